Background: an optimization exercise with open tools, aiming at small area, a short achievable clock period and few clock cycles per item. Do not read the settings as production practice.
Only simulation tests tie the RTL to the original design; equivalence was not proved.
Order is by start time. A run may have started before the one above it ended, and the first run may already hold edits.
Not every run is shown, and edits may drop behaviour that the tests do not exercise.
Power and IR drop assume default switching activity.

==> design.v <==
`default_nettype none
package exec_pkg;
    typedef logic [32-1:0]      word_t;     
    typedef logic [2*32-1:0]    dword_t;    
    typedef logic [4-1:0] rob_tag_t;  
    typedef logic [2-1:0]      fu_sel_t;   
    typedef logic [3-1:0]      op_t;       
    localparam fu_sel_t FU_ALU = 2'd1;
    localparam fu_sel_t FU_MUL = 2'd2;
    localparam fu_sel_t FU_DIV = 2'd3;
    localparam op_t OP_ADD  = 3'd0;  
    localparam op_t OP_SUB  = 3'd1;
    localparam op_t OP_BEQ  = 3'd2;
    localparam op_t OP_BNE  = 3'd3;
    localparam op_t OP_BLT  = 3'd4;
    localparam op_t OP_BGE  = 3'd5;
    localparam op_t OP_MULH = 3'd1;  
    localparam op_t OP_REM  = 3'd1;  
    typedef enum logic [1:0] {IDLE, BUSY, DONE} seq_state_e;  
    typedef struct packed {rob_tag_t tag; fu_sel_t fu; op_t op; word_t vj; word_t vk;} issue_s;
    typedef struct packed {rob_tag_t tag; op_t op; word_t vj; word_t vk;} fu_req_s;
    typedef struct packed {rob_tag_t tag; word_t value; logic taken;} fu_res_s;
    typedef struct packed {
        logic     valid;
        rob_tag_t tag;
        word_t    value;
        logic     taken;  
    } cdb_s;
endpackage
`default_nettype wire
`default_nettype none
module fu_dispatch (
    input  logic             clk_i,
    input  logic             reset_i,
    input  logic             issue_valid_i,
    input  exec_pkg::issue_s issue_i,
    output logic             issue_ready_o,
    input  logic             alu_ready_i,
    input  logic             mul_ready_i,
    input  logic             div_ready_i,
    output logic             alu_valid_o,
    output logic             mul_valid_o,
    output logic             div_valid_o,
    output exec_pkg::fu_req_s req_o
);
    exec_pkg::issue_s issue_q;  
    logic             full_q;   
    logic             tgt_ready;  
    logic             move;       
    logic             accept;     
    always_comb begin
        case (issue_q.fu)
            exec_pkg::FU_ALU: tgt_ready = alu_ready_i;
            exec_pkg::FU_MUL: tgt_ready = mul_ready_i;
            exec_pkg::FU_DIV: tgt_ready = div_ready_i;
            default:          tgt_ready = 1'b0;  
        endcase
    end
    assign move          = full_q & tgt_ready;
    assign issue_ready_o = ~full_q | move;  
    assign accept        = issue_valid_i & issue_ready_o;
    always_ff @(posedge clk_i or posedge reset_i) begin
        if (reset_i) begin
            full_q <= 1'b0;
        end else if (accept) begin
            full_q <= 1'b1;  
        end else if (move) begin
            full_q <= 1'b0;
        end
    end
    always_ff @(posedge clk_i) begin
        if (accept) begin
            issue_q <= issue_i;  
        end
    end
    assign alu_valid_o = full_q & (issue_q.fu == exec_pkg::FU_ALU);
    assign mul_valid_o = full_q & (issue_q.fu == exec_pkg::FU_MUL);
    assign div_valid_o = full_q & (issue_q.fu == exec_pkg::FU_DIV);
    assign req_o.tag = issue_q.tag;  
    assign req_o.op  = issue_q.op;
    assign req_o.vj  = issue_q.vj;
    assign req_o.vk  = issue_q.vk;
endmodule
`default_nettype wire
`default_nettype none
module alu_unit (
    input  logic              clk_i,
    input  logic              reset_i,
    input  logic              req_valid_i,
    input  exec_pkg::fu_req_s req_i,
    output logic              ready_o,
    output logic              res_valid_o,
    output exec_pkg::fu_res_s res_o,
    input  logic              grant_i
);
    exec_pkg::fu_res_s res_q;    
    exec_pkg::fu_res_s res_nx;   
    logic              valid_q;  
    logic              eq;       
    logic              lt;       
    assign eq = (req_i.vj == req_i.vk);
    assign lt = ($signed(req_i.vj) < $signed(req_i.vk));
    always_comb begin
        res_nx.tag   = req_i.tag;
        res_nx.value = '0;  
        res_nx.taken = 1'b0;
        case (req_i.op)
            exec_pkg::OP_ADD: res_nx.value = req_i.vj + req_i.vk;  
            exec_pkg::OP_SUB: res_nx.value = req_i.vj - req_i.vk;
            exec_pkg::OP_BEQ: res_nx.taken = eq;
            exec_pkg::OP_BNE: res_nx.taken = ~eq;
            exec_pkg::OP_BLT: res_nx.taken = lt;
            exec_pkg::OP_BGE: res_nx.taken = ~lt;
            default:          res_nx.taken = 1'b0;
        endcase
    end
    always_ff @(posedge clk_i or posedge reset_i) begin
        if (reset_i) begin
            valid_q <= 1'b0;
        end else if (req_valid_i && ready_o) begin
            valid_q <= 1'b1;
        end else if (grant_i) begin
            valid_q <= 1'b0;  
        end
    end
    always_ff @(posedge clk_i) begin
        if (req_valid_i && ready_o) begin
            res_q <= res_nx;
        end
    end
    assign ready_o     = ~valid_q;  
    assign res_valid_o = valid_q;
    assign res_o       = res_q;
endmodule
`default_nettype wire
`default_nettype none
module booth_mult (
    input  logic              clk_i,
    input  logic              reset_i,
    input  logic              req_valid_i,
    input  exec_pkg::fu_req_s req_i,
    output logic              ready_o,
    output logic              res_valid_o,
    output exec_pkg::fu_res_s res_o,
    input  logic              grant_i
);
    exec_pkg::seq_state_e state_q;
    logic [5:0]           cnt_q;     
    logic [32:0]  acc_q;     
    logic [32:0]  mcand_q;   
    logic [32:0]  acc_nx;
    exec_pkg::word_t      mplr_q;    
    logic                 q_m1_q;    
    exec_pkg::rob_tag_t   tag_q;
    exec_pkg::op_t        op_q;
    exec_pkg::dword_t     prod;
    exec_pkg::fu_res_s    res_q;
    logic                 last;      
    always_comb begin
        case ({mplr_q[0], q_m1_q})
            2'b01:   acc_nx = acc_q + mcand_q;  
            2'b10:   acc_nx = acc_q - mcand_q;  
            default: acc_nx = acc_q;
        endcase
    end
    assign prod = {acc_q[32-1:0], mplr_q};
    assign last = (cnt_q == 6'(32));
    always_ff @(posedge clk_i or posedge reset_i) begin
        if (reset_i) begin
            state_q <= exec_pkg::IDLE;
            cnt_q   <= '0;
        end else begin
            case (state_q)
                exec_pkg::IDLE: if (req_valid_i) begin
                    state_q <= exec_pkg::BUSY;
                    cnt_q   <= '0;
                end
                exec_pkg::BUSY: if (last) state_q <= exec_pkg::DONE;
                    else cnt_q <= cnt_q + 6'd1;
                exec_pkg::DONE: if (grant_i) state_q <= exec_pkg::IDLE;
                default: state_q <= exec_pkg::IDLE;
            endcase
        end
    end
    always_ff @(posedge clk_i) begin
        if (state_q == exec_pkg::IDLE && req_valid_i) begin
            acc_q   <= '0;
            mcand_q <= {req_i.vj[32-1], req_i.vj};
            mplr_q  <= req_i.vk;
            q_m1_q  <= 1'b0;
            tag_q   <= req_i.tag;
            op_q    <= req_i.op;
        end else if (state_q == exec_pkg::BUSY && !last) begin
            acc_q  <= {acc_nx[32], acc_nx[32:1]};  
            mplr_q <= {acc_nx[0], mplr_q[32-1:1]};
            q_m1_q <= mplr_q[0];
        end else if (state_q == exec_pkg::BUSY) begin
            res_q.tag   <= tag_q;
            res_q.value <= (op_q == exec_pkg::OP_MULH) ? prod[2*32-1:32]
                                                       : prod[32-1:0];
            res_q.taken <= 1'b0;
        end
    end
    assign ready_o     = (state_q == exec_pkg::IDLE);
    assign res_valid_o = (state_q == exec_pkg::DONE);
    assign res_o       = res_q;
endmodule
`default_nettype wire
`default_nettype none
module nrd_div (
    input  logic              clk_i,
    input  logic              reset_i,
    input  logic              req_valid_i,
    input  exec_pkg::fu_req_s req_i,
    output logic              ready_o,
    output logic              res_valid_o,
    output exec_pkg::fu_res_s res_o,
    input  logic              grant_i
);
    exec_pkg::seq_state_e state_q;
    logic [5:0]           cnt_q;      
    logic [32:0]  rem_q;      
    logic [32:0]  dvs_q;      
    logic [32:0]  rem_sh;
    logic [32:0]  rem_nx;
    exec_pkg::word_t      quo_q;      
    exec_pkg::word_t      dvd_q;      
    logic                 dvd_neg_q;
    logic                 dvs_neg_q;
    exec_pkg::rob_tag_t   tag_q;
    exec_pkg::op_t        op_q;
    exec_pkg::word_t      quo_fix;    
    exec_pkg::word_t      rem_fix;
    exec_pkg::fu_res_s    res_q;
    logic                 iter;       
    logic                 last;       
    assign rem_sh = {rem_q[32-1:0], quo_q[32-1]};
    assign rem_nx = rem_q[32] ? rem_sh + dvs_q : rem_sh - dvs_q;  
    assign iter   = (state_q == exec_pkg::BUSY) && (cnt_q < 6'(32));
    assign last   = (cnt_q == 6'(32 + 1));
    always_comb begin
        quo_fix = (dvd_neg_q ^ dvs_neg_q) ? -quo_q : quo_q;
        rem_fix = dvd_neg_q ? -rem_q[32-1:0] : rem_q[32-1:0];  
        if (dvs_q == '0) begin
            quo_fix = '1;  
            rem_fix = dvd_q;
        end else if (dvs_neg_q && dvs_q == 1 && dvd_q == {1'b1, {(32-1){1'b0}}}) begin
            quo_fix = dvd_q;  
            rem_fix = '0;
        end
    end
    always_ff @(posedge clk_i or posedge reset_i) begin
        if (reset_i) begin
            state_q <= exec_pkg::IDLE;
            cnt_q   <= '0;
        end else begin
            case (state_q)
                exec_pkg::IDLE: if (req_valid_i) begin
                    state_q <= exec_pkg::BUSY;
                    cnt_q   <= '0;
                end
                exec_pkg::BUSY: if (last) state_q <= exec_pkg::DONE;
                    else cnt_q <= cnt_q + 6'd1;
                exec_pkg::DONE: if (grant_i) state_q <= exec_pkg::IDLE;
                default: state_q <= exec_pkg::IDLE;
            endcase
        end
    end
    always_ff @(posedge clk_i) begin
        if (state_q == exec_pkg::IDLE && req_valid_i) begin
            dvd_q     <= req_i.vj;
            dvd_neg_q <= req_i.vj[32-1];
            dvs_neg_q <= req_i.vk[32-1];
            quo_q     <= req_i.vj[32-1] ? -req_i.vj : req_i.vj;  
            dvs_q     <= {1'b0, req_i.vk[32-1] ? -req_i.vk : req_i.vk};
            rem_q     <= '0;
            tag_q     <= req_i.tag;
            op_q      <= req_i.op;
        end else if (iter) begin
            rem_q <= rem_nx;
            quo_q <= {quo_q[32-2:0], ~rem_nx[32]};
        end else if (state_q == exec_pkg::BUSY && !last) begin
            if (rem_q[32]) rem_q <= rem_q + dvs_q;  
        end else if (state_q == exec_pkg::BUSY) begin
            res_q.tag   <= tag_q;
            res_q.value <= (op_q == exec_pkg::OP_REM) ? rem_fix : quo_fix;
            res_q.taken <= 1'b0;
        end
    end
    assign ready_o     = (state_q == exec_pkg::IDLE);
    assign res_valid_o = (state_q == exec_pkg::DONE);
    assign res_o       = res_q;
endmodule
`default_nettype wire
`default_nettype none
module cdb_arbiter (
    input  logic              alu_valid_i,
    input  logic              mul_valid_i,
    input  logic              div_valid_i,
    input  exec_pkg::fu_res_s alu_res_i,
    input  exec_pkg::fu_res_s mul_res_i,
    input  exec_pkg::fu_res_s div_res_i,
    output logic              alu_grant_o,
    output logic              mul_grant_o,
    output logic              div_grant_o,
    output exec_pkg::cdb_s    cdb_o
);
    exec_pkg::fu_res_s sel_res;  
    always_comb begin
        alu_grant_o = 1'b0;
        mul_grant_o = 1'b0;
        div_grant_o = 1'b0;
        sel_res     = '0;
        if (alu_valid_i) begin
            alu_grant_o = 1'b1;  
            sel_res     = alu_res_i;
        end else if (mul_valid_i) begin
            mul_grant_o = 1'b1;
            sel_res     = mul_res_i;
        end else if (div_valid_i) begin
            div_grant_o = 1'b1;
            sel_res     = div_res_i;
        end
    end
    assign cdb_o.valid = alu_valid_i | mul_valid_i | div_valid_i;
    assign cdb_o.tag   = sel_res.tag;
    assign cdb_o.value = sel_res.value;
    assign cdb_o.taken = sel_res.taken;
endmodule
`default_nettype wire
`default_nettype none
module exec_core (
    input  logic             clk_i,
    input  logic             reset_i,
    input  logic             issue_valid_i,
    input  exec_pkg::issue_s issue_i,
    output logic             issue_ready_o,
    output exec_pkg::cdb_s   cdb_o
);
    exec_pkg::fu_req_s req;              
    exec_pkg::fu_res_s alu_res, mul_res, div_res;
    logic alu_req_v, mul_req_v, div_req_v;  
    logic alu_rdy, mul_rdy, div_rdy;
    logic alu_res_v, mul_res_v, div_res_v;
    logic alu_gnt, mul_gnt, div_gnt;     
    fu_dispatch dispatch_inst (
        .clk_i(clk_i), .reset_i(reset_i),
        .issue_valid_i(issue_valid_i), .issue_i(issue_i), .issue_ready_o(issue_ready_o),
        .alu_ready_i(alu_rdy), .mul_ready_i(mul_rdy), .div_ready_i(div_rdy),
        .alu_valid_o(alu_req_v), .mul_valid_o(mul_req_v), .div_valid_o(div_req_v),
        .req_o(req)
    );
    alu_unit alu_inst (
        .clk_i(clk_i), .reset_i(reset_i), .req_valid_i(alu_req_v), .req_i(req),
        .ready_o(alu_rdy), .res_valid_o(alu_res_v), .res_o(alu_res), .grant_i(alu_gnt)
    );
    booth_mult mul_inst (
        .clk_i(clk_i), .reset_i(reset_i), .req_valid_i(mul_req_v), .req_i(req),
        .ready_o(mul_rdy), .res_valid_o(mul_res_v), .res_o(mul_res), .grant_i(mul_gnt)
    );
    nrd_div div_inst (
        .clk_i(clk_i), .reset_i(reset_i), .req_valid_i(div_req_v), .req_i(req),
        .ready_o(div_rdy), .res_valid_o(div_res_v), .res_o(div_res), .grant_i(div_gnt)
    );
    cdb_arbiter arb_inst (
        .alu_valid_i(alu_res_v), .mul_valid_i(mul_res_v), .div_valid_i(div_res_v),
        .alu_res_i(alu_res), .mul_res_i(mul_res), .div_res_i(div_res),
        .alu_grant_o(alu_gnt), .mul_grant_o(mul_gnt), .div_grant_o(div_gnt),
        .cdb_o(cdb_o)
    );
endmodule
`default_nettype wire
`default_nettype none
module exec_top (
    input  logic        clk_i,
    input  logic        reset_i,
    input  logic        issue_valid_i,
    input  logic [3:0]  issue_tag_i,
    input  logic [1:0]  issue_fu_i,
    input  logic [2:0]  issue_op_i,
    input  logic [31:0] issue_vj_i,
    input  logic [31:0] issue_vk_i,
    output logic        issue_ready_o,
    output logic        cdb_valid_o,
    output logic [3:0]  cdb_tag_o,
    output logic [31:0] cdb_value_o,
    output logic        cdb_taken_o
);
    exec_pkg::issue_s issue;
    exec_pkg::cdb_s   cdb;
    assign issue.tag = issue_tag_i;
    assign issue.fu  = issue_fu_i;
    assign issue.op  = issue_op_i;
    assign issue.vj  = issue_vj_i;
    assign issue.vk  = issue_vk_i;
    exec_core core_inst (
        .clk_i(clk_i), .reset_i(reset_i),
        .issue_valid_i(issue_valid_i), .issue_i(issue), .issue_ready_o(issue_ready_o),
        .cdb_o(cdb)
    );
    assign cdb_valid_o = cdb.valid;
    assign cdb_tag_o   = cdb.tag;
    assign cdb_value_o = cdb.value;
    assign cdb_taken_o = cdb.taken;
endmodule
`default_nettype wire
==> run.sh <==
#!/bin/bash
# synth_recipe.tcl (not shown) runs the flow's synth.tcl, then flattens the netlist and writes it again
# the make line also repeats each setting of config.mk as NAME=value (left out here)
make -C /OpenROAD-flow-scripts/flow DESIGN_CONFIG=/design/flow/config.mk WORK_HOME=/design/flow/orfs CLKGATE_MAP_FILE= SYNTH_SCRIPT=/design/flow/synth_recipe.tcl finish
==> config.mk <==
export PLATFORM = sky130hd
export DESIGN_NAME = exec_top
export DESIGN_NICKNAME = exec_top
export VERILOG_FILES = /design/flow/design.v
export SDC_FILE = /design/flow/constraint.sdc
export NUM_CORES = 4
export LEC_CHECK = 0
export CAP_MARGIN = 20
export CORE_MARGIN = 2
export CORE_UTILIZATION = 40
export SLEW_MARGIN = 20
==> constraint.sdc <==
create_clock -name core_clock -period 5.5 [get_ports {clk_i}]
set_input_delay 1.1000 -clock core_clock [delete_from_list [all_inputs] [get_ports {clk_i}]]
set_output_delay 1.1000 -clock core_clock [all_outputs]
set_load 0.01 [all_outputs]
==> flow_summary.yaml, run 1 <==
status:
  status: "finished clean"
layout:
  fillers: 6916
  syn_to_final_growth_pct: 13.7
  num_antenna_cells: 0
  finalNetCount: 3446
  multi_input_area_mm2: 0.0159
  drive_gt1_frac: 0.0633
  regArea_mm2: 0.0125
detailed_routing:
  drc_errors: 0
  vias_per_cell: 5.80
  ant_nets: 0
  dr.pass1.iters: 5
  drt_iter0_drc: 2497
  vias: 24300
  wire_per_inst_um: 22.4
  postRouteWirelength_um: 93800
pwr:
  power.leakage_uw: 0.0123
  ir_worst_vdd_uv: 257
  combPwrFrac: 0.521
  clock_power_share: 0.186
  pwr_density_cell_mw_per_mm2: 590
  p_int_uw: 11200
  power.switching_uw: 8500
  swShare: 0.432
  seqPwrFrac: 0.293
grt:
  antenna_found_initial: 3
  first_global_vias: 23300
  grt_pass1_wl_um: 142000
  grt-ovfl-total: 0
  grtUsageTotal: 0.246
  grt_max_degree: 65
synth:
  synth_top_flop_cell: "edfxtp_1"
  netlist_top_cells_count: "edfxtp_1, o21ai_0, nand2_1, nor2_1, a21oi_1"
  synthArstFlopShare: 0.0408
  yosys.area.top_type: "edfxtp_1"
  synthCells: 3130
  synth_cell_types: 73
  avgSynthCellArea_um2: 9.36
  synth_most_common_cell: "edfxtp_1"
  ys_seq_area_frac: 0.426
  synth_warnings: 5
  synth_top_cell_area_share: 0.366
  ys_seq_elements: 441
  synth_area_mm2: 0.0293
  synth-edff-count: 357
  synthesis.nets: 3382
  synth_area_leaders: "edfxtp_1, ha_1, o21ai_0, xnor2_1, dfxtp_1"
die:
  start_util: 0.403
  placeableCoreArea_mm2: 0.0727
  design.portCount: 115
  die_w_um: 275
  dieHeight_um: 275
  num_rows: 99
  die_area_mm2: 0.0754
cts:
  postCtsSetupBuffers: 0
  cts_tree: "built"
  insertion_delay_ns: 0.62
  clockBufferDepth: 3
  clkTransAtPathRegs_ns: 0.06
  cts_resized: 0
  cts_buffers: 51
  htreeDepth: 2
  postCtsHoldBufs: 0
  cts_sinks: 441
  cts-root-buf: "clkbuf_16"
worst_setup_path:
  endpoint_kind: "register"
  r2r_slack_ns: 0.79
  critPathArrivalTime_ns: 5.25
  criticalPathCategory: "reg -> reg"
  crit_path_start_kind: "register"
  crit_path_max_fanout: 5
  crit_required_ns: 6.04
sta:
  fin_skew_ns: 0.0357
  max_slew_margin: 0.349
  slew_violations: 0
  setup_tns_ns: 0
  holdWs_ns: 0.416
  max_clock_freq_mhz: 212
  hold_violations: 0
  fin_crit_ns: 4.71
  finalCritPeriodShare: 0.856
  setup_viol: 0
  grt_setup_unrepaired: "false"
  max_slew.worst_pin.slew_ns: 0.970
placement:
  dp.final_hpwl_um: 71100
  gp_congestion: 0.944
  place.port_buffers: 114
hold_path:
  hp-class: "reg -> reg"
run:
  maxCapViolCount: 0
worst paths after layout:
| path | startpoint | cells after the start | end |
|---|---|---|---|
| max reg2reg | core_inst.mul_inst.mcand_q[6] | 15 | core_inst.mul_inst.acc_q[31] |
| max in group asynchronous | reset_i | 2 | core_inst.alu_inst.valid_q |
| min in group asynchronous | reset_i | 2 | core_inst.mul_inst.cnt_q[3] |
| min | core_inst.mul_inst.tag_q[3] | 0 | core_inst.mul_inst.res_q[36] |
| min reg2reg | core_inst.mul_inst.tag_q[3] | 0 | core_inst.mul_inst.res_q[36] |
| max | core_inst.mul_inst.mcand_q[6] | 15 | core_inst.mul_inst.acc_q[31] |
routing by layer:
layer | up-vias | GRT usage | part of all wire
met1 | 11600 | 0.351 | 0.46
met4 | 0 | 0.0664 | 0.025
li1 | 11800 | - | -
met2 | 869 | 0.392 | 0.45
met5 | - | 0 | 0
met3 | 111 | 0.0326 | 0.066
power by group through the flow:
stage          combinational (uW)  clock, uW  sequential [uW]
2_1_floorplan                7840          0             5340
3_3_place_gp                10100          0             5780
3_5_place_dp                10100          0             5780
4_1_cts                     10200       3710             5730
5_1_grt                     11400       3860             5850
6_report                    10200       3650             5750
worst max-delay path, cell delays in order, from the launching register on:
cell,delay (ns)
edfxtp_1,0.43
nor2_1,0.18
or4b_2,0.65
nor3_1,0.57
and2_1,0.30
nor2_1,0.07
xnor2_1,0.16
ha_1,0.35
and3_1,0.22
a221oi_1,0.30
nor2b_1,0.10
o311a_1,0.42
o311ai_0,0.40
a21oi_1,0.12
o21bai_1,0.18
mux2i_1,0.19
kinds of logic after synthesis:
group / Yosys count / share of synthesized area
mux: 56 / 0.0206
fa+ha+maj: 176 / 0.0764
flops: 441 / 0.426
buf+inv: 264 / 0.0338
simple gates: 926 / 0.151
compound gates: 979 / 0.205
xor+xnor: 288 / 0.0861
flip-flops by register name, indices dropped and copies added (netlist names), 32 cells and up:
| register | cells |
|---|---|
| core_inst.dispatch_inst.issue_q | 73 |
| core_inst.alu_inst.res_q | 37 |
| core_inst.div_inst.res_q | 36 |
| core_inst.mul_inst.res_q | 36 |
| core_inst.div_inst.rem_q | 33 |
| core_inst.div_inst.dvd_q | 32 |
| core_inst.div_inst.dvs_q | 32 |
| core_inst.div_inst.quo_q | 32 |
| core_inst.mul_inst.acc_q | 32 |
| core_inst.mul_inst.mcand_q | 32 |
| core_inst.mul_inst.mplr_q | 32 |
per-stage QoR:
step / std cells / setup slack, ns / utilization / area (um^2) / total power (uW)
6_report: 4195 / 0.789 / 0.458 / 33300 / 19600
5_1_grt: 4195 / 0.349 / 0.458 / 33300 / 21200
2_1_floorplan: 3130 / 1.32 / - / 29300 / 13200
3_3_place_gp: 4100 / 0.778 / 0.433 / 31500 / 15900
4_1_cts: 4195 / 0.830 / 0.458 / 33300 / 19600
3_5_place_dp: 4100 / 0.850 / 0.433 / 31500 / 15800
area by class of cell:
| class | instances | share of cell area |
|---|---|---|
| multi-input combinational | 2425 | 0.477 |
| sequential | 441 | 0.375 |
| timing repair buffer | 165 | 0.0458 |
| clock buffer | 66 | 0.0421 |
| tap | 959 | 0.0360 |
| inverter | 110 | 0.0125 |
| clock inverter | 29 | 0.0116 |
cells in the final DEF (no fill, tap or decap), types with 23 or more instances in the layout:
master,count
edfxtp_1,357
o21ai_0,328
nand2_1,278
nor2_1,245
a21oi_1,243
ha_1,170
xnor2_1,160
xor2_1,128
clkdlybuf4s50_1,114
inv_1,107
nand3_1,84
dfxtp_1,66
nor3_1,52
clkbuf_16,52
buf_4,51
a21o_1,50
a22oi_1,49
o31ai_1,42
a31oi_1,38
nor4_1,36
mux2_2,34
nand4_1,33
nor2b_1,33
nand2b_1,30
o41ai_1,29
o211ai_1,26
or4_1,24
o21a_1,23
Testbench counts, summed over its fixed seeds: cycles 23,958, items 3,200.
==> run 2, diff against run 1 <==
==> design.v (replaced) <==
`default_nettype none
package exec_pkg;
    typedef logic [32-1:0]      word_t;     
    typedef logic [2*32-1:0]    dword_t;    
    typedef logic [4-1:0] rob_tag_t;  
    typedef logic [2-1:0]      fu_sel_t;   
    typedef logic [3-1:0]      op_t;       
    localparam fu_sel_t FU_ALU = 2'd1;
    localparam fu_sel_t FU_MUL = 2'd2;
    localparam fu_sel_t FU_DIV = 2'd3;
    localparam op_t OP_ADD  = 3'd0;  
    localparam op_t OP_SUB  = 3'd1;
    localparam op_t OP_BEQ  = 3'd2;
    localparam op_t OP_BNE  = 3'd3;
    localparam op_t OP_BLT  = 3'd4;
    localparam op_t OP_BGE  = 3'd5;
    localparam op_t OP_MULH = 3'd1;  
    localparam op_t OP_REM  = 3'd1;  
    typedef enum logic [1:0] {IDLE, BUSY, DONE} seq_state_e;  
    typedef struct packed {rob_tag_t tag; fu_sel_t fu; op_t op; word_t vj; word_t vk;} issue_s;
    typedef struct packed {rob_tag_t tag; op_t op; word_t vj; word_t vk;} fu_req_s;
    typedef struct packed {rob_tag_t tag; word_t value; logic taken;} fu_res_s;
    typedef struct packed {
        logic     valid;
        rob_tag_t tag;
        word_t    value;
        logic     taken;  
    } cdb_s;
endpackage
`default_nettype wire
`default_nettype none
module alu_unit (
    input  logic [2:0]  op_i,
    input  logic [31:0] a_i,
    input  logic [31:0] b_i,
    output logic [31:0] value_o,
    output logic        taken_o
);
    logic [31:0] sum;
    logic        eq;
    logic        lt;
    assign sum = (op_i[0]) ? a_i - b_i : a_i + b_i;
    assign eq  = (a_i == b_i);
    assign lt  = ($signed(a_i) < $signed(b_i));
    always_comb begin
        value_o = '0;
        taken_o = 1'b0;
        case (op_i)
            3'd0, 3'd1: value_o = sum;
            3'd2:       taken_o = eq;
            3'd3:       taken_o = ~eq;
            3'd4:       taken_o = lt;
            3'd5:       taken_o = ~lt;
            default:    taken_o = 1'b0;
        endcase
    end
endmodule
`default_nettype wire
`default_nettype none
module booth_mult (
    input  logic        clk_i,
    input  logic        reset_i,
    input  logic        start_i,   
    input  logic [31:0] a_i,
    input  logic [31:0] b_i,
    input  logic [3:0]  tag_i,
    input  logic        hi_i,      
    input  logic        grant_i,
    output logic        free_o,    
    output logic        valid_o,
    output logic [3:0]  tag_o,
    output logic [31:0] value_o
);
    logic        busy_q;
    logic        done_q;
    logic [1:0]  cnt_q;
    logic [31:0] mcand_q;
    logic [31:0] mplr_q;    
    logic        qm1_q;     
    logic [33:0] acc_q;     
    logic [3:0]  tag_q;
    logic        hi_q;
    logic [41:0] sum;
    logic [8:0]  bits;
    assign bits = {mplr_q[7:0], qm1_q};
    always_comb begin
        sum = {{8{acc_q[33]}}, acc_q};
        for (int j = 0; j < 4; j++) begin
            logic [2:0]  d;
            logic        neg, one, two;
            logic [33:0] pp;
            d   = bits[2*j +: 3];
            neg = d[2] & ~(d[1] & d[0]);
            one = d[1] ^ d[0];
            two = (d[2] & ~d[1] & ~d[0]) | (~d[2] & d[1] & d[0]);
            pp  = ({34{one}} & {{2{mcand_q[31]}}, mcand_q}) |
                  ({34{two}} & {mcand_q[31], mcand_q, 1'b0});
            pp  = pp ^ {34{neg}};
            sum = sum + ({{8{pp[33]}}, pp} << (2*j)) + (42'(neg) << (2*j));
        end
    end
    always_ff @(posedge clk_i or posedge reset_i) begin
        if (reset_i) begin
            busy_q <= 1'b0;
            done_q <= 1'b0;
        end else if (start_i) begin
            busy_q <= 1'b1;
            done_q <= 1'b0;
        end else if (busy_q) begin
            if (cnt_q == 2'd3) begin
                busy_q <= 1'b0;
                done_q <= 1'b1;
            end
        end else if (grant_i) begin
            done_q <= 1'b0;
        end
    end
    always_ff @(posedge clk_i) begin
        if (start_i) begin
            mcand_q <= a_i;
            mplr_q  <= b_i;
            qm1_q   <= 1'b0;
            acc_q   <= '0;
            cnt_q   <= '0;
            tag_q   <= tag_i;
            hi_q    <= hi_i;
        end else if (busy_q) begin
            acc_q  <= sum[41:8];
            mplr_q <= {sum[7:0], mplr_q[31:8]};
            qm1_q  <= mplr_q[7];
            cnt_q  <= cnt_q + 2'd1;
        end
    end
    assign free_o  = ~busy_q & (~done_q | grant_i);
    assign valid_o = done_q;
    assign tag_o   = tag_q;
    assign value_o = hi_q ? acc_q[31:0] : mplr_q;
endmodule
`default_nettype wire
`default_nettype none
module nrd_div (
    input  logic        clk_i,
    input  logic        reset_i,
    input  logic        start_i,   
    input  logic [31:0] a_i,
    input  logic [31:0] b_i,
    input  logic [3:0]  tag_i,
    input  logic        rem_i,     
    input  logic        grant_i,
    output logic        free_o,    
    output logic        valid_o,
    output logic [3:0]  tag_o,
    output logic [31:0] value_o
);
    typedef enum logic [2:0] {S_IDLE, S_NORM, S_ITER, S_FIX, S_DONE} state_e;
    state_e      state_q;
    logic [3:0]  cnt_q;     
    logic [31:0] rem_q;     
    logic [32:0] dvs_q;     
    logic [31:0] quo_q;     
    logic        na_q;      
    logic        qneg_q;    
    logic        remop_q;
    logic [3:0]  tag_q;
    function automatic logic [5:0] msb_pos(input logic [31:0] x);
        msb_pos = 6'h3f;  
        for (int i = 0; i < 32; i++) if (x[i]) msb_pos = 6'(i);
    endfunction
    logic [5:0]  ma, mb;
    logic [5:0]  d;         
    logic [4:0]  s;         
    logic        bz;        
    logic        qzero;     
    assign ma    = msb_pos(rem_q);
    assign mb    = msb_pos(dvs_q[31:0]);
    assign d     = ma - mb;
    assign bz    = (dvs_q[31:0] == '0);
    assign qzero = (rem_q == '0) | d[5];
    assign s     = d[4:0] | 5'd1;
    logic [33:0] t1, t2;
    logic [31:0] r1, r2;
    logic        q1, q2;
    assign t1 = {2'b0, rem_q} - {1'b0, dvs_q};
    assign q1 = ~t1[33];
    assign r1 = q1 ? t1[31:0] : rem_q;
    assign t2 = {2'b0, r1} - {2'b0, dvs_q[32:1]};
    assign q2 = ~t2[33];
    assign r2 = q2 ? t2[31:0] : r1;
    logic [31:0] fix_val;
    logic        fix_neg;
    assign fix_val = remop_q ? rem_q : quo_q;
    assign fix_neg = remop_q ? na_q : qneg_q;
    always_ff @(posedge clk_i or posedge reset_i) begin
        if (reset_i) begin
            state_q <= S_IDLE;
        end else begin
            case (state_q)
                S_IDLE:  if (start_i) state_q <= S_NORM;
                S_NORM:  state_q <= (bz | qzero) ? S_DONE : S_ITER;
                S_ITER:  if (cnt_q == 4'd0) state_q <= fix_neg ? S_FIX : S_DONE;
                S_FIX:   state_q <= S_DONE;
                S_DONE:  if (start_i) state_q <= S_NORM;
                         else if (grant_i) state_q <= S_IDLE;
                default: state_q <= S_IDLE;
            endcase
        end
    end
    always_ff @(posedge clk_i) begin
        case (state_q)
            S_NORM: begin
                quo_q <= bz ? '1 : '0;
                if (bz | qzero) rem_q <= quo_q;  
                dvs_q <= dvs_q << s;
                cnt_q <= 4'(d[4:1]);
            end
            S_ITER: begin
                rem_q <= r2;
                dvs_q <= dvs_q >> 2;
                quo_q <= {quo_q[29:0], q1, q2};
                cnt_q <= cnt_q - 4'd1;
            end
            S_FIX: begin
                quo_q <= -fix_val;
                rem_q <= -fix_val;
            end
            default: ;
        endcase
        if (start_i) begin
            rem_q   <= a_i[31] ? -a_i : a_i;
            quo_q   <= a_i;
            dvs_q   <= {1'b0, b_i[31] ? -b_i : b_i};
            na_q    <= a_i[31];
            qneg_q  <= a_i[31] ^ b_i[31];
            remop_q <= rem_i;
            tag_q   <= tag_i;
        end
    end
    assign free_o  = (state_q == S_IDLE) | ((state_q == S_DONE) & grant_i);
    assign valid_o = (state_q == S_DONE);
    assign tag_o   = tag_q;
    assign value_o = remop_q ? rem_q : quo_q;
endmodule
`default_nettype wire
`default_nettype none
module cdb_arbiter (
    input  logic        alu_valid_i,
    input  logic [3:0]  alu_tag_i,
    input  logic [31:0] alu_value_i,
    input  logic        alu_taken_i,
    input  logic        mul_valid_i,
    input  logic [3:0]  mul_tag_i,
    input  logic [31:0] mul_value_i,
    input  logic        div_valid_i,
    input  logic [3:0]  div_tag_i,
    input  logic [31:0] div_value_i,
    output logic        mul_grant_o,
    output logic        div_grant_o,
    output logic        cdb_valid_o,
    output logic [3:0]  cdb_tag_o,
    output logic [31:0] cdb_value_o,
    output logic        cdb_taken_o
);
    assign mul_grant_o = ~alu_valid_i & mul_valid_i;
    assign div_grant_o = ~alu_valid_i & ~mul_valid_i & div_valid_i;
    assign cdb_valid_o = alu_valid_i | mul_valid_i | div_valid_i;
    assign cdb_tag_o   = alu_valid_i ? alu_tag_i   : mul_valid_i ? mul_tag_i   : div_tag_i;
    assign cdb_value_o = alu_valid_i ? alu_value_i : mul_valid_i ? mul_value_i : div_value_i;
    assign cdb_taken_o = alu_valid_i & alu_taken_i;
endmodule
`default_nettype wire
`default_nettype none
module exec_core (
    input  logic        clk_i,
    input  logic        reset_i,
    input  logic        issue_valid_i,
    input  logic [3:0]  issue_tag_i,
    input  logic [1:0]  issue_fu_i,
    input  logic [2:0]  issue_op_i,
    input  logic [31:0] issue_vj_i,
    input  logic [31:0] issue_vk_i,
    output logic        issue_ready_o,
    output logic        cdb_valid_o,
    output logic [3:0]  cdb_tag_o,
    output logic [31:0] cdb_value_o,
    output logic        cdb_taken_o
);
    logic        is_alu, is_mul, is_div;
    logic        mul_free, div_free;
    logic        mul_valid, div_valid;
    logic        mul_grant, div_grant;
    logic [3:0]  mul_tag, div_tag;
    logic [31:0] mul_value, div_value;
    logic        alu_v_q;
    logic [3:0]  alu_tag_q;
    logic [31:0] alu_value_q;
    logic        alu_taken_q;
    logic [31:0] alu_value;
    logic        alu_taken;
    assign is_alu = ~issue_fu_i[1];
    assign is_mul = issue_fu_i[1] & ~issue_fu_i[0];
    assign is_div = issue_fu_i[1] & issue_fu_i[0];
    assign issue_ready_o = is_alu | (is_mul & mul_free) | (is_div & div_free);
    alu_unit alu_inst (
        .op_i(issue_op_i), .a_i(issue_vj_i), .b_i(issue_vk_i),
        .value_o(alu_value), .taken_o(alu_taken)
    );
    always_ff @(posedge clk_i or posedge reset_i) begin
        if (reset_i) alu_v_q <= 1'b0;
        else         alu_v_q <= issue_valid_i & is_alu;
    end
    always_ff @(posedge clk_i) begin
        alu_tag_q   <= issue_tag_i;
        alu_value_q <= alu_value;
        alu_taken_q <= alu_taken;
    end
    booth_mult mul_inst (
        .clk_i(clk_i), .reset_i(reset_i),
        .start_i(issue_valid_i & is_mul & mul_free),
        .a_i(issue_vj_i), .b_i(issue_vk_i), .tag_i(issue_tag_i),
        .hi_i(issue_op_i == 3'd1),
        .grant_i(mul_grant), .free_o(mul_free),
        .valid_o(mul_valid), .tag_o(mul_tag), .value_o(mul_value)
    );
    nrd_div div_inst (
        .clk_i(clk_i), .reset_i(reset_i),
        .start_i(issue_valid_i & is_div & div_free),
        .a_i(issue_vj_i), .b_i(issue_vk_i), .tag_i(issue_tag_i),
        .rem_i(issue_op_i == 3'd1),
        .grant_i(div_grant), .free_o(div_free),
        .valid_o(div_valid), .tag_o(div_tag), .value_o(div_value)
    );
    cdb_arbiter arb_inst (
        .alu_valid_i(alu_v_q), .alu_tag_i(alu_tag_q), .alu_value_i(alu_value_q),
        .alu_taken_i(alu_taken_q),
        .mul_valid_i(mul_valid), .mul_tag_i(mul_tag), .mul_value_i(mul_value),
        .div_valid_i(div_valid), .div_tag_i(div_tag), .div_value_i(div_value),
        .mul_grant_o(mul_grant), .div_grant_o(div_grant),
        .cdb_valid_o(cdb_valid_o), .cdb_tag_o(cdb_tag_o), .cdb_value_o(cdb_value_o),
        .cdb_taken_o(cdb_taken_o)
    );
endmodule
`default_nettype wire
`default_nettype none
module exec_top (
    input  logic        clk_i,
    input  logic        reset_i,
    input  logic        issue_valid_i,
    input  logic [3:0]  issue_tag_i,
    input  logic [1:0]  issue_fu_i,
    input  logic [2:0]  issue_op_i,
    input  logic [31:0] issue_vj_i,
    input  logic [31:0] issue_vk_i,
    output logic        issue_ready_o,
    output logic        cdb_valid_o,
    output logic [3:0]  cdb_tag_o,
    output logic [31:0] cdb_value_o,
    output logic        cdb_taken_o
);
    exec_core core_inst (
        .clk_i(clk_i), .reset_i(reset_i),
        .issue_valid_i(issue_valid_i), .issue_tag_i(issue_tag_i), .issue_fu_i(issue_fu_i),
        .issue_op_i(issue_op_i), .issue_vj_i(issue_vj_i), .issue_vk_i(issue_vk_i),
        .issue_ready_o(issue_ready_o),
        .cdb_valid_o(cdb_valid_o), .cdb_tag_o(cdb_tag_o), .cdb_value_o(cdb_value_o),
        .cdb_taken_o(cdb_taken_o)
    );
endmodule
`default_nettype wire
--- a/config.mk
+++ b/config.mk
@@ -8,4 +8,5 @@
 export CAP_MARGIN = 20
 export CORE_MARGIN = 2
 export CORE_UTILIZATION = 40
+export SETUP_SLACK_MARGIN = 0.1
 export SLEW_MARGIN = 20
==> run 2 against run 1 <==
  * Design area up 15%
  * The layout now fails its checks (negative setup slack)
  * Synthesized cell count up 12%
  * Largest cell class unchanged
  * Synthesized area up 1.4%
  * First-iteration DRC count up 44%
==> flow_summary.yaml, run 2 <==
detailed_routing:
  vias: 29900
  wire_per_inst_um: 25.9
  top_layer_used: "met4"
  drt_iter0_drc: 3606
  ant_nets: 0
  vias_per_cell: 6.10
  dr.pass1.iters: 6
  drc_errors: 0
  postRouteWirelength_um: 127000
  route.met2.wl_um: 53500
  wl_met3_um: 12900
  routedLengthMet1_um: 54300
synth:
  synth_warnings: 4
  synthArstFlopShare: 0.0233
  synth_top_cell_area_share: 0.178
  netlist_top_cells_count: "nor2_1, nand2_1, inv_1, o21ai_0, a21oi_1"
  yosys.area.top_type: "edfxtp_1"
  synth_xor_area_frac: 0.0981
  synth_most_common_cell: "nor2_1"
  synthesis.nets: 3904
  synth_area_mm2: 0.0297
  synthCells: 3498
  avgSynthCellArea_um2: 8.50
  synth_comb_area_leader: "compound AO/OA/AOI/OAI gates"
  ys_seq_area_frac: 0.233
  ys_seq_elements: 257
  synth_area_leaders: "edfxtp_1, ha_1, fa_1, xnor2_1, dfxtp_1"
  synth_cell_types: 92
  synth_top_flop_cell: "edfxtp_1"
  synth_compound_area_frac: 0.243
  yosys.area_share.simple: 0.134
  synth.area.mux_share: 0.0616
  synthAdderAreaFrac: 0.168
  synth-edff-count: 176
layout:
  multi_input_area_mm2: 0.0226
  top_regs: "core_inst.mul_inst.acc_q: 34 flops, core_inst.div_inst.dvs_q: 33 flops"
  fin_cells: 4908
  final_cell_mix: "buf_4, nor2_1, nand2_1"
  drive_gt1_frac: 0.218
  finalNetCount: 4326
  largest_reg_flops: 34
  fillers: 6770
  regArea_mm2: 0.00694
  final_common_cell: "buf_4"
  syn_to_final_growth_pct: 28.8
  num_antenna_cells: 0
  regMostFlops: "core_inst.mul_inst.acc_q"
worst_setup_path:
  crit_buf_inv: 4
  crit_family: "compound AO/OA/AOI/OAI gates"
  crit_path_max_fanout: 9
  crit_chain: "ha_4, o21a_1, o21ai_2, a2111o_1, a211oi_4, o2111ai_2, a21oi_4, buf_6, buf_4, buf_4, mux2_2, ha_1, nand3_1, nor2_1, a221o_1, a31o_4, a211oi_4, o21ai_2, and2_4, clkbuf_16, a221oi_4, a21oi_1"
  cp_slowest_cell: "edfxtp_1"
  critical-path-max-stage-delay_ns: 0.50
  criticalPathCategory: "reg -> reg"
  crit_required_ns: 5.78
  crit_path_start_kind: "register"
  endpoint_kind: "register"
  critPathArrivalTime_ns: 5.80
cts:
  clkTransAtPathRegs_ns: 0.06
  clockBufferDepth: 3
  insertion_delay_ns: 0.60
  cts-root-buf: "clkbuf_16"
  cts_sinks: 257
  htreeDepth: 2
  cts_tree: "built"
  cts_buffers: 37
sta:
  fin_skew_ns: 0.0341
  max_slew_margin: 0.255
  slew_violations: 0
  fin_ws_ns: -0.0244
  grt_setup_unrepaired: "true"
  fin_crit_ns: 5.52
  max_slew.worst_pin.slew_ns: 1.12
  hold_violations: 0
  setup_viol: 9
  finalCritPeriodShare: 1.00
  max_clock_freq_mhz: 181
die:
  start_util: 0.406
  die_w_um: 277
  placeableCoreArea_mm2: 0.0732
  dieHeight_um: 277
  design.portCount: 115
  num_rows: 99
  die_area_mm2: 0.0765
hold_path:
  hp-class: "reg -> reg"
status:
  violations: "negative setup slack"
  status: "finished with violations"
placement:
  place.port_buffers: 114
  dp.cells: 4762
  gp_congestion: 1.02
  pre_cts_ws_ns: -0.464
  dp.final_hpwl_um: 99100
grt:
  first_global_vias: 28400
  antenna_found_initial: 3
  grtUsageTotal: 0.319
  grt-ovfl-total: 0
  grt_pass1_wl_um: 184000
  grt_max_degree: 93
run:
  maxCapViolCount: 0
run 2: changes by cell type after synthesis, moves of 32 or more:
| cell | delta |
|---|---|
| edfxtp_1 | -181 |
| inv_1 | +140 |
| fa_1 | +111 |
| mux2i_1 | +99 |
| a22oi_1 | +93 |
| o21ai_0 | -92 |
| nand3_1 | -45 |
| nor2_1 | +44 |
| ha_1 | +43 |
| a221oi_1 | +37 |
| xnor2_1 | +32 |
run 2: kinds of logic after synthesis:
logic type | after synthesis
xor+xnor | 333
fa+ha+maj | 330
compound gates | 1081
flops | 257
simple gates | 856
mux | 173
buf+inv | 468
run 2: path summary, 6_finish.rpt:
| path | from | to | slack [ns] | cells after the start |
|---|---|---|---|---|
| setup reg to reg | core_inst.div_inst.rem_q[26] | core_inst.div_inst.rem_q[10] | -0.02 | 22 |
| setup / recovery | core_inst.div_inst.rem_q[26] | core_inst.div_inst.rem_q[10] | -0.02 | 22 |
| hold / removal | core_inst.mul_inst.acc_q[33] | core_inst.mul_inst.acc_q[33] | 0.46 | 2 |
| hold reg to reg | core_inst.mul_inst.acc_q[33] | core_inst.mul_inst.acc_q[33] | 0.46 | 2 |
| max in group asynchronous | reset_i | core_inst.mul_inst.done_q | 4.17 | 2 |
| min in group asynchronous | reset_i | core_inst.div_inst.state_q[1] | 0.90 | 2 |
run 2: stage by stage:
stage | area (um^2) | TNS (ns) | util | hold slack (ns)
6_report | 38300 | -0.0826 | 0.523 | 0.458
5_1_grt | 38300 | -3.59 | 0.523 | 0.499
4_1_cts | 37100 | -0.0177 | 0.506 | 0.476
3_5_place_dp | 34600 | -10.57 | 0.473 | 0.465
3_3_place_gp | 34600 | -8.59 | 0.473 | 0.455
2_1_floorplan | 29800 | 0 | - | 0.432
run 2: worst register-to-register path, delay by kind of cell (launching register included):
family	cells	cell delay (ns)
AO/OA/AOI/OAI	12	2.61
adder cells (fa/ha/maj)	2	0.65
buffers and inverters	4	0.63
flip-flops	1	0.50
AND/OR/NAND/NOR	3	0.45
multiplexers	1	0.38
run 2: per-layer routing:
| layer | GRT usage | vias to the layer above |
|---|---|---|
| met4 | 0.145 | 0 |
| li1 | - | 13500 |
| met2 | 0.472 | 1676 |
| met1 | 0.449 | 14400 |
| met3 | 0.0628 | 292 |
| met5 | 0 | - |
run 2: timing repair:
item / 4_1_cts / 5_1_grt
hold buffers: 0 / 0
pin swaps: 78 / 105
setup buffers: 42 / 32
gates resized for setup: 144 / 159
gates cloned: 3 / 6
endpoints found under the setup margin: 47 / 95
run 2: cell type report:
class | count | area share
multi-input cells | 2773 | 0.589
flip-flops and latches | 257 | 0.181
repair buffers | 599 | 0.139
well taps | 959 | 0.0314
clock buffers | 54 | 0.0288
inverters | 252 | 0.0249
clock inverters | 14 | 0.00477
Testbench counts for the RTL of run 2, summed over its fixed seeds: cycles 4,991, items 3,200.
Power of run 2 is not shown: default switching activity piles up to over one toggle a cycle in this logic, so the estimate is an artifact.
==> run 3, diff against run 2 <==
--- a/design.v
+++ b/design.v
@@ -71,48 +71,83 @@
     output logic [3:0]  tag_o,
     output logic [31:0] value_o
 );
-    logic        busy_q;
-    logic        done_q;
+    logic        busy_q;    
+    logic        fin_q;     
     logic [1:0]  cnt_q;
     logic [31:0] mcand_q;
     logic [31:0] mplr_q;    
     logic        qm1_q;     
-    logic [33:0] acc_q;     
+    logic [33:0] s_q;       
+    logic [33:0] c_q;
+    logic [1:0]  cin_q;     
     logic [3:0]  tag_q;
     logic        hi_q;
-    logic [41:0] sum;
+    logic        res_v_q;
+    logic [3:0]  res_tag_q;
+    logic [31:0] res_val_q;
+    function automatic void csa(input logic [42:0] x, input logic [42:0] y, input logic [42:0] z,
+                                output logic [42:0] s, output logic [42:0] c);
+        s = x ^ y ^ z;
+        c = ((x & y) | (x & z) | (y & z)) << 1;
+    endfunction
     logic [8:0]  bits;
+    logic [3:0]  neg;
+    logic [33:0] u [4];      
+    logic [42:0] r0, r1, r2, r3, r4, r5;
+    logic [42:0] a1, b1, a2, b2, a3, b3, a4, b4;
+    logic [9:0]  low;
     assign bits = {mplr_q[7:0], qm1_q};
     always_comb begin
-        sum = {{8{acc_q[33]}}, acc_q};
         for (int j = 0; j < 4; j++) begin
             logic [2:0]  d;
-            logic        neg, one, two;
+            logic        one, two;
             logic [33:0] pp;
-            d   = bits[2*j +: 3];
-            neg = d[2] & ~(d[1] & d[0]);
-            one = d[1] ^ d[0];
-            two = (d[2] & ~d[1] & ~d[0]) | (~d[2] & d[1] & d[0]);
-            pp  = ({34{one}} & {{2{mcand_q[31]}}, mcand_q}) |
-                  ({34{two}} & {mcand_q[31], mcand_q, 1'b0});
-            pp  = pp ^ {34{neg}};
-            sum = sum + ({{8{pp[33]}}, pp} << (2*j)) + (42'(neg) << (2*j));
+            d      = bits[2*j +: 3];
+            neg[j] = d[2] & ~(d[1] & d[0]);
+            one    = d[1] ^ d[0];
+            two    = (d[2] & ~d[1] & ~d[0]) | (~d[2] & d[1] & d[0]);
+            pp     = ({34{one}} & {{2{mcand_q[31]}}, mcand_q}) |
+                     ({34{two}} & {mcand_q[31], mcand_q, 1'b0});
+            pp     = pp ^ {34{neg[j]}};
+            u[j]   = {~pp[33], pp[32:0]};
         end
+        r0 = 43'(u[0]);
+        r1 = (43'(u[1]) << 2) | 43'(neg[0]) | (43'(cin_q[1]) << 1);
+        r2 = (43'(u[2]) << 4) | 43'(cin_q[0]) | (43'(neg[1]) << 2);
+        r3 = (43'(u[3]) << 6) | (43'(neg[2]) << 4);
+        r4 = 43'(s_q);
+        r5 = 43'(c_q);
+        csa(r0, r1, r2, a1, b1);
+        csa(r3, r4, r5, a2, b2);
+        csa(a1, b1, a2, a3, b3);
+        csa(a3, b3, b2, a4, b4);
+        low = 10'(a4[7:0]) + 10'(b4[7:0]) + (10'(neg[3]) << 6);
     end
+    logic        fin_move;
+    logic [31:0] hi_val;
+    assign fin_move = fin_q & (~res_v_q | grant_i);
+    assign hi_val   = s_q[31:0] + c_q[31:0] + 32'(cin_q) + 32'h5555_5556;
     always_ff @(posedge clk_i or posedge reset_i) begin
         if (reset_i) begin
-            busy_q <= 1'b0;
-            done_q <= 1'b0;
-        end else if (start_i) begin
-            busy_q <= 1'b1;
-            done_q <= 1'b0;
-        end else if (busy_q) begin
-            if (cnt_q == 2'd3) begin
+            busy_q  <= 1'b0;
+            fin_q   <= 1'b0;
+            res_v_q <= 1'b0;
+        end else begin
+            if (start_i) begin
+                busy_q <= 1'b1;
+            end else if (busy_q && cnt_q == 2'd3) begin
                 busy_q <= 1'b0;
-                done_q <= 1'b1;
             end
-        end else if (grant_i) begin
-            done_q <= 1'b0;
+            if (busy_q && cnt_q == 2'd3) begin
+                fin_q <= 1'b1;
+            end else if (fin_move) begin
+                fin_q <= 1'b0;
+            end
+            if (fin_move) begin
+                res_v_q <= 1'b1;
+            end else if (grant_i) begin
+                res_v_q <= 1'b0;
+            end
         end
     end
     always_ff @(posedge clk_i) begin
@@ -120,21 +155,29 @@
             mcand_q <= a_i;
             mplr_q  <= b_i;
             qm1_q   <= 1'b0;
-            acc_q   <= '0;
+            s_q     <= '0;
+            c_q     <= '0;
+            cin_q   <= '0;
             cnt_q   <= '0;
             tag_q   <= tag_i;
             hi_q    <= hi_i;
         end else if (busy_q) begin
-            acc_q  <= sum[41:8];
-            mplr_q <= {sum[7:0], mplr_q[31:8]};
+            s_q    <= a4[41:8];
+            c_q    <= b4[41:8];
+            cin_q  <= low[9:8];
+            mplr_q <= {low[7:0], mplr_q[31:8]};
             qm1_q  <= mplr_q[7];
             cnt_q  <= cnt_q + 2'd1;
         end
+        if (fin_move) begin
+            res_tag_q <= tag_q;
+            res_val_q <= hi_q ? hi_val : mplr_q;
+        end
     end
-    assign free_o  = ~busy_q & (~done_q | grant_i);
-    assign valid_o = done_q;
-    assign tag_o   = tag_q;
-    assign value_o = hi_q ? acc_q[31:0] : mplr_q;
+    assign free_o  = ~busy_q & (~fin_q | fin_move);
+    assign valid_o = res_v_q;
+    assign tag_o   = res_tag_q;
+    assign value_o = res_val_q;
 endmodule
 `default_nettype wire
 `default_nettype none
@@ -155,15 +198,16 @@
     typedef enum logic [2:0] {S_IDLE, S_NORM, S_ITER, S_FIX, S_DONE} state_e;
     state_e      state_q;
     logic [3:0]  cnt_q;     
-    logic [31:0] rem_q;     
-    logic [32:0] dvs_q;     
-    logic [31:0] quo_q;     
+    logic [31:0] r_q;       
+    logic [31:0] aq_q;      
+    logic [31:0] b_q;       
+    logic [33:0] b3_q;      
     logic        na_q;      
     logic        qneg_q;    
     logic        remop_q;
     logic [3:0]  tag_q;
     function automatic logic [5:0] msb_pos(input logic [31:0] x);
-        msb_pos = 6'h3f;  
+        msb_pos = 6'h3f;
         for (int i = 0; i < 32; i++) if (x[i]) msb_pos = 6'(i);
     endfunction
     logic [5:0]  ma, mb;
@@ -171,25 +215,40 @@
     logic [4:0]  s;         
     logic        bz;        
     logic        qzero;     
-    assign ma    = msb_pos(rem_q);
-    assign mb    = msb_pos(dvs_q[31:0]);
+    assign ma    = msb_pos(aq_q);
+    assign mb    = msb_pos(b_q);
     assign d     = ma - mb;
-    assign bz    = (dvs_q[31:0] == '0);
-    assign qzero = (rem_q == '0) | d[5];
+    assign bz    = (b_q == '0);
+    assign qzero = (aq_q == '0) | d[5];
     assign s     = d[4:0] | 5'd1;
-    logic [33:0] t1, t2;
-    logic [31:0] r1, r2;
-    logic        q1, q2;
-    assign t1 = {2'b0, rem_q} - {1'b0, dvs_q};
-    assign q1 = ~t1[33];
-    assign r1 = q1 ? t1[31:0] : rem_q;
-    assign t2 = {2'b0, r1} - {2'b0, dvs_q[32:1]};
-    assign q2 = ~t2[33];
-    assign r2 = q2 ? t2[31:0] : r1;
+    logic [33:0] x;
+    logic [34:0] t1, t2, t3;
+    logic [1:0]  q;
+    logic [31:0] r_nx;
+    assign x  = {r_q, aq_q[31:30]};
+    assign t1 = {1'b0, x} - {3'b0, b_q};
+    assign t2 = {1'b0, x} - {2'b0, b_q, 1'b0};
+    assign t3 = {1'b0, x} - {1'b0, b3_q};
+    always_comb begin
+        if (!t3[34]) begin
+            q = 2'd3; r_nx = t3[31:0];
+        end else if (!t2[34]) begin
+            q = 2'd2; r_nx = t2[31:0];
+        end else if (!t1[34]) begin
+            q = 2'd1; r_nx = t1[31:0];
+        end else begin
+            q = 2'd0; r_nx = x[31:0];
+        end
+    end
+    logic        fixing;
     logic [31:0] fix_val;
     logic        fix_neg;
-    assign fix_val = remop_q ? rem_q : quo_q;
+    logic [31:0] neg_in, neg_out;
+    assign fixing  = (state_q == S_FIX);
+    assign fix_val = remop_q ? r_q : aq_q;
     assign fix_neg = remop_q ? na_q : qneg_q;
+    assign neg_in  = fixing ? fix_val : a_i;
+    assign neg_out = -neg_in;
     always_ff @(posedge clk_i or posedge reset_i) begin
         if (reset_i) begin
             state_q <= S_IDLE;
@@ -208,27 +267,30 @@
     always_ff @(posedge clk_i) begin
         case (state_q)
             S_NORM: begin
-                quo_q <= bz ? '1 : '0;
-                if (bz | qzero) rem_q <= quo_q;  
-                dvs_q <= dvs_q << s;
+                if (bz | qzero) begin
+                    aq_q <= bz ? '1 : '0;  
+                end else begin
+                    r_q  <= 32'(64'(aq_q) >> (6'(s) + 6'd1));
+                    aq_q <= aq_q << (5'd31 - s);
+                end
+                b3_q  <= 34'(b_q) + {1'b0, b_q, 1'b0};
                 cnt_q <= 4'(d[4:1]);
             end
             S_ITER: begin
-                rem_q <= r2;
-                dvs_q <= dvs_q >> 2;
-                quo_q <= {quo_q[29:0], q1, q2};
+                r_q   <= r_nx;
+                aq_q  <= {aq_q[29:0], q};
                 cnt_q <= cnt_q - 4'd1;
             end
             S_FIX: begin
-                quo_q <= -fix_val;
-                rem_q <= -fix_val;
+                r_q  <= neg_out;
+                aq_q <= neg_out;
             end
             default: ;
         endcase
         if (start_i) begin
-            rem_q   <= a_i[31] ? -a_i : a_i;
-            quo_q   <= a_i;
-            dvs_q   <= {1'b0, b_i[31] ? -b_i : b_i};
+            r_q     <= a_i;
+            aq_q    <= a_i[31] ? neg_out : a_i;
+            b_q     <= b_i[31] ? -b_i : b_i;
             na_q    <= a_i[31];
             qneg_q  <= a_i[31] ^ b_i[31];
             remop_q <= rem_i;
@@ -238,7 +300,7 @@
     assign free_o  = (state_q == S_IDLE) | ((state_q == S_DONE) & grant_i);
     assign valid_o = (state_q == S_DONE);
     assign tag_o   = tag_q;
-    assign value_o = remop_q ? rem_q : quo_q;
+    assign value_o = remop_q ? r_q : aq_q;
 endmodule
 `default_nettype wire
 `default_nettype none
--- a/config.mk
+++ b/config.mk
@@ -8,5 +8,5 @@
 export CAP_MARGIN = 20
 export CORE_MARGIN = 2
 export CORE_UTILIZATION = 40
-export SETUP_SLACK_MARGIN = 0.1
+export SETUP_SLACK_MARGIN = 0.4
 export SLEW_MARGIN = 20
==> run 3 against run 2 <==
  * Now clean on timing, DRC and antenna
  * Non-clock buffer count shrank 248
  * Core utilization shrank 6.3 points
  * Sequential share of layout area grew 3.7 points
  * First-iteration DRC count grew 36%
  * Synthesized cell count grew 32%
  * Via count grew 25%
  * Die area grew 30%
  * Critical path type is now reg -> out
  * Critical endpoint is now cdb_value_o[20]
==> flow_summary.yaml, run 3 <==
placement:
  place.port_buffers: 114
  gp_congestion: 1.05
  dp.cells: 5949
  pre_cts_ws_ns: 0.0682
  dp.final_hpwl_um: 127000
worst_setup_path:
  r2r_start: "core_inst.div_inst.b_q[2]"
  r2r-end: "core_inst.div_inst.aq_q[29]"
  reg2regPathDepth: 20
  crit_path_start_kind: "register"
  critPathArrivalTime_ns: 4.07
  criticalPathCategory: "reg -> out"
  endpoint_kind: "output pin"
  r2r_slack_ns: 0.38
  crit_required_ns: 4.40
  worstSetupStartpoint: "core_inst.div_inst.remop_q"
  crit_path_max_fanout: 17
sta:
  finalCritPeriodShare: 0.939
  fin_ws_ns: 0.333
  setup_tns_ns: 0
  hold_violations: 0
  max_slew_margin: 0.169
  setup_viol: 0
  max_slew.worst_pin.slew_ns: 1.23
  fin_skew_ns: 0.0408
  fin_crit_ns: 5.17
  max_clock_freq_mhz: 194
  grt_setup_unrepaired: "true"
  slew_violations: 0
detailed_routing:
  dr.pass1.iters: 6
  vias: 37400
  ant_nets: 0
  wire_per_inst_um: 26.7
  vias_per_cell: 6.17
  drt_iter0_drc: 4919
  postRouteWirelength_um: 162000
  drc_errors: 0
layout:
  fillers: 9434
  final_common_cell: "inv_1"
  syn_to_final_growth_pct: 14.1
  final_cell_mix: "inv_1, nand2_1, nor2_1"
  regMostFlops: "core_inst.div_inst.b3_q"
  largest_reg_flops: 34
  drive_gt1_frac: 0.0976
  fin_cells: 6063
  finalNetCount: 5272
synth:
  synth_top_flop_cell: "edfxtp_1"
  synth_warnings: 5
  synthArstFlopShare: 0.0195
  ys_seq_area_frac: 0.249
  synthCells: 4623
  synth_cell_types: 100
  yosys.area.top_type: "edfxtp_1"
  synth_area_leaders: "edfxtp_1, ha_1, fa_1, dfxtp_1, xnor2_1"
  synth-edff-count: 246
  avgSynthCellArea_um2: 8.41
  synth_most_common_cell: "inv_1"
  synth_top_cell_area_share: 0.190
  synthesis.nets: 5147
  ys_seq_elements: 359
  netlist_top_cells_count: "inv_1, nand2_1, nor2_1, ha_1, a21oi_1"
  synth_area_mm2: 0.0389
grt:
  grt-ovfl-total: 0
  grt_pass1_wl_um: 234000
  grtUsageTotal: 0.316
  antenna_found_initial: 5
  first_global_vias: 34900
  grt_max_degree: 82
hold_path:
  hold_end: "core_inst.mul_inst.res_tag_q[2]"
  whs_path_depth: 0
  hp-class: "reg -> reg"
  holdCritStartpoint: "core_inst.mul_inst.tag_q[2]"
cts:
  clockBufferDepth: 3
  cts_tree: "built"
  insertion_delay_ns: 0.64
  cts_sinks: 359
  clkTransAtPathRegs_ns: 0.06
  cts-root-buf: "clkbuf_16"
  htreeDepth: 2
  cts_buffers: 46
die:
  die_area_mm2: 0.0997
  num_rows: 114
  start_util: 0.403
  design.portCount: 115
  die_w_um: 316
  placeableCoreArea_mm2: 0.0966
  dieHeight_um: 316
status:
  status: "finished clean"
run:
  maxCapViolCount: 0
[run 3: changes by cell type after synthesis, sizes merged, moves of 62 or more]
cell / previous run / this run
ha: 214 / 312
o21ai: 245 / 307
nand2: 249 / 388
edfxtp: 176 / 246
inv: 248 / 441
a21oi: 228 / 306
[run 3: cell type report]
type / count / area [um^2] / share of cell area
Inverter: 442 / 1660 / 0.0374
Clock buffer: 55 / 1180 / 0.0267
Sequential cell: 359 / 9690 / 0.218
Tap cell: 1276 / 1600 / 0.0360
Timing Repair Buffer: 351 / 3120 / 0.0702
Multi-Input combinational cell: 3548 / 26800 / 0.604
Antenna cell: 2 / 5.00 / 0.000113
Clock inverter: 30 / 339 / 0.00764
[run 3: per-layer routing]
metal  track usage  routed length (um)  vias to the layer above
met5             0                 139                        -
met1         0.433               67100                    18000
met4         0.149                9180                        6
met3        0.0704               17200                      417
li1              -                   -                    16900
met2         0.474               68500                     2085
[run 3: cell families (layout without fill, tap and decap cells)]
kind of cell             after synthesis  in the layout  share of synthesized area
AO/OA/AOI/OAI                       1372           1372                      0.233
AND/OR/NAND/NOR                     1169           1169                      0.140
buffers and inverters                717            878                     0.0728
adder cells (fa/ha/maj)              448            448                      0.170
flip-flops                           359            359                      0.249
XOR/XNOR                             352            353                     0.0793
multiplexers                         206            206                     0.0552
other                                  0              2                          0
[run 3: through the flow]
stage / area, um^2 / hold WS [ns] / utilization
after floorplan: 38900 / 0.400 / -
after global placement: 42200 / 0.401 / 0.438
after detailed placement: 42200 / 0.406 / 0.438
after CTS: 43900 / 0.414 / 0.455
after global routing: 44400 / 0.424 / 0.459
final: 44400 / 0.408 / 0.460
[run 3: critical path, stage by stage, from the launching register on]
cell and delay, ns:
edfxtp_1 0.74, buf_4 0.32, o21ai_0 0.77, mux2i_1 0.33, o21ai_0 0.61, clkdlybuf4s50_1 0.66
[run 3: repair_timing]
| action | 4_1_cts | 5_1_grt |
|---|---|---|
| pin swaps | 5 | 17 |
| resized for setup | 19 | 51 |
| hold buffers | 0 | 0 |
| gates cloned | 0 | 4 |
| endpoints found under the setup margin | 88 | 97 |
| setup buffers | 8 | 14 |
[run 3: worst max path at each step]
stage                                       end  slack, ns  depth (start not counted)
floorplan            core_inst.div_inst.aq_q[6]       0.49                         20
global placement    core_inst.div_inst.aq_q[30]       0.06                         20
detailed placement  core_inst.div_inst.aq_q[30]       0.07                         20
CTS                 core_inst.div_inst.aq_q[30]       0.34                         21
global route        core_inst.div_inst.aq_q[30]       0.29                         21
finish                          cdb_value_o[20]       0.33                          5
Testbench counts for the RTL of run 3, summed over its fixed seeds: cycles 4,934, items 3,200.
Power of run 3 is left out for the same reason.
==> run 4, diff against run 3 <==
--- a/design.v
+++ b/design.v
@@ -1,31 +1,40 @@
 `default_nettype none
 package exec_pkg;
-    typedef logic [32-1:0]      word_t;     
-    typedef logic [2*32-1:0]    dword_t;    
-    typedef logic [4-1:0] rob_tag_t;  
-    typedef logic [2-1:0]      fu_sel_t;   
-    typedef logic [3-1:0]      op_t;       
-    localparam fu_sel_t FU_ALU = 2'd1;
-    localparam fu_sel_t FU_MUL = 2'd2;
-    localparam fu_sel_t FU_DIV = 2'd3;
-    localparam op_t OP_ADD  = 3'd0;  
-    localparam op_t OP_SUB  = 3'd1;
-    localparam op_t OP_BEQ  = 3'd2;
-    localparam op_t OP_BNE  = 3'd3;
-    localparam op_t OP_BLT  = 3'd4;
-    localparam op_t OP_BGE  = 3'd5;
-    localparam op_t OP_MULH = 3'd1;  
-    localparam op_t OP_REM  = 3'd1;  
-    typedef enum logic [1:0] {IDLE, BUSY, DONE} seq_state_e;  
-    typedef struct packed {rob_tag_t tag; fu_sel_t fu; op_t op; word_t vj; word_t vk;} issue_s;
-    typedef struct packed {rob_tag_t tag; op_t op; word_t vj; word_t vk;} fu_req_s;
-    typedef struct packed {rob_tag_t tag; word_t value; logic taken;} fu_res_s;
-    typedef struct packed {
-        logic     valid;
-        rob_tag_t tag;
-        word_t    value;
-        logic     taken;  
-    } cdb_s;
+    localparam int AW = 42;  
+    function automatic logic [AW:0] add(input logic [AW-1:0] a, input logic [AW-1:0] b,
+                                        input logic cin, input int w);
+        logic [AW-1:0] g, p, gg, pp, gn, pn;
+        logic [AW:0]   s;
+        g = a & b;
+        p = a ^ b;
+        gg = g;
+        pp = p;
+        gg[0] = g[0] | (p[0] & cin);
+        for (int lvl = 0; lvl < 6; lvl++) begin
+            gn = gg;
+            pn = pp;
+            for (int i = 0; i < AW; i++) begin
+                if (((i >> lvl) & 1) == 1) begin
+                    gn[i] = gg[i] | (pp[i] & gg[((i >> lvl) << lvl) - 1]);
+                    pn[i] = pp[i] & pp[((i >> lvl) << lvl) - 1];
+                end
+            end
+            gg = gn;
+            pp = pn;
+        end
+        s = '0;
+        for (int i = 0; i < AW; i++) begin
+            if (i < w) s[i] = p[i] ^ ((i == 0) ? cin : gg[i-1]);
+        end
+        s[w] = gg[w-1];
+        add = s;
+    endfunction
+    function automatic logic [2*AW-1:0] csa(input logic [AW-1:0] x, input logic [AW-1:0] y,
+                                            input logic [AW-1:0] z);
+        logic [AW-1:0] c;
+        c = ((x & y) | (x & z) | (y & z)) << 1;
+        csa = {x ^ y ^ z, c};
+    endfunction
 endpackage
 `default_nettype wire
 `default_nettype none
@@ -37,11 +46,15 @@
     output logic        taken_o
 );
     logic [31:0] sum;
+    logic        sub;
     logic        eq;
     logic        lt;
-    assign sum = (op_i[0]) ? a_i - b_i : a_i + b_i;
+    assign sub = (op_i != 3'd0);
+    logic [42:0] r;
+    assign r   = exec_pkg::add({10'b0, a_i}, {10'b0, b_i ^ {32{sub}}}, sub, 32);
+    assign sum = r[31:0];
     assign eq  = (a_i == b_i);
-    assign lt  = ($signed(a_i) < $signed(b_i));
+    assign lt  = (a_i[31] ^ b_i[31]) ? a_i[31] : sum[31];
     always_comb begin
         value_o = '0;
         taken_o = 1'b0;
@@ -71,113 +84,96 @@
     output logic [3:0]  tag_o,
     output logic [31:0] value_o
 );
-    logic        busy_q;    
-    logic        fin_q;     
+    logic        busy_q;
+    logic        done_q;
     logic [1:0]  cnt_q;
     logic [31:0] mcand_q;
     logic [31:0] mplr_q;    
-    logic        qm1_q;     
-    logic [33:0] s_q;       
-    logic [33:0] c_q;
-    logic [1:0]  cin_q;     
+    logic [3:0]  one_q;     
+    logic [3:0]  two_q;
+    logic [3:0]  neg_q;
+    logic [33:0] acc_q;     
     logic [3:0]  tag_q;
     logic        hi_q;
-    logic        res_v_q;
-    logic [3:0]  res_tag_q;
-    logic [31:0] res_val_q;
-    function automatic void csa(input logic [42:0] x, input logic [42:0] y, input logic [42:0] z,
-                                output logic [42:0] s, output logic [42:0] c);
-        s = x ^ y ^ z;
-        c = ((x & y) | (x & z) | (y & z)) << 1;
+    logic [41:0] sum;
+    function automatic void booth(input logic [8:0] bits, output logic [3:0] one,
+                                  output logic [3:0] two, output logic [3:0] neg);
+        for (int j = 0; j < 4; j++) begin
+            logic [2:0] d;
+            d      = bits[2*j +: 3];
+            neg[j] = d[2] & ~(d[1] & d[0]);
+            one[j] = d[1] ^ d[0];
+            two[j] = (d[2] & ~d[1] & ~d[0]) | (~d[2] & d[1] & d[0]);
+        end
     endfunction
-    logic [8:0]  bits;
-    logic [3:0]  neg;
-    logic [33:0] u [4];      
-    logic [42:0] r0, r1, r2, r3, r4, r5;
-    logic [42:0] a1, b1, a2, b2, a3, b3, a4, b4;
-    logic [9:0]  low;
-    assign bits = {mplr_q[7:0], qm1_q};
+    logic [3:0] one_ld, two_ld, neg_ld, one_nx, two_nx, neg_nx;
+    always_comb begin
+        booth({b_i[7:0], 1'b0}, one_ld, two_ld, neg_ld);
+        booth(mplr_q[15:7], one_nx, two_nx, neg_nx);
+    end
+    logic [41:0] row [6];
+    logic [41:0] a1, b1, a2, b2, a3, b3, a4, b4;
+    logic [42:0] total;
     always_comb begin
         for (int j = 0; j < 4; j++) begin
-            logic [2:0]  d;
-            logic        one, two;
             logic [33:0] pp;
-            d      = bits[2*j +: 3];
-            neg[j] = d[2] & ~(d[1] & d[0]);
-            one    = d[1] ^ d[0];
-            two    = (d[2] & ~d[1] & ~d[0]) | (~d[2] & d[1] & d[0]);
-            pp     = ({34{one}} & {{2{mcand_q[31]}}, mcand_q}) |
-                     ({34{two}} & {mcand_q[31], mcand_q, 1'b0});
-            pp     = pp ^ {34{neg[j]}};
-            u[j]   = {~pp[33], pp[32:0]};
+            pp  = ({34{one_q[j]}} & {{2{mcand_q[31]}}, mcand_q}) |
+                  ({34{two_q[j]}} & {mcand_q[31], mcand_q, 1'b0});
+            pp  = pp ^ {34{neg_q[j]}};
+            row[j] = {{8{pp[33]}}, pp} << (2*j);
         end
-        r0 = 43'(u[0]);
-        r1 = (43'(u[1]) << 2) | 43'(neg[0]) | (43'(cin_q[1]) << 1);
-        r2 = (43'(u[2]) << 4) | 43'(cin_q[0]) | (43'(neg[1]) << 2);
-        r3 = (43'(u[3]) << 6) | (43'(neg[2]) << 4);
-        r4 = 43'(s_q);
-        r5 = 43'(c_q);
-        csa(r0, r1, r2, a1, b1);
-        csa(r3, r4, r5, a2, b2);
-        csa(a1, b1, a2, a3, b3);
-        csa(a3, b3, b2, a4, b4);
-        low = 10'(a4[7:0]) + 10'(b4[7:0]) + (10'(neg[3]) << 6);
+        row[1][0] = neg_q[0];
+        row[2][2] = neg_q[1];
+        row[3][4] = neg_q[2];
+        row[4] = {{8{acc_q[33]}}, acc_q};
+        row[5] = 42'(neg_q[3]) << 6;
+        {a1, b1} = exec_pkg::csa(row[0], row[1], row[4]);
+        {a2, b2} = exec_pkg::csa(row[2], row[3], row[5]);
+        {a3, b3} = exec_pkg::csa(a1, b1, a2);
+        {a4, b4} = exec_pkg::csa(a3, b3, b2);
+        total = exec_pkg::add(a4, b4, 1'b0, 42);
+        sum   = total[41:0];
     end
-    logic        fin_move;
-    logic [31:0] hi_val;
-    assign fin_move = fin_q & (~res_v_q | grant_i);
-    assign hi_val   = s_q[31:0] + c_q[31:0] + 32'(cin_q) + 32'h5555_5556;
     always_ff @(posedge clk_i or posedge reset_i) begin
         if (reset_i) begin
-            busy_q  <= 1'b0;
-            fin_q   <= 1'b0;
-            res_v_q <= 1'b0;
-        end else begin
-            if (start_i) begin
-                busy_q <= 1'b1;
-            end else if (busy_q && cnt_q == 2'd3) begin
+            busy_q <= 1'b0;
+            done_q <= 1'b0;
+        end else if (start_i) begin
+            busy_q <= 1'b1;
+            done_q <= 1'b0;
+        end else if (busy_q) begin
+            if (cnt_q == 2'd3) begin
                 busy_q <= 1'b0;
+                done_q <= 1'b1;
             end
-            if (busy_q && cnt_q == 2'd3) begin
-                fin_q <= 1'b1;
-            end else if (fin_move) begin
-                fin_q <= 1'b0;
-            end
-            if (fin_move) begin
-                res_v_q <= 1'b1;
-            end else if (grant_i) begin
-                res_v_q <= 1'b0;
-            end
+        end else if (grant_i) begin
+            done_q <= 1'b0;
         end
     end
     always_ff @(posedge clk_i) begin
         if (start_i) begin
             mcand_q <= a_i;
             mplr_q  <= b_i;
-            qm1_q   <= 1'b0;
-            s_q     <= '0;
-            c_q     <= '0;
-            cin_q   <= '0;
+            one_q   <= one_ld;
+            two_q   <= two_ld;
+            neg_q   <= neg_ld;
+            acc_q   <= '0;
             cnt_q   <= '0;
             tag_q   <= tag_i;
             hi_q    <= hi_i;
         end else if (busy_q) begin
-            s_q    <= a4[41:8];
-            c_q    <= b4[41:8];
-            cin_q  <= low[9:8];
-            mplr_q <= {low[7:0], mplr_q[31:8]};
-            qm1_q  <= mplr_q[7];
+            acc_q  <= sum[41:8];
+            mplr_q <= {sum[7:0], mplr_q[31:8]};
+            one_q  <= one_nx;
+            two_q  <= two_nx;
+            neg_q  <= neg_nx;
             cnt_q  <= cnt_q + 2'd1;
         end
-        if (fin_move) begin
-            res_tag_q <= tag_q;
-            res_val_q <= hi_q ? hi_val : mplr_q;
-        end
     end
-    assign free_o  = ~busy_q & (~fin_q | fin_move);
-    assign valid_o = res_v_q;
-    assign tag_o   = res_tag_q;
-    assign value_o = res_val_q;
+    assign free_o  = ~busy_q & (~done_q | grant_i);
+    assign valid_o = done_q;
+    assign tag_o   = tag_q;
+    assign value_o = hi_q ? acc_q[31:0] : mplr_q;
 endmodule
 `default_nettype wire
 `default_nettype none
@@ -198,57 +194,64 @@
     typedef enum logic [2:0] {S_IDLE, S_NORM, S_ITER, S_FIX, S_DONE} state_e;
     state_e      state_q;
     logic [3:0]  cnt_q;     
-    logic [31:0] r_q;       
-    logic [31:0] aq_q;      
-    logic [31:0] b_q;       
-    logic [33:0] b3_q;      
+    logic [31:0] rem_q;     
+    logic [32:0] dvs_q;     
+    logic [31:0] quo_q;     
     logic        na_q;      
     logic        qneg_q;    
     logic        remop_q;
     logic [3:0]  tag_q;
     function automatic logic [5:0] msb_pos(input logic [31:0] x);
-        msb_pos = 6'h3f;
-        for (int i = 0; i < 32; i++) if (x[i]) msb_pos = 6'(i);
+        logic [4:0]  p;
+        logic [31:0] v;
+        v = x;
+        p[4] = |v[31:16]; v[15:0] = p[4] ? v[31:16] : v[15:0];
+        p[3] = |v[15:8];  v[7:0]  = p[3] ? v[15:8]  : v[7:0];
+        p[2] = |v[7:4];   v[3:0]  = p[2] ? v[7:4]   : v[3:0];
+        p[1] = |v[3:2];   v[1:0]  = p[1] ? v[3:2]   : v[1:0];
+        p[0] = v[1];
+        msb_pos = (x == '0) ? 6'h3f : {1'b0, p};
     endfunction
     logic [5:0]  ma, mb;
     logic [5:0]  d;         
     logic [4:0]  s;         
     logic        bz;        
     logic        qzero;     
-    assign ma    = msb_pos(aq_q);
-    assign mb    = msb_pos(b_q);
+    assign ma    = msb_pos(rem_q);
+    assign mb    = msb_pos(dvs_q[31:0]);
     assign d     = ma - mb;
-    assign bz    = (b_q == '0);
-    assign qzero = (aq_q == '0) | d[5];
+    assign bz    = (dvs_q[31:0] == '0);
+    assign qzero = (rem_q == '0) | d[5];
     assign s     = d[4:0] | 5'd1;
-    logic [33:0] x;
-    logic [34:0] t1, t2, t3;
-    logic [1:0]  q;
-    logic [31:0] r_nx;
-    assign x  = {r_q, aq_q[31:30]};
-    assign t1 = {1'b0, x} - {3'b0, b_q};
-    assign t2 = {1'b0, x} - {2'b0, b_q, 1'b0};
-    assign t3 = {1'b0, x} - {1'b0, b3_q};
+    logic [34:0] t1, t2n, t2p;
+    logic [31:0] r2;
+    logic        q1, q2;
+    logic [41:0] rx, dx, hx, ps, pc;
+    logic [42:0] s1, s2n, s2p;
+    assign rx = {10'b0, rem_q};
+    assign dx = ~{9'b0, dvs_q};
+    assign hx = ~{10'b0, dvs_q[32:1]};
+    assign {ps, pc} = exec_pkg::csa(rx, dx, hx);
+    assign s1  = exec_pkg::add(rx, dx, 1'b1, 35);
+    assign s2n = exec_pkg::add(rx, hx, 1'b1, 35);
+    assign s2p = exec_pkg::add(ps, pc | 42'd1, 1'b1, 35);
+    assign t1  = s1[34:0];
+    assign t2n = s2n[34:0];
+    assign t2p = s2p[34:0];
+    assign q1  = ~t1[34];
+    assign q2  = q1 ? ~t2p[34] : ~t2n[34];
     always_comb begin
-        if (!t3[34]) begin
-            q = 2'd3; r_nx = t3[31:0];
-        end else if (!t2[34]) begin
-            q = 2'd2; r_nx = t2[31:0];
-        end else if (!t1[34]) begin
-            q = 2'd1; r_nx = t1[31:0];
-        end else begin
-            q = 2'd0; r_nx = x[31:0];
-        end
+        case ({q1, q2})
+            2'b11:   r2 = t2p[31:0];
+            2'b10:   r2 = t1[31:0];
+            2'b01:   r2 = t2n[31:0];
+            default: r2 = rem_q;
+        endcase
     end
-    logic        fixing;
     logic [31:0] fix_val;
     logic        fix_neg;
-    logic [31:0] neg_in, neg_out;
-    assign fixing  = (state_q == S_FIX);
-    assign fix_val = remop_q ? r_q : aq_q;
+    assign fix_val = remop_q ? rem_q : quo_q;
     assign fix_neg = remop_q ? na_q : qneg_q;
-    assign neg_in  = fixing ? fix_val : a_i;
-    assign neg_out = -neg_in;
     always_ff @(posedge clk_i or posedge reset_i) begin
         if (reset_i) begin
             state_q <= S_IDLE;
@@ -267,30 +270,27 @@
     always_ff @(posedge clk_i) begin
         case (state_q)
             S_NORM: begin
-                if (bz | qzero) begin
-                    aq_q <= bz ? '1 : '0;  
-                end else begin
-                    r_q  <= 32'(64'(aq_q) >> (6'(s) + 6'd1));
-                    aq_q <= aq_q << (5'd31 - s);
-                end
-                b3_q  <= 34'(b_q) + {1'b0, b_q, 1'b0};
+                quo_q <= bz ? '1 : '0;
+                if (bz | qzero) rem_q <= quo_q;  
+                dvs_q <= dvs_q << s;
                 cnt_q <= 4'(d[4:1]);
             end
             S_ITER: begin
-                r_q   <= r_nx;
-                aq_q  <= {aq_q[29:0], q};
+                rem_q <= r2;
+                dvs_q <= dvs_q >> 2;
+                quo_q <= {quo_q[29:0], q1, q2};
                 cnt_q <= cnt_q - 4'd1;
             end
             S_FIX: begin
-                r_q  <= neg_out;
-                aq_q <= neg_out;
+                quo_q <= -fix_val;
+                rem_q <= -fix_val;
             end
             default: ;
         endcase
         if (start_i) begin
-            r_q     <= a_i;
-            aq_q    <= a_i[31] ? neg_out : a_i;
-            b_q     <= b_i[31] ? -b_i : b_i;
+            rem_q   <= a_i[31] ? -a_i : a_i;
+            quo_q   <= a_i;
+            dvs_q   <= {1'b0, b_i[31] ? -b_i : b_i};
             na_q    <= a_i[31];
             qneg_q  <= a_i[31] ^ b_i[31];
             remop_q <= rem_i;
@@ -300,7 +300,7 @@
     assign free_o  = (state_q == S_IDLE) | ((state_q == S_DONE) & grant_i);
     assign valid_o = (state_q == S_DONE);
     assign tag_o   = tag_q;
-    assign value_o = remop_q ? r_q : aq_q;
+    assign value_o = remop_q ? rem_q : quo_q;
 endmodule
 `default_nettype wire
 `default_nettype none
--- a/config.mk
+++ b/config.mk
@@ -8,5 +8,5 @@
 export CAP_MARGIN = 20
 export CORE_MARGIN = 2
 export CORE_UTILIZATION = 40
-export SETUP_SLACK_MARGIN = 0.4
+export SETUP_SLACK_MARGIN = 1.0
 export SLEW_MARGIN = 20
==> run 4 against run 3 <==
  * Synthesized cell count shrank 27%
  * First-iteration DRC count shrank 39%
  * Routed wire length shrank 28%
  * Via count shrank 25%
  * Global-route usage shrank 2.6 points
==> flow_summary.yaml, run 4 <==
layout:
  largest_reg_flops: 34
  finalNetCount: 4073
  top_regs: "core_inst.mul_inst.acc_q: 34 flops, core_inst.div_inst.dvs_q: 33 flops"
  final_common_cell: "nand2_1"
  drive_gt1_frac: 0.203
  fillers: 6738
  regMostFlops: "core_inst.mul_inst.acc_q"
  multi_input_area_mm2: 0.0226
  final_cell_mix: "nand2_1, xnor2_1, buf_4"
  syn_to_final_growth_pct: 25.4
  regArea_mm2: 0.00728
detailed_routing:
  vias: 27900
  top_layer_used: "met4"
  drc_errors: 0
  routedLengthMet1_um: 46300
  ant_nets: 0
  wl_met3_um: 9980
  dr.pass1.iters: 7
  postRouteWirelength_um: 117000
  wire_per_inst_um: 25.3
  drt_iter0_drc: 3014
  route.met2.wl_um: 52200
  vias_per_cell: 6.05
sta:
  max_clock_freq_mhz: 196
  setup_viol: 0
  fin_skew_ns: 0.0442
  max_slew_margin: 0.330
  grt_setup_unrepaired: "true"
  setup_tns_ns: 0
  fin_crit_ns: 5.10
  hold_violations: 0
  max_slew.worst_pin.slew_ns: 1.00
  finalCritPeriodShare: 0.928
  slew_violations: 0
die:
  placeableCoreArea_mm2: 0.0742
  die_area_mm2: 0.0769
  start_util: 0.403
  design.portCount: 115
  dieHeight_um: 277
  num_rows: 100
  die_w_um: 277
grt:
  first_global_vias: 26500
  grtUsageTotal: 0.291
  grt_max_degree: 67
  grt_pass1_wl_um: 170000
  antenna_found_initial: 3
  grt-ovfl-total: 0
cts:
  insertion_delay_ns: 0.59
  cts_sinks: 268
  postCtsHoldBufs: 0
  htreeDepth: 2
  clkTransAtPathRegs_ns: 0.06
  cts_buffers: 37
  clockBufferDepth: 3
  cts-root-buf: "clkbuf_16"
  cts_tree: "built"
synth:
  synth_most_common_cell: "nand2_1"
  yosys.area.top_type: "edfxtp_1"
  ys_seq_elements: 268
  synthCells: 3370
  synthArstFlopShare: 0.0224
  synth_warnings: 5
  synth_top_cell_area_share: 0.189
  synth_area_mm2: 0.0299
  synth_area_leaders: "edfxtp_1, fa_1, ha_1, xnor2_1, dfxtp_1"
  netlist_top_cells_count: "nand2_1, xnor2_1, nor2_1, inv_1, ha_1"
  avgSynthCellArea_um2: 8.86
  synth_top_flop_cell: "edfxtp_1"
  synth-edff-count: 188
  synth_cell_types: 83
  ys_seq_area_frac: 0.244
  synthesis.nets: 3824
worst_setup_path:
  crit_path_max_fanout: 11
  r2r_slack_ns: 0.40
  critPathArrivalTime_ns: 5.61
  endpoint_kind: "register"
  crit_required_ns: 6.00
  criticalPathCategory: "reg -> reg"
  crit_path_start_kind: "register"
status:
  status: "finished clean"
placement:
  gp_congestion: 0.966
  dp.final_hpwl_um: 86600
  place.port_buffers: 114
run:
  maxCapViolCount: 0
hold_path:
  hp-class: "reg -> reg"
-- run 4: cell types whose count changed after synthesis, moves of 32 or more --
cell,previous run,this run
inv_1,437,224
a21oi_1,306,173
o21ai_0,295,168
nand2_1,388,284
ha_1,312,219
o31ai_1,98,30
edfxtp_1,246,188
mux2i_1,156,100
nor2_1,324,271
xnor2_1,228,281
nand3_1,81,38
nor3_1,81,41
dfxtp_1,106,74
-- run 4: stage by stage --
stage | instance area (um^2) | util | setup WS, ns | std cells | hold WS, ns
floorplan | 30500 | - | 0.676 | 3370 | 0.440
global placement | 33200 | 0.447 | 0.118 | 4381 | 0.451
detailed placement | 33200 | 0.447 | 0.0303 | 4381 | 0.461
CTS | 35900 | 0.484 | 0.486 | 4535 | 0.470
global route | 37400 | 0.505 | 0.245 | 4617 | 0.512
finish | 37400 | 0.505 | 0.397 | 4618 | 0.463
-- run 4: repair_timing --
| action | CTS | global route |
|---|---|---|
| resized for setup | 122 | 189 |
| gates cloned | 11 | 4 |
| setup buffers | 75 | 78 |
| pin swaps | 75 | 116 |
| endpoints found under the setup margin | 138 | 126 |
-- run 4: cells by family (layout without fill, tap and decap cells) --
group,count (synthesis),after routing,share of synthesized area
AOI/OAI and AO/OA,876,876,0.197
and+or+nand+nor,843,843,0.131
buffers and inverters,457,734,0.0586
xor gates and xnor gates,408,409,0.120
adders and majority gates,378,378,0.198
DFF,268,268,0.244
muxes,140,140,0.0509
other,0,1,0
-- run 4: routing by layer --
| metal | GRT usage | up-vias |
|---|---|---|
| li1 | - | 12600 |
| met1 | 0.379 | 13600 |
| met2 | 0.462 | 1456 |
| met3 | 0.0488 | 358 |
| met4 | 0.154 | 0 |
| met5 | 0 | - |
-- run 4: layout make-up --
cell class | instances | area share
multi-input cells | 2646 | 0.603
well taps | 969 | 0.0324
diodes | 1 | 0.0000668
clock inverters | 21 | 0.00755
inverters | 229 | 0.0240
repair buffers | 437 | 0.111
flip-flops and latches | 268 | 0.194
clock buffers | 47 | 0.0268
-- run 4: critical path, cell delays in order, from the launching register on --
cell and delay (ns):
edfxtp_1 0.38, buf_6 0.17, buf_12 0.16, a22oi_2 0.19, xor2_1 0.12, fa_1 0.56, inv_1 0.06, fa_1 0.50
fa_1 0.56, ha_4 0.22, a21o_1 0.23, a2111oi_4 0.31, nor4_2 0.11, o211ai_1 0.21, o21ai_2 0.12, a221o_1 0.34
nand4_1 0.08, nand4b_1 0.14, or3b_4 0.41, a31oi_1 0.15
-- run 4: worst paths after layout --
path,from,cells after the start,endpoint
min,core_inst.mul_inst.cnt_q[1],2,core_inst.mul_inst.cnt_q[1]
max in group asynchronous,reset_i,2,core_inst.mul_inst.done_q
min reg2reg,core_inst.mul_inst.cnt_q[1],2,core_inst.mul_inst.cnt_q[1]
max reg2reg,core_inst.mul_inst.two_q[0],19,core_inst.mul_inst.acc_q[33]
max,core_inst.mul_inst.two_q[0],19,core_inst.mul_inst.acc_q[33]
min in group asynchronous,reset_i,2,core_inst.div_inst.state_q[1]
Testbench counts for the RTL of run 4, summed over its fixed seeds: cycles 4,991, items 3,200.
Power of run 4 is left out for the same reason.
==> run 5, diff against run 4 <==
--- a/design.v
+++ b/design.v
@@ -87,6 +87,7 @@
     logic        busy_q;
     logic        done_q;
     logic [1:0]  cnt_q;
+    logic [1:0]  last_q;    
     logic [31:0] mcand_q;
     logic [31:0] mplr_q;    
     logic [3:0]  one_q;     
@@ -107,8 +108,22 @@
         end
     endfunction
     logic [3:0] one_ld, two_ld, neg_ld, one_nx, two_nx, neg_nx;
+    function automatic logic [1:0] steps(input logic [31:0] x);
+        if (x[31:7] == '0 || x[31:7] == '1)        steps = 2'd0;
+        else if (x[31:15] == '0 || x[31:15] == '1) steps = 2'd1;
+        else if (x[31:23] == '0 || x[31:23] == '1) steps = 2'd2;
+        else                                       steps = 2'd3;
+    endfunction
+    logic [1:0]  sa, sb;
+    logic        swap;
+    logic [31:0] mcand_ld, mplr_ld;
+    assign sa       = steps(a_i);
+    assign sb       = steps(b_i);
+    assign swap     = (sa < sb);
+    assign mcand_ld = swap ? b_i : a_i;
+    assign mplr_ld  = swap ? a_i : b_i;
     always_comb begin
-        booth({b_i[7:0], 1'b0}, one_ld, two_ld, neg_ld);
+        booth({mplr_ld[7:0], 1'b0}, one_ld, two_ld, neg_ld);
         booth(mplr_q[15:7], one_nx, two_nx, neg_nx);
     end
     logic [41:0] row [6];
@@ -142,7 +157,7 @@
             busy_q <= 1'b1;
             done_q <= 1'b0;
         end else if (busy_q) begin
-            if (cnt_q == 2'd3) begin
+            if (cnt_q == last_q) begin
                 busy_q <= 1'b0;
                 done_q <= 1'b1;
             end
@@ -152,8 +167,9 @@
     end
     always_ff @(posedge clk_i) begin
         if (start_i) begin
-            mcand_q <= a_i;
-            mplr_q  <= b_i;
+            mcand_q <= mcand_ld;
+            mplr_q  <= mplr_ld;
+            last_q  <= swap ? sa : sb;
             one_q   <= one_ld;
             two_q   <= two_ld;
             neg_q   <= neg_ld;
@@ -173,7 +189,11 @@
     assign free_o  = ~busy_q & (~done_q | grant_i);
     assign valid_o = done_q;
     assign tag_o   = tag_q;
-    assign value_o = hi_q ? acc_q[31:0] : mplr_q;
+    logic [95:0] prod_w;
+    logic [63:0] prod;
+    assign prod_w  = {{30{acc_q[33]}}, acc_q, mplr_q};
+    assign prod    = 64'(prod_w >> {(2'd3 - last_q), 3'b000});
+    assign value_o = hi_q ? prod[63:32] : prod[31:0];
 endmodule
 `default_nettype wire
 `default_nettype none
@@ -191,14 +211,13 @@
     output logic [3:0]  tag_o,
     output logic [31:0] value_o
 );
-    typedef enum logic [2:0] {S_IDLE, S_NORM, S_ITER, S_FIX, S_DONE} state_e;
+    typedef enum logic [1:0] {S_IDLE, S_NORM, S_ITER, S_DONE} state_e;
     state_e      state_q;
     logic [3:0]  cnt_q;     
     logic [31:0] rem_q;     
     logic [32:0] dvs_q;     
     logic [31:0] quo_q;     
-    logic        na_q;      
-    logic        qneg_q;    
+    logic        neg_q;     
     logic        remop_q;
     logic [3:0]  tag_q;
     function automatic logic [5:0] msb_pos(input logic [31:0] x);
@@ -248,10 +267,6 @@
             default: r2 = rem_q;
         endcase
     end
-    logic [31:0] fix_val;
-    logic        fix_neg;
-    assign fix_val = remop_q ? rem_q : quo_q;
-    assign fix_neg = remop_q ? na_q : qneg_q;
     always_ff @(posedge clk_i or posedge reset_i) begin
         if (reset_i) begin
             state_q <= S_IDLE;
@@ -259,8 +274,7 @@
             case (state_q)
                 S_IDLE:  if (start_i) state_q <= S_NORM;
                 S_NORM:  state_q <= (bz | qzero) ? S_DONE : S_ITER;
-                S_ITER:  if (cnt_q == 4'd0) state_q <= fix_neg ? S_FIX : S_DONE;
-                S_FIX:   state_q <= S_DONE;
+                S_ITER:  if (cnt_q == 4'd0) state_q <= S_DONE;
                 S_DONE:  if (start_i) state_q <= S_NORM;
                          else if (grant_i) state_q <= S_IDLE;
                 default: state_q <= S_IDLE;
@@ -271,7 +285,10 @@
         case (state_q)
             S_NORM: begin
                 quo_q <= bz ? '1 : '0;
-                if (bz | qzero) rem_q <= quo_q;  
+                if (bz | qzero) begin
+                    rem_q <= quo_q;  
+                    neg_q <= 1'b0;
+                end
                 dvs_q <= dvs_q << s;
                 cnt_q <= 4'(d[4:1]);
             end
@@ -281,18 +298,13 @@
                 quo_q <= {quo_q[29:0], q1, q2};
                 cnt_q <= cnt_q - 4'd1;
             end
-            S_FIX: begin
-                quo_q <= -fix_val;
-                rem_q <= -fix_val;
-            end
             default: ;
         endcase
         if (start_i) begin
             rem_q   <= a_i[31] ? -a_i : a_i;
             quo_q   <= a_i;
             dvs_q   <= {1'b0, b_i[31] ? -b_i : b_i};
-            na_q    <= a_i[31];
-            qneg_q  <= a_i[31] ^ b_i[31];
+            neg_q   <= rem_i ? a_i[31] : a_i[31] ^ b_i[31];
             remop_q <= rem_i;
             tag_q   <= tag_i;
         end
@@ -300,11 +312,17 @@
     assign free_o  = (state_q == S_IDLE) | ((state_q == S_DONE) & grant_i);
     assign valid_o = (state_q == S_DONE);
     assign tag_o   = tag_q;
-    assign value_o = remop_q ? rem_q : quo_q;
+    logic [31:0] val;
+    logic [42:0] out_sum;
+    assign val     = remop_q ? rem_q : quo_q;
+    assign out_sum = exec_pkg::add({10'b0, val ^ {32{neg_q}}}, 42'b0, neg_q, 32);
+    assign value_o = out_sum[31:0];
 endmodule
 `default_nettype wire
 `default_nettype none
 module cdb_arbiter (
+    input  logic        clk_i,
+    input  logic        reset_i,
     input  logic        alu_valid_i,
     input  logic [3:0]  alu_tag_i,
     input  logic [31:0] alu_value_i,
@@ -324,10 +342,15 @@
 );
     assign mul_grant_o = ~alu_valid_i & mul_valid_i;
     assign div_grant_o = ~alu_valid_i & ~mul_valid_i & div_valid_i;
-    assign cdb_valid_o = alu_valid_i | mul_valid_i | div_valid_i;
-    assign cdb_tag_o   = alu_valid_i ? alu_tag_i   : mul_valid_i ? mul_tag_i   : div_tag_i;
-    assign cdb_value_o = alu_valid_i ? alu_value_i : mul_valid_i ? mul_value_i : div_value_i;
-    assign cdb_taken_o = alu_valid_i & alu_taken_i;
+    always_ff @(posedge clk_i or posedge reset_i) begin
+        if (reset_i) cdb_valid_o <= 1'b0;
+        else         cdb_valid_o <= alu_valid_i | mul_valid_i | div_valid_i;
+    end
+    always_ff @(posedge clk_i) begin
+        cdb_tag_o   <= alu_valid_i ? alu_tag_i   : mul_valid_i ? mul_tag_i   : div_tag_i;
+        cdb_value_o <= alu_valid_i ? alu_value_i : mul_valid_i ? mul_value_i : div_value_i;
+        cdb_taken_o <= alu_valid_i & alu_taken_i;
+    end
 endmodule
 `default_nettype wire
 `default_nettype none
@@ -352,12 +375,9 @@
     logic        mul_grant, div_grant;
     logic [3:0]  mul_tag, div_tag;
     logic [31:0] mul_value, div_value;
-    logic        alu_v_q;
-    logic [3:0]  alu_tag_q;
-    logic [31:0] alu_value_q;
-    logic        alu_taken_q;
     logic [31:0] alu_value;
     logic        alu_taken;
+    logic        alu_now;    
     assign is_alu = ~issue_fu_i[1];
     assign is_mul = issue_fu_i[1] & ~issue_fu_i[0];
     assign is_div = issue_fu_i[1] & issue_fu_i[0];
@@ -366,15 +386,7 @@
         .op_i(issue_op_i), .a_i(issue_vj_i), .b_i(issue_vk_i),
         .value_o(alu_value), .taken_o(alu_taken)
     );
-    always_ff @(posedge clk_i or posedge reset_i) begin
-        if (reset_i) alu_v_q <= 1'b0;
-        else         alu_v_q <= issue_valid_i & is_alu;
-    end
-    always_ff @(posedge clk_i) begin
-        alu_tag_q   <= issue_tag_i;
-        alu_value_q <= alu_value;
-        alu_taken_q <= alu_taken;
-    end
+    assign alu_now = issue_valid_i & is_alu;
     booth_mult mul_inst (
         .clk_i(clk_i), .reset_i(reset_i),
         .start_i(issue_valid_i & is_mul & mul_free),
@@ -392,8 +404,9 @@
         .valid_o(div_valid), .tag_o(div_tag), .value_o(div_value)
     );
     cdb_arbiter arb_inst (
-        .alu_valid_i(alu_v_q), .alu_tag_i(alu_tag_q), .alu_value_i(alu_value_q),
-        .alu_taken_i(alu_taken_q),
+        .clk_i(clk_i), .reset_i(reset_i),
+        .alu_valid_i(alu_now), .alu_tag_i(issue_tag_i), .alu_value_i(alu_value),
+        .alu_taken_i(alu_taken),
         .mul_valid_i(mul_valid), .mul_tag_i(mul_tag), .mul_value_i(mul_value),
         .div_valid_i(div_valid), .div_tag_i(div_tag), .div_value_i(div_value),
         .mul_grant_o(mul_grant), .div_grant_o(div_grant),
==> run 5 against run 4 <==
  * Sequential cell count unchanged
  * Critical path depth grew 2
  * Non-clock buffer count up 32
  * First-iteration DRC count grew 14%
  * Register-to-register slack got worse by 0.21 ns
  * Via count grew 8.9%
  * Global-route usage increased by 0.44 points
  * Synthesized cell count up 9.9%
  * Synthesized area grew 8.1%
  * Clock skew shrank 0.011 ns
  * Die area rose by 8.0%
  * Critical endpoint is now core_inst.mul_inst.acc_q[32]
  * Largest cell class unchanged
==> flow_summary.yaml, run 5 <==
status:
  status: "finished clean"
sta:
  holdWs_ns: 0.523
  slew_violations: 0
  max_slew.worst_pin.slew_ns: 1.07
  max_clock_freq_mhz: 188
  fin_skew_ns: 0.0336
  finalCritPeriodShare: 0.966
  fin_ws_ns: 0.188
  hold_violations: 0
  max_slew_margin: 0.286
  fin_crit_ns: 5.31
  grt_setup_unrepaired: "true"
  setup_viol: 0
layout:
  final_common_cell: "xnor2_1"
  top_regs: "core_inst.mul_inst.acc_q: 34 flops, core_inst.div_inst.dvs_q: 33 flops"
  largest_reg_flops: 34
  finalNetCount: 4379
  drive_gt1_frac: 0.191
  fillers: 7505
  syn_to_final_growth_pct: 23.2
  final_util: 0.496
  design_area_mm2: 0.0398
  final_cell_mix: "xnor2_1, buf_4, nand2_1"
  regMostFlops: "core_inst.mul_inst.acc_q"
detailed_routing:
  vias_per_cell: 6.08
  wire_per_inst_um: 25.4
  ant_nets: 0
  drt_iter0_drc: 3435
  vias: 30400
  dr.pass1.iters: 8
  drc_errors: 0
  postRouteWirelength_um: 127000
worst_setup_path:
  criticalPathCategory: "reg -> reg"
  crit_path_max_fanout: 8
  crit_chain: "buf_12, buf_6, a22oi_1, xor2_1, fa_1, inv_1, fa_1, fa_2, ha_4, o21ai_2, o21a_1, o21ai_2, a21oi_2, o31ai_4, buf_6, a2111oi_4, buf_4, nor3_4, o311ai_4, a21oi_1, o32ai_1"
  critPathArrivalTime_ns: 5.79
  endpoint_kind: "register"
  crit_path_start_kind: "register"
  r2r_slack_ns: 0.19
  crit_required_ns: 5.98
  cp_slowest_cell: "fa_2"
  critical-path-max-stage-delay_ns: 0.60
cts:
  cts_buffers: 35
  cts-root-buf: "clkbuf_16"
  cts_sinks: 268
  insertion_delay_ns: 0.58
  clockBufferDepth: 3
  htreeDepth: 2
  cts_tree: "built"
  clkTransAtPathRegs_ns: 0.06
synth:
  synth_top_cell_area_share: 0.176
  synthesis.nets: 4162
  synth_most_common_cell: "xnor2_1"
  synthAdderAreaFrac: 0.186
  yosys.area.top_type: "edfxtp_1"
  synth_area_mm2: 0.0323
  synth_warnings: 5
  synth_compound_area_frac: 0.200
  synth_top_flop_cell: "edfxtp_1"
  ys_seq_elements: 268
  synth_xor_area_frac: 0.119
  synthArstFlopShare: 0.0187
  netlist_top_cells_count: "xnor2_1, inv_1, nand2_1, clkbuf_1, ha_1"
  synth.area.mux_share: 0.0782
  synth_cell_types: 87
  avgSynthCellArea_um2: 8.72
  synth-edff-count: 189
  yosys.area_share.simple: 0.122
  synthCells: 3702
  synth_comb_area_leader: "compound AO/OA/AOI/OAI gates"
  synth_area_leaders: "edfxtp_1, fa_1, ha_1, xnor2_1, mux2i_1"
  ys_seq_area_frac: 0.226
grt:
  grt-ovfl-total: 0
  grt_pass1_wl_um: 184000
  antenna_found_initial: 2
  grtUsageTotal: 0.295
  first_global_vias: 28600
  grt_max_degree: 80
placement:
  gp_congestion: 0.984
  place.port_buffers: 114
  pre_cts_ws_ns: 0.172
  dp.final_hpwl_um: 97500
  dpl_cell_area_mm2: 0.0359
run:
  maxCapViolCount: 0
hold_path:
  hp-class: "reg -> reg"
die:
  dieHeight_um: 288
  num_rows: 104
  start_util: 0.403
  die_area_mm2: 0.0830
  design.portCount: 115
  die_w_um: 288
  placeableCoreArea_mm2: 0.0802
-- run 5: cell types whose count changed in the layout (fill, tap and decap cells not counted), sizes merged, moves of 23 or more --
cell and change:
mux2i +51, a31oi +23, o21ai +52, a21oi +34
nor2 -86, or3 +25, buf +33, xnor2 +39
inv +61, nand3 +30
-- run 5: per-stage QoR --
step	instances	TNS, ns
after floorplan	3702	0
after global placement	4809	0
after detailed placement	4809	0
after CTS	4939	0
after global routing	5005	-0.00311
final	5006	0
-- run 5: cells by family (layout without fill, tap and decap cells) --
kind of cell | count (synthesis) | count (layout)
multiplexers | 216 | 216
other | 0 | 1
AND/OR/NAND/NOR | 826 | 828
flip-flops | 268 | 268
adder cells (fa/ha/maj) | 385 | 385
buffers and inverters | 575 | 816
AO/OA/AOI/OAI | 997 | 997
XOR/XNOR | 435 | 435
-- run 5: worst paths after layout --
check                           cells after the start                         from                               to
worst max-delay path                               21  core_inst.mul_inst.two_q[0]     core_inst.mul_inst.acc_q[32]
worst min-delay path                                2  core_inst.div_inst.tag_q[0]  core_inst.arb_inst.cdb_tag_o[0]
worst max register to register                     21  core_inst.mul_inst.two_q[0]     core_inst.mul_inst.acc_q[32]
worst min register to register                      2  core_inst.div_inst.tag_q[0]  core_inst.arb_inst.cdb_tag_o[0]
max in group asynchronous                           2                      reset_i        core_inst.mul_inst.done_q
min in group asynchronous                           2                      reset_i   core_inst.arb_inst.cdb_valid_o
-- run 5: cell type report --
type | count | area [um^2] | share of cell area
Timing Repair Buffer | 469 | 4350 | 0.109
Inverter | 284 | 1110 | 0.0279
Clock inverter | 20 | 230 | 0.00579
Sequential cell | 268 | 7280 | 0.183
Clock buffer | 43 | 957 | 0.0241
Tap cell | 1060 | 1330 | 0.0334
Multi-Input combinational cell | 2861 | 24500 | 0.616
Antenna cell | 1 | 2.50 | 0.0000629
-- run 5: layer usage --
metal | global-route usage | wire, um | vias up
met3 | 0.0601 | 14000 | 280
met1 | 0.419 | 53300 | 14800
met4 | 0.101 | 5360 | 4
met5 | 0 | 69 | -
li1 | - | - | 13700
met2 | 0.445 | 54400 | 1675
-- run 5: what timing repair did --
item | CTS | global route
hold buffers | 0 | 0
endpoints found under the setup margin | 133 | 146
pin swaps | 63 | 89
resized for setup | 136 | 198
setup buffers | 62 | 59
cloned | 5 | 7
-- run 5: worst max-delay path, delay by kind of cell, from the launching register on --
family / cells / cell delay [ns]
AOI/OAI and AO/OA: 10 / 2.06
buffers and inverters: 5 / 0.70
xor gates and xnor gates: 1 / 0.13
adders and majority gates: 4 / 1.80
and+or+nand+nor: 1 / 0.06
DFF: 1 / 0.44
Testbench counts for the RTL of run 5, summed over its fixed seeds: cycles 4,437, items 3,200.
Power of run 5 is left out for the same reason.
==> run 6, diff against run 5 <==
--- a/config.mk
+++ b/config.mk
@@ -5,6 +5,7 @@
 export SDC_FILE = /design/flow/constraint.sdc
 export NUM_CORES = 4
 export LEC_CHECK = 0
+export ABC_AREA = 1
 export CAP_MARGIN = 20
 export CORE_MARGIN = 2
 export CORE_UTILIZATION = 40
==> run 6 against run 5 <==
  * Still clean
  * Register-to-register slack improved by 0.40 ns
  * Setup slack improved by 0.40 ns
  * Sequential share of layout area increased by 0.72 points
  * Critical path depth grew 2
  * Final cell count rose by 14%
  * Worst hold slack worse by 0.071 ns
==> flow_summary.yaml, run 6 <==
synth:
  netlist_top_cells_count: "nand2_1, inv_1, o21ai_0, a21oi_1, nor2_1"
  synth_area_mm2: 0.0323
  synth_area_leaders: "edfxtp_1, fa_1, nand2_1, ha_1, inv_1"
  synth_cell_types: 69
  synth-edff-count: 189
  synthArstFlopShare: 0.0187
  synth_most_common_cell: "nand2_1"
  synth_top_cell_area_share: 0.176
  ys_seq_area_frac: 0.226
  ys_seq_elements: 268
  synth_warnings: 5
  synthCells: 4475
  synthesis.nets: 4935
  avgSynthCellArea_um2: 7.21
  synth_top_flop_cell: "edfxtp_1"
  yosys.area.top_type: "edfxtp_1"
placement:
  pre_cts_ws_ns: 0.378
  place.port_buffers: 114
  dp.final_hpwl_um: 106000
  gp_congestion: 1.06
  dp.cells: 5569
layout:
  regMostFlops: "core_inst.mul_inst.acc_q"
  largest_reg_flops: 34
  syn_to_final_growth_pct: 18.5
  finalNetCount: 5104
  fin_cells: 5730
  final_cell_mix: "nand2_1, inv_1, o21ai_0"
  num_antenna_cells: 0
  fillers: 8077
  drive_gt1_frac: 0.123
  top_regs: "core_inst.mul_inst.acc_q: 34 flops, core_inst.div_inst.dvs_q: 33 flops"
  final_util: 0.477
  final_common_cell: "nand2_1"
sta:
  setup_tns_ns: 0
  finalCritPeriodShare: 0.894
  hold_violations: 0
  max_slew.worst_pin.slew_ns: 1.08
  max_clock_freq_mhz: 203
  grt_setup_unrepaired: "true"
  max_slew_margin: 0.273
  fin_crit_ns: 4.91
  slew_violations: 0
  fin_skew_ns: 0.0423
  setup_viol: 0
  fin_ws_ns: 0.585
worst_setup_path:
  critPathArrivalTime_ns: 5.38
  crit_chain: "clkinv_4, o22ai_4, xor2_2, fa_1, fa_1, inv_2, fa_1, ha_4, nand3_2, nand2_2, nand2_2, nand2_2, nand2_2, nand2_2, a21oi_4, o21ai_2, inv_2, nor2_4, nor2_4, o21ai_4, fa_2, a22oi_2, inv_1"
  crit_required_ns: 5.96
  crit_path_start_kind: "register"
  endpoint_kind: "register"
  criticalPathCategory: "reg -> reg"
  crit_path_max_fanout: 6
  cp_common_cell: "nand2_2"
  critical-path-max-stage-delay_ns: 0.53
  cp_slowest_cell: "fa_1"
die:
  dieHeight_um: 288
  die_area_mm2: 0.0829
  num_rows: 104
  design.portCount: 115
  start_util: 0.402
  placeableCoreArea_mm2: 0.0802
  die_w_um: 288
grt:
  grt_max_degree: 65
  grt-ovfl-total: 0
  grtUsageTotal: 0.321
  antenna_found_initial: 1
  first_global_vias: 30300
  grt_pass1_wl_um: 198000
detailed_routing:
  postRouteWirelength_um: 139000
  vias_per_cell: 5.79
  drt_iter0_drc: 3997
  wire_per_inst_um: 24.2
  ant_nets: 0
  drc_errors: 0
  dr.pass1.iters: 6
  vias: 33200
cts:
  postCtsHoldBufs: 0
  cts_buffers: 34
  insertion_delay_ns: 0.58
  clkTransAtPathRegs_ns: 0.07
  clockBufferDepth: 3
  cts_tree: "built"
  cts-root-buf: "clkbuf_16"
  htreeDepth: 2
  cts_sinks: 268
hold_path:
  hp-class: "reg -> reg"
run:
  maxCapViolCount: 0
status:
  status: "finished clean"
## run 6: kinds of logic (layout without fill, tap and decap cells)
group,Yosys count,in the layout,share of synthesized area
AND/OR/NAND/NOR,1524,1525,0.208
AO/OA/AOI/OAI,1103,1103,0.192
buffers and inverters,898,1092,0.107
adder cells (fa/ha/maj),384,384,0.186
XOR/XNOR,295,295,0.0801
flip-flops,268,268,0.226
multiplexers,3,3,0.000931
## run 6: area by class of cell
class	instances	area (um^2)	share of cell area
clock buffers	39	880	0.0230
clock inverters	23	273	0.00713
inverters	677	2600	0.0679
multi-input cells	3310	22500	0.588
flip-flops and latches	268	7280	0.190
well taps	1060	1330	0.0347
repair buffers	353	3410	0.0891
## run 6: critical path: cells and delay by family (launching register included)
| kind | cells | cell delay (ns) |
|---|---|---|
| compound gates | 5 | 0.85 |
| buf+inv | 4 | 0.32 |
| simple gates | 8 | 0.73 |
| flops | 1 | 0.42 |
| fa+ha+maj | 5 | 2.30 |
| xor+xnor | 1 | 0.20 |
## run 6: through the flow
step	cell area [um^2]	hold WS (ns)
after floorplan	32400	0.422
after global placement	35100	0.440
after detailed placement	35100	0.446
after CTS	37400	0.462
after global routing	38200	0.479
final	38200	0.453
## run 6: final timing paths
path                            slack (ns)                        start                               to  cells past startpoint
max in group asynchronous             4.27                      reset_i        core_inst.mul_inst.busy_q                      2
worst min-delay path                  0.45  core_inst.div_inst.tag_q[0]  core_inst.arb_inst.cdb_tag_o[0]                      2
worst max register to register        0.59  core_inst.mul_inst.one_q[0]     core_inst.mul_inst.acc_q[24]                     23
min in group asynchronous             0.87                      reset_i   core_inst.arb_inst.cdb_valid_o                      2
worst max-delay path                  0.59  core_inst.mul_inst.one_q[0]     core_inst.mul_inst.acc_q[24]                     23
worst min register to register        0.45  core_inst.div_inst.tag_q[0]  core_inst.arb_inst.cdb_tag_o[0]                      2
## run 6: repair_timing
item / in CTS / in global routing
pin swaps: 80 / 60
cloned: 7 / 4
resized for setup: 138 / 127
setup buffers: 54 / 34
endpoints found under the setup margin: 111 / 155
## run 6: layer usage
| metal | routed length (um) | track usage | vias up | part of all wire |
|---|---|---|---|---|
| met1 | 56300 | 0.442 | 15500 | 0.41 |
| met4 | 8570 | 0.160 | 2 | 0.062 |
| met5 | 13 | 0 | - | 0.000094 |
| li1 | - | - | 15300 | - |
| met3 | 15000 | 0.0583 | 390 | 0.11 |
| met2 | 58600 | 0.482 | 1910 | 0.42 |
Power of run 6 is left out for the same reason.
==> run 7, diff against run 6 <==
--- a/design.v
+++ b/design.v
@@ -126,6 +126,7 @@
         booth({mplr_ld[7:0], 1'b0}, one_ld, two_ld, neg_ld);
         booth(mplr_q[15:7], one_nx, two_nx, neg_nx);
     end
+    localparam logic [41:0] KOFF = 42'd426 << 33;
     logic [41:0] row [6];
     logic [41:0] a1, b1, a2, b2, a3, b3, a4, b4;
     logic [42:0] total;
@@ -135,12 +136,13 @@
             pp  = ({34{one_q[j]}} & {{2{mcand_q[31]}}, mcand_q}) |
                   ({34{two_q[j]}} & {mcand_q[31], mcand_q, 1'b0});
             pp  = pp ^ {34{neg_q[j]}};
-            row[j] = {{8{pp[33]}}, pp} << (2*j);
+            row[j] = 42'({~pp[33], pp[32:0]}) << (2*j);
         end
+        row[0] = row[0] | KOFF;
         row[1][0] = neg_q[0];
         row[2][2] = neg_q[1];
         row[3][4] = neg_q[2];
-        row[4] = {{8{acc_q[33]}}, acc_q};
+        row[4] = 42'({~acc_q[33], acc_q[32:0]});
         row[5] = 42'(neg_q[3]) << 6;
         {a1, b1} = exec_pkg::csa(row[0], row[1], row[4]);
         {a2, b2} = exec_pkg::csa(row[2], row[3], row[5]);
==> run 7 against run 6 <==
  * Routed wire length down 1.8%
  * Final cell count shrank 0.92%
  * Synthesized area down 0.29%
  * Register-to-register slack worse by 0.04 ns
  * First-iteration DRC count is 2.4% lower
  * Synthesized cell count down 0.22%
  * Core utilization is 0.20 points lower
  * Die area shrank 0.29%
  * Clock-buffer cell count grew 4
  * Via count fell by 1.8%
  * Critical path type unchanged
==> flow_summary.yaml, run 7 <==
status:
  status: "finished clean"
placement:
  dp.final_hpwl_um: 106000
  place.port_buffers: 114
  gp_congestion: 1.02
  pre_cts_ws_ns: 0.371
hold_path:
  holdCritStartpoint: "core_inst.div_inst.tag_q[1]"
  hp-class: "reg -> reg"
cts:
  clkTransAtPathRegs_ns: 0.06
  cts_tree: "built"
  cts_buffers: 35
  htreeDepth: 2
  cts_sinks: 267
  postCtsHoldBufs: 0
  cts-root-buf: "clkbuf_16"
  clockBufferDepth: 3
  insertion_delay_ns: 0.58
grt:
  first_global_vias: 30000
  grt_pass1_wl_um: 196000
  grtUsageTotal: 0.318
  grt-ovfl-total: 0
  grt_max_degree: 80
  antenna_found_initial: 2
synth:
  synth_cell_types: 68
  synth_area_mm2: 0.0322
  synthAdderAreaFrac: 0.182
  synth_area_leaders: "edfxtp_1, fa_1, nand2_1, ha_1, inv_1"
  synth.area.mux_share: 0.00124
  ys_seq_elements: 267
  synth_warnings: 5
  synth_comb_area_leader: "simple AND/OR/NAND/NOR gates"
  synth_top_cell_area_share: 0.176
  netlist_top_cells_count: "nand2_1, inv_1, o21ai_0, a21oi_1, xor2_1"
  ys_seq_area_frac: 0.226
  synth_top_flop_cell: "edfxtp_1"
  synth_xor_area_frac: 0.0828
  yosys.area.top_type: "edfxtp_1"
  avgSynthCellArea_um2: 7.20
  synthArstFlopShare: 0.0187
  synth_most_common_cell: "nand2_1"
  synth-edff-count: 189
  yosys.area_share.simple: 0.212
  synth_compound_area_frac: 0.188
  synthesis.nets: 4917
  synthCells: 4465
sta:
  finalCritPeriodShare: 0.901
  fin_skew_ns: 0.0427
  max_slew.worst_pin.slew_ns: 1.08
  max_slew_margin: 0.275
  fin_ws_ns: 0.546
  fin_crit_ns: 4.95
  hold_violations: 0
  grt_setup_unrepaired: "true"
  max_clock_freq_mhz: 202
  setup_viol: 0
  setup_tns_ns: 0
  slew_violations: 0
die:
  num_rows: 103
  die_area_mm2: 0.0827
  die_w_um: 288
  dieHeight_um: 288
  design.portCount: 115
  start_util: 0.406
  placeableCoreArea_mm2: 0.0793
layout:
  drive_gt1_frac: 0.116
  fillers: 8038
  top_regs: "core_inst.div_inst.dvs_q: 33 flops, core_inst.mul_inst.acc_q: 33 flops"
  syn_to_final_growth_pct: 17.1
  final_common_cell: "nand2_1"
  finalNetCount: 5052
  final_cell_mix: "nand2_1, inv_1, o21ai_0"
  num_antenna_cells: 0
worst_setup_path:
  criticalPathCategory: "reg -> reg"
  cp_common_cell: "nand2_1"
  crit_buf_inv: 4
  crit_required_ns: 5.93
  crit_path_start_kind: "register"
  endpoint_kind: "register"
  crit_path_max_fanout: 10
  r2r_slack_ns: 0.55
  cp_slowest_cell: "fa_2"
  critical-path-max-stage-delay_ns: 0.57
  r2r_start: "core_inst.mul_inst.one_q[0]"
  worstSetupStartpoint: "core_inst.mul_inst.one_q[0]"
  crit_family: "adder cells"
  critPathArrivalTime_ns: 5.38
detailed_routing:
  wire_per_inst_um: 24.0
  postRouteWirelength_um: 136000
  dr.pass1.iters: 6
  vias_per_cell: 5.74
  drt_iter0_drc: 3903
  ant_nets: 0
  drc_errors: 0
  vias: 32600
run:
  maxCapViolCount: 0
[run 7: logic make-up after synthesis]
family                     Yosys count
and+or+nand+nor                   1552
buffers and inverters              905
AOI/OAI and AO/OA                 1057
xor gates and xnor gates           304
adders and majority gates          376
muxes                                4
DFF                                267
[run 7: layer usage]
metal / global-route usage / part of all wire / wire length (um) / vias up
li1: - / - / - / 15200
met1: 0.425 / 0.41 / 55700 / 15400
met2: 0.498 / 0.44 / 60300 / 1710
met3: 0.0514 / 0.089 / 12100 / 332
met4: 0.156 / 0.058 / 7900 / 0
met5: 0 / 0 / 0 / -
[run 7: worst reg2reg max path, stage by stage, from the launching register on]
cell and delay [ns]:
edfxtp_1 0.47, clkinv_4 0.14, buf_12 0.18, o22ai_2 0.20
xor2_1 0.22, fa_1 0.46, fa_2 0.57, inv_1 0.05
fa_1 0.44, ha_2 0.21, a21oi_2 0.15, o21ai_1 0.08
a21oi_2 0.18, o21ai_1 0.09, nand2_1 0.08, nand2_1 0.06
nand2_1 0.05, nand2_1 0.07, a21oi_2 0.25, o21ai_4 0.12
buf_4 0.16, a21oi_4 0.16, nor2_1 0.07, nor2_1 0.11
xor2_1 0.15, o22ai_1 0.07
[run 7: final timing paths]
path                                                   end  cells after the start
max                           core_inst.mul_inst.acc_q[29]                     25
min                        core_inst.arb_inst.cdb_tag_o[1]                      2
max reg2reg                   core_inst.mul_inst.acc_q[29]                     25
min reg2reg                core_inst.arb_inst.cdb_tag_o[1]                      2
max in group asynchronous    core_inst.div_inst.state_q[1]                      2
min in group asynchronous        core_inst.mul_inst.busy_q                      2
[run 7: what timing repair did]
action                                  4_1_cts  5_1_grt
pin swaps                                    20       35
resized for setup                            61      193
endpoints found under the setup margin       88      143
setup buffers                                33       31
gates cloned                                  1        4
[run 7: metrics by stage]
step           area (um^2)   util  hold WS [ns]  cells
2_1_floorplan        32300      -         0.422   4465
3_3_place_gp         34900  0.441         0.437   5544
3_5_place_dp         34900  0.441         0.440   5544
4_1_cts              36500  0.461         0.456   5642
5_1_grt              37700  0.475         0.461   5677
6_report             37700  0.475         0.451   5677
[run 7: area by class of cell]
class                           instances  area [um^2]  share of cell area
Tap cell                             1050         1310              0.0349
Timing Repair inverter                  1         11.3            0.000299
Timing Repair Buffer                  320         3000              0.0798
Sequential cell                       267         7260               0.193
Inverter                              681         2600              0.0691
Clock inverter                         21          156             0.00415
Clock buffer                           43          947              0.0252
Multi-Input combinational cell       3294        22400               0.594
Testbench counts for the RTL of run 7, summed over its fixed seeds: cycles 4,437, items 3,200.
Power of run 7 is left out for the same reason.
==> run 8, diff against run 7 <==
--- a/design.v
+++ b/design.v
@@ -342,15 +342,15 @@
     output logic [31:0] cdb_value_o,
     output logic        cdb_taken_o
 );
-    assign mul_grant_o = ~alu_valid_i & mul_valid_i;
-    assign div_grant_o = ~alu_valid_i & ~mul_valid_i & div_valid_i;
+    assign div_grant_o = ~alu_valid_i & div_valid_i;
+    assign mul_grant_o = ~alu_valid_i & ~div_valid_i & mul_valid_i;
     always_ff @(posedge clk_i or posedge reset_i) begin
         if (reset_i) cdb_valid_o <= 1'b0;
         else         cdb_valid_o <= alu_valid_i | mul_valid_i | div_valid_i;
     end
     always_ff @(posedge clk_i) begin
-        cdb_tag_o   <= alu_valid_i ? alu_tag_i   : mul_valid_i ? mul_tag_i   : div_tag_i;
-        cdb_value_o <= alu_valid_i ? alu_value_i : mul_valid_i ? mul_value_i : div_value_i;
+        cdb_tag_o   <= alu_valid_i ? alu_tag_i   : div_valid_i ? div_tag_i   : mul_tag_i;
+        cdb_value_o <= alu_valid_i ? alu_value_i : div_valid_i ? div_value_i : mul_value_i;
         cdb_taken_o <= alu_valid_i & alu_taken_i;
     end
 endmodule
==> run 8 against run 7 <==
  * Still clean
  * Final cell count is 0.81% higher
  * First-iteration DRC count fell by 17%
  * Design area barely moved
  * Critical path type unchanged
  * Highest routed layer is now met5
==> flow_summary.yaml, run 8 <==
detailed_routing:
  routedLengthMet1_um: 53900
  route.met2.wl_um: 61500
  wire_per_inst_um: 23.7
  postRouteWirelength_um: 136000
  ant_nets: 0
  vias: 32400
  top_layer_used: "met5"
  drt_iter0_drc: 3245
  drc_errors: 0
  dr.pass1.iters: 6
  vias_per_cell: 5.67
  wl_met3_um: 10300
layout:
  fillers: 8108
  final_common_cell: "nand2_1"
  syn_to_final_growth_pct: 17.1
  final_cell_mix: "nand2_1, inv_1, o21ai_0"
  top_regs: "core_inst.div_inst.dvs_q: 33 flops, core_inst.mul_inst.acc_q: 33 flops"
  drive_gt1_frac: 0.117
  finalNetCount: 5085
cts:
  clockBufferDepth: 3
  cts_tree: "built"
  cts_sinks: 267
  insertion_delay_ns: 0.58
  htreeDepth: 2
  clkTransAtPathRegs_ns: 0.06
  cts_buffers: 35
  cts-root-buf: "clkbuf_16"
sta:
  grt_setup_unrepaired: "true"
  hold_violations: 0
  fin_skew_ns: 0.0297
  fin_ws_ns: 0.555
  max_clock_freq_mhz: 202
  max_slew.worst_pin.slew_ns: 0.973
  slew_violations: 0
  max_slew_margin: 0.352
  fin_crit_ns: 4.94
  setup_tns_ns: 0
  finalCritPeriodShare: 0.899
  setup_viol: 0
hold_path:
  whs_path_depth: 2
  hp-class: "reg -> reg"
grt:
  first_global_vias: 30300
  grt_pass1_wl_um: 196000
  antenna_found_initial: 5
  grt_max_degree: 107
  grt-ovfl-total: 0
  grtUsageTotal: 0.319
worst_setup_path:
  reg2regPathDepth: 25
  crit_path_start_kind: "register"
  crit_required_ns: 5.96
  crit_path_max_fanout: 6
  endpoint_kind: "register"
  critPathArrivalTime_ns: 5.40
  criticalPathCategory: "reg -> reg"
synth:
  synth-edff-count: 189
  synth_warnings: 5
  synth_area_mm2: 0.0322
  synth_top_flop_cell: "edfxtp_1"
  synthesis.nets: 4941
  netlist_top_cells_count: "nand2_1, inv_1, o21ai_0, a21oi_1, nor2_1"
  ys_seq_area_frac: 0.226
  ys_seq_elements: 267
  synth_top_cell_area_share: 0.176
  avgSynthCellArea_um2: 7.17
  yosys.area.top_type: "edfxtp_1"
  synth_area_leaders: "edfxtp_1, nand2_1, fa_1, ha_1, inv_1"
  synth_cell_types: 72
  synthArstFlopShare: 0.0187
  synthCells: 4488
  synth_most_common_cell: "nand2_1"
placement:
  pre_cts_ws_ns: 0.249
  place.port_buffers: 114
  gp_congestion: 1.03
  dp.final_hpwl_um: 107000
run:
  maxCapViolCount: 0
die:
  die_w_um: 288
  start_util: 0.402
  num_rows: 104
  dieHeight_um: 288
  die_area_mm2: 0.0827
  placeableCoreArea_mm2: 0.0800
  design.portCount: 115
status:
  status: "finished clean"
-- run 8: worst max-delay path, cell delays in order, from the launching register on --
cell and delay [ns]:
edfxtp_1 0.38, clkinv_4 0.14, buf_4 0.17, o22ai_1 0.20, xor2_1 0.14, fa_2 0.38
fa_1 0.56, inv_2 0.04, fa_1 0.52, ha_4 0.30, nand3_2 0.06, nand2_2 0.07
nand2_2 0.05, nand2_2 0.06, nand2_2 0.07, nand2_4 0.09, a21oi_4 0.07, o21ai_4 0.21
a31oi_4 0.17, buf_6 0.15, o21ai_4 0.19, inv_2 0.06, fa_2 0.36, xnor2_2 0.14
a22oi_1 0.18, inv_1 0.05
-- run 8: final cells by class --
class | instances | area (um^2) | area share
diodes | 5 | 12.5 | 0.000332
clock buffers | 45 | 975 | 0.0259
clock inverters | 18 | 195 | 0.00518
inverters | 680 | 2600 | 0.0691
multi-input cells | 3329 | 22400 | 0.593
flip-flops and latches | 267 | 7260 | 0.193
well taps | 1060 | 1330 | 0.0352
repair buffers | 319 | 2950 | 0.0782
-- run 8: cells by family (layout without fill, tap and decap cells) --
group / after synthesis / after routing / synth area share
AND/OR/NAND/NOR: 1574 / 1575 / 0.214
AO/OA/AOI/OAI: 1073 / 1073 / 0.186
buffers and inverters: 893 / 1062 / 0.108
adder cells (fa/ha/maj): 377 / 377 / 0.182
XOR/XNOR: 299 / 299 / 0.0823
flip-flops: 267 / 267 / 0.226
multiplexers: 5 / 5 / 0.00156
other: 0 / 5 / 0
-- run 8: worst paths after layout --
path	end	slack, ns	from
setup / recovery	core_inst.mul_inst.acc_q[25]	0.56	core_inst.mul_inst.two_q[0]
hold / removal	core_inst.arb_inst.cdb_tag_o[0]	0.44	core_inst.mul_inst.tag_q[0]
setup reg to reg	core_inst.mul_inst.acc_q[25]	0.56	core_inst.mul_inst.two_q[0]
hold reg to reg	core_inst.arb_inst.cdb_tag_o[0]	0.44	core_inst.mul_inst.tag_q[0]
max in group asynchronous	core_inst.div_inst.state_q[1]	4.32	reset_i
min in group asynchronous	core_inst.arb_inst.cdb_valid_o	0.85	reset_i
-- run 8: repair_timing --
item                       CTS  global route
setup endpoints to repair   81           141
resized for setup           74           148
gates cloned                 1             5
hold buffers                 0             0
setup buffers               21            41
pin swaps                   59            68
hold endpoints to repair     0             0
-- run 8: metal layers --
metal,vias up,track usage
met1,15300,0.404
li1,15200,-
met5,-,0
met2,1545,0.519
met4,6,0.186
met3,378,0.0431
-- run 8: per-stage QoR --
stage | instances | instance area, um^2 | hold WS (ns) | utilization
global placement | 5586 | 35000 | 0.431 | 0.437
floorplan | 4488 | 32400 | 0.422 | -
global route | 5718 | 37700 | 0.459 | 0.471
CTS | 5671 | 36600 | 0.444 | 0.458
finish | 5723 | 37700 | 0.439 | 0.471
detailed placement | 5586 | 35000 | 0.431 | 0.437
Testbench counts for the RTL of run 8, summed over its fixed seeds: cycles 4,415, items 3,200.
Power of run 8 is left out for the same reason.

[port drivers added, routing unchanged]
How much do the figures lean on ideal ports? The routed layouts below were timed once more, with nothing changed but the port constraints.
Step 1 sets driving cells, clkbuf_16 on the clock port and buf_2 on the other inputs (assumed; they add their load-dependent delay and slew).
Step 2 adds t to the input delays and takes it off the output delays; t is the mean of the earliest and latest rising clock arrival at the registers after step 1. Input paths then give back, and output paths get back, about the clock's delay inside the block.
Slacks: no drivers / after step 1 / after step 2; pairs: no drivers / after step 1.
run	t, ns	setup WS [ns]	worst slew at a driven data input, ns
run 1	0.669	0.789 / 0.789 / 0.789	0.07
run 2	0.651	-0.024 / -0.024 / -0.024	0.07
run 3	0.690	0.333 / 0.265 / 0.382	0.09
run 4	0.632	0.397 / 0.397 / 0.397	0.05
run 5	0.632	0.188 / 0.188 / 0.188	0.14
run 6	0.620	0.585 / 0.585 / 0.545	0.12
run 7	0.625	0.546 / 0.546 / 0.546	0.06
run 8	0.635	0.555 / 0.555 / 0.555	0.14
For run 6, which loses most, drivers alone change the setup slack by 0.000 ns; drivers and shift together by -0.040 ns.
